Background: an optimization exercise with open tools, aiming at a short achievable clock period and few clock cycles. Do not read the settings as production practice.
Only simulation tests tie the RTL to the original design; equivalence was not proved.
The runs stand in the order in which they began. Some may have run side by side, so a run need not build on the results above it, and the first need not be the original design.
Not every run is shown, and edits may drop behaviour that the tests do not exercise.
Power and IR drop assume default switching activity.

==> design/flow/design.v <==
package cpuPkg;
    localparam int dataWidth    = 8;
    localparam int pcWidth      = 8;             
    localparam int memAddrWidth = 16;
    localparam int dataDepth    = 256;           
    localparam int ramAddrWidth = $clog2(dataDepth);
    localparam int vidAddrWidth = 12;            
    localparam logic [memAddrWidth-1:0] ramLast    = 16'h0FFF;    
    localparam logic [memAddrWidth-1:0] ioDirAddr  = 16'h1000;
    localparam logic [memAddrWidth-1:0] ioPortAddr = 16'h1001;
    localparam logic [memAddrWidth-1:0] ioPinsAddr = 16'h1002;
    localparam logic [memAddrWidth-1:0] vidBase    = 16'h2000;
    localparam logic [memAddrWidth-1:0] vidLast    = 16'h2960;
    localparam logic [3:0] opLdi  = 4'h0;
    localparam logic [3:0] opAdd  = 4'h1;
    localparam logic [3:0] opSub  = 4'h2;
    localparam logic [3:0] opAnd  = 4'h3;
    localparam logic [3:0] opOr   = 4'h4;
    localparam logic [3:0] opXor  = 4'h5;
    localparam logic [3:0] opAdc  = 4'h6;
    localparam logic [3:0] opLd   = 4'h7;
    localparam logic [3:0] opSt   = 4'h8;
    localparam logic [3:0] opIncp = 4'h9;
    localparam logic [3:0] opBz   = 4'hA;
    localparam logic [3:0] opJmp  = 4'hB;
    localparam logic [3:0] opHalt = 4'hC;        
    typedef struct packed {
        logic [3:0]           rd;
        logic [dataWidth-1:0] imm;
        logic [3:0]           op;
    } immFormat;
    typedef struct packed {
        logic [3:0] rd;
        logic [3:0] rs;
        logic [3:0] rt;
        logic [3:0] op;
    } regFormat;
    typedef union packed {
        immFormat immForm;
        regFormat regForm;
    } instrWord;
    typedef struct packed {
        logic carry;
        logic zero;
        logic negative;
    } flagsWord;
endpackage
`timescale 1ns/10ps
import cpuPkg::*;
module fetchStage (
    input  logic                       clk,
    input  logic                       rst,
    input  logic                       run,
    input  logic                       progWe,
    input  logic [cpuPkg::pcWidth-1:0] progAddr,
    input  logic [15:0]                progData,
    input  logic                       wbDone,
    input  logic                       halt,
    input  logic                       branchTaken,
    input  logic [cpuPkg::pcWidth-1:0] branchTarget,
    output cpuPkg::instrWord           instr,
    output logic                       fetchValid,
    output logic                       halted
);
    logic [15:0]        rom [2**pcWidth];
    logic [pcWidth-1:0] pc;                      
    logic [pcWidth-1:0] fetchAddr;
    logic               busy;                    
    logic               issue;
    always_ff @(posedge clk) begin
        if (progWe)
            rom[progAddr] <= progData;
    end
    assign fetchAddr = (wbDone && branchTaken) ? branchTarget : pc;
    assign issue = run && !halted && (!busy || (wbDone && !halt));
    always_ff @(posedge clk) begin
        if (issue)
            instr <= rom[fetchAddr];
    end
    always_ff @(posedge clk) begin
        if (rst) begin
            pc         <= '0;
            busy       <= 1'b0;
            fetchValid <= 1'b0;
            halted     <= 1'b0;
        end else begin
            fetchValid <= issue;
            if (issue) begin
                pc   <= fetchAddr + 1'b1;
                busy <= 1'b1;
            end else if (wbDone) begin
                pc   <= fetchAddr;               
                busy <= 1'b0;
            end
            halted <= halted | (wbDone & halt);  
        end
    end
endmodule
`timescale 1ns/10ps
import cpuPkg::*;
module regFile (
    input  logic                         clk,
    input  logic                         rst,
    input  logic [3:0]                   rs,
    input  logic [3:0]                   rt,
    input  logic [3:0]                   rd,
    input  logic [cpuPkg::dataWidth-1:0] wrData,
    input  logic                         we,
    input  logic                         incPair,
    output logic [cpuPkg::dataWidth-1:0] rsData,
    output logic [cpuPkg::dataWidth-1:0] rtData
);
    logic [dataWidth-1:0]   regs [16];
    logic [3:0]             evenSel;
    logic [3:0]             oddSel;
    logic [2*dataWidth-1:0] pairNext;
    assign rsData = regs[rs];
    assign rtData = regs[rt];
    assign evenSel  = {rs[3:1], 1'b0};
    assign oddSel   = {rs[3:1], 1'b1};
    assign pairNext = {regs[oddSel], regs[evenSel]} + 1'b1;
    always_ff @(posedge clk) begin
        if (rst) begin
            for (int i = 0; i < 16; i++)
                regs[i] <= '0;
        end else if (we) begin
            regs[rd] <= wrData;                  
        end else if (incPair) begin
            regs[evenSel] <= pairNext[dataWidth-1:0];
            regs[oddSel]  <= pairNext[2*dataWidth-1:dataWidth];
        end
    end
endmodule
`timescale 1ns/10ps
import cpuPkg::*;
module decodeStage (
    input  logic                         clk,
    input  logic                         rst,
    input  cpuPkg::instrWord             instr,
    input  logic                         fetchValid,
    input  logic                         wbDone,
    input  logic [cpuPkg::dataWidth-1:0] wbData,
    output logic                         decValid,
    output logic [3:0]                   op,
    output logic [cpuPkg::dataWidth-1:0] imm,
    output logic [cpuPkg::dataWidth-1:0] opA,
    output logic [cpuPkg::dataWidth-1:0] opB,
    output logic [cpuPkg::dataWidth-1:0] storeData,
    output logic                         halt
);
    logic [3:0]           rdQ;                   
    logic [3:0]           rsQ;                   
    logic [3:0]           rsSel;
    logic [3:0]           rtSel;
    logic [dataWidth-1:0] rsData;
    logic [dataWidth-1:0] rtData;
    logic                 writesReg;
    logic                 regWe;
    logic                 incPair;
    assign rsSel = fetchValid ? instr.regForm.rs : rsQ;
    assign rtSel = fetchValid ? instr.regForm.rt : rdQ;
    assign storeData = rtData;                   
    always_comb begin
        case (op)
            opLdi, opAdd, opSub, opAnd, opOr, opXor, opAdc, opLd: writesReg = 1'b1;
            default:                                              writesReg = 1'b0;
        endcase
    end
    assign regWe   = wbDone && writesReg;
    assign incPair = wbDone && (op == opIncp);
    assign halt    = (op == opHalt);
    regFile registers (
        .clk     (clk),
        .rst     (rst),
        .rs      (rsSel),
        .rt      (rtSel),
        .rd      (rdQ),
        .wrData  (wbData),
        .we      (regWe),
        .incPair (incPair),
        .rsData  (rsData),
        .rtData  (rtData)
    );
    always_ff @(posedge clk) begin
        if (rst) begin
            decValid <= 1'b0;
            op       <= '0;
        end else begin
            decValid <= fetchValid;
            if (fetchValid)
                op <= instr.regForm.op;
        end
    end
    always_ff @(posedge clk) begin
        if (fetchValid) begin
            imm <= instr.immForm.imm;
            rdQ <= instr.immForm.rd;
            rsQ <= instr.regForm.rs;
            opA <= rsData;
            opB <= rtData;
        end
    end
endmodule
`timescale 1ns/10ps
import cpuPkg::*;
module executeStage (
    input  logic                            clk,
    input  logic                            rst,
    input  logic                            decValid,
    input  logic [3:0]                      op,
    input  logic [cpuPkg::dataWidth-1:0]    imm,
    input  logic [cpuPkg::dataWidth-1:0]    opA,
    input  logic [cpuPkg::dataWidth-1:0]    opB,
    input  logic [cpuPkg::dataWidth-1:0]    storeData,
    output logic                            exValid,
    output logic [cpuPkg::dataWidth-1:0]    result,
    output logic [cpuPkg::memAddrWidth-1:0] memAddr,
    output logic                            memWe,
    output logic                            memRe,
    output logic [cpuPkg::dataWidth-1:0]    memData,
    output logic                            branchTaken,
    output logic [cpuPkg::pcWidth-1:0]      branchTarget
);
    cpuPkg::flagsWord           flags;
    logic [dataWidth:0] aluSum;                  
    logic               isAlu;
    always_comb begin
        aluSum = '0;
        isAlu  = 1'b1;
        case (op)
            opAdd:   aluSum = {1'b0, opA} + {1'b0, opB};
            opSub:   aluSum = {1'b0, opA} + {1'b0, ~opB} + 1'b1;   
            opAdc:   aluSum = {1'b0, opA} + {1'b0, opB} + flags.carry;
            opAnd:   aluSum = {1'b0, opA & opB};
            opOr:    aluSum = {1'b0, opA | opB};
            opXor:   aluSum = {1'b0, opA ^ opB};
            default: isAlu  = 1'b0;
        endcase
    end
    always_ff @(posedge clk) begin
        if (rst) begin
            exValid     <= 1'b0;
            memWe       <= 1'b0;
            memRe       <= 1'b0;
            branchTaken <= 1'b0;
            flags       <= '0;
        end else begin
            exValid <= decValid;
            memWe   <= decValid && (op == opSt);   
            memRe   <= decValid && (op == opLd);
            if (decValid)
                branchTaken <= (op == opJmp) || ((op == opBz) && flags.zero);
            if (decValid && isAlu) begin
                flags.carry    <= aluSum[dataWidth];
                flags.zero     <= (aluSum[dataWidth-1:0] == '0);
                flags.negative <= aluSum[dataWidth-1];
            end
        end
    end
    always_ff @(posedge clk) begin
        if (decValid) begin
            result       <= isAlu ? aluSum[dataWidth-1:0] : imm;   
            memAddr      <= {opB, opA};
            memData      <= storeData;
            branchTarget <= imm[pcWidth-1:0];
        end
    end
endmodule
`timescale 1ns/10ps
import cpuPkg::*;
module memoryStage (
    input  logic                            clk,
    input  logic                            rst,
    input  logic                            exValid,
    input  logic [cpuPkg::dataWidth-1:0]    result,
    input  logic [cpuPkg::memAddrWidth-1:0] memAddr,
    input  logic                            memWe,
    input  logic                            memRe,
    input  logic [cpuPkg::dataWidth-1:0]    memData,
    input  logic [cpuPkg::dataWidth-1:0]    ioPins,
    output logic                            wbDone,
    output logic [cpuPkg::dataWidth-1:0]    wbData,
    output logic [cpuPkg::dataWidth-1:0]    ioDir,
    output logic [cpuPkg::dataWidth-1:0]    ioPort,
    output logic                            vidWe,
    output logic [cpuPkg::vidAddrWidth-1:0] vidAddr,
    output logic [cpuPkg::dataWidth-1:0]    vidData
);
    logic [dataWidth-1:0]    ram [dataDepth];
    logic [dataWidth-1:0]    loadData;
    logic [memAddrWidth-1:0] vidOffset;
    logic                    inRam;
    logic                    inVid;
    assign inRam     = (memAddr <= ramLast);
    assign inVid     = (memAddr >= vidBase) && (memAddr <= vidLast);
    assign vidOffset = memAddr - vidBase;
    assign vidWe   = memWe && inVid;
    assign vidAddr = vidOffset[vidAddrWidth-1:0];
    assign vidData = memData;
    always_ff @(posedge clk) begin
        if (memWe && inRam)
            ram[memAddr[ramAddrWidth-1:0]] <= memData;   
    end
    always_comb begin
        loadData = '0;                           
        if (inRam)
            loadData = ram[memAddr[ramAddrWidth-1:0]];
        else if (memAddr == ioDirAddr)
            loadData = ioDir;
        else if (memAddr == ioPortAddr)
            loadData = ioPort;
        else if (memAddr == ioPinsAddr)
            loadData = ioPins;
    end
    always_ff @(posedge clk) begin
        if (rst) begin
            wbDone <= 1'b0;
            ioDir  <= '0;
            ioPort <= '0;
        end else begin
            wbDone <= exValid;
            if (memWe && (memAddr == ioDirAddr))
                ioDir <= memData;
            if (memWe && (memAddr == ioPortAddr))
                ioPort <= memData;
        end
    end
    always_ff @(posedge clk) begin
        if (exValid)
            wbData <= memRe ? loadData : result;
    end
endmodule
`timescale 1ns/10ps
import cpuPkg::*;
module cpuTop (
    input  logic                            clk,
    input  logic                            rst,
    input  logic                            run,
    input  logic                            progWe,
    input  logic [cpuPkg::pcWidth-1:0]      progAddr,
    input  logic [15:0]                     progData,
    input  logic [cpuPkg::dataWidth-1:0]    ioPins,
    output logic                            halted,
    output logic [cpuPkg::dataWidth-1:0]    ioDir,
    output logic [cpuPkg::dataWidth-1:0]    ioPort,
    output logic                            vidWe,
    output logic [cpuPkg::vidAddrWidth-1:0] vidAddr,
    output logic [cpuPkg::dataWidth-1:0]    vidData
);
    cpuPkg::instrWord                instr;
    logic                    fetchValid;
    logic                    decValid;
    logic                    exValid;
    logic                    wbDone;
    logic                    halt;
    logic [3:0]              op;
    logic [dataWidth-1:0]    imm;
    logic [dataWidth-1:0]    opA;
    logic [dataWidth-1:0]    opB;
    logic [dataWidth-1:0]    storeData;
    logic [dataWidth-1:0]    result;
    logic [memAddrWidth-1:0] memAddr;
    logic                    memWe;
    logic                    memRe;
    logic [dataWidth-1:0]    memData;
    logic                    branchTaken;
    logic [pcWidth-1:0]      branchTarget;
    logic [dataWidth-1:0]    wbData;
    fetchStage fetch (
        .clk(clk), .rst(rst), .run(run), .progWe(progWe), .progAddr(progAddr),
        .progData(progData), .wbDone(wbDone), .halt(halt), .branchTaken(branchTaken),
        .branchTarget(branchTarget), .instr(instr), .fetchValid(fetchValid), .halted(halted)
    );
    decodeStage decode (
        .clk(clk), .rst(rst), .instr(instr), .fetchValid(fetchValid), .wbDone(wbDone),
        .wbData(wbData), .decValid(decValid), .op(op), .imm(imm), .opA(opA), .opB(opB),
        .storeData(storeData), .halt(halt)
    );
    executeStage execute (
        .clk(clk), .rst(rst), .decValid(decValid), .op(op), .imm(imm), .opA(opA),
        .opB(opB), .storeData(storeData), .exValid(exValid), .result(result),
        .memAddr(memAddr), .memWe(memWe), .memRe(memRe), .memData(memData),
        .branchTaken(branchTaken), .branchTarget(branchTarget)
    );
    memoryStage memory (
        .clk(clk), .rst(rst), .exValid(exValid), .result(result), .memAddr(memAddr),
        .memWe(memWe), .memRe(memRe), .memData(memData), .ioPins(ioPins),
        .wbDone(wbDone), .wbData(wbData), .ioDir(ioDir), .ioPort(ioPort),
        .vidWe(vidWe), .vidAddr(vidAddr), .vidData(vidData)
    );
endmodule
==> design/flow/run.sh <==
#!/bin/bash
# synth_recipe.tcl (not shown) runs the flow's synth.tcl, then flattens the netlist and writes it again
# the make line also repeats each setting of config.mk as NAME=value (left out here)
make -C /OpenROAD-flow-scripts/flow DESIGN_CONFIG=/design/flow/config.mk WORK_HOME=/design/flow/orfs CLKGATE_MAP_FILE= SYNTH_SCRIPT=/design/flow/synth_recipe.tcl finish
==> design/flow/config.mk <==
export PLATFORM = sky130hd
export DESIGN_NAME = cpuTop
export DESIGN_NICKNAME = cpuTop
export VERILOG_FILES = /design/flow/design.v
export SDC_FILE = /design/flow/constraint.sdc
export NUM_CORES = 4
export LEC_CHECK = 0
export CAP_MARGIN = 20
export CORE_MARGIN = 2
export CORE_UTILIZATION = 40
export SLEW_MARGIN = 20
==> design/flow/constraint.sdc <==
create_clock -name core_clock -period 10.0 [get_ports {clk}]
set_input_delay 2.0000 -clock core_clock [delete_from_list [all_inputs] [get_ports {clk}]]
set_output_delay 2.0000 -clock core_clock [all_outputs]
set_load 0.01 [all_outputs]
==> results.sh, run 1 <==
export IMPL_final_hold_violation_count=0
export IMPL_clock_root_buffer="clkbuf_16"
export IMPL_ys_warnings_count=5
export IMPL_drc_errors=0
export IMPL_cts_setup_buffers=0
export IMPL_layout_common_cells="6364 x edfxtp_1, 2020 x nand2_1, 1003 x mux4_2"
export IMPL_dieHeight_um=798
export IMPL_startpoint="memory.wbDone"
export IMPL_synth_flop_cell="edfxtp_1"
export IMPL_finalSetupTns_ns=0
export IMPL_yosys_area_top_type="edfxtp_1"
export IMPL_dr_pass1_iters=8
export IMPL_path_clk_slew_ns=0.06
export IMPL_syn_nets=14500
export IMPL_synth_avg_cell_area_um2=17.5
export IMPL_htree_levels=6
export IMPL_cts_resized=0
export IMPL_layout_commonest_cell="edfxtp_1"
export IMPL_first_global_vias=135000
export IMPL_seqCellArea_um2=192000
export IMPL_synth_seq_cells=6415
export IMPL_synth_enable_flop_cells=6364
export IMPL_cts_tree="done"
export IMPL_hpwl_mm=442
export IMPL_clock_fmax_mhz=151
export IMPL_wl_mm=741
export IMPL_crit_fanout=71
export IMPL_r2r_start="memory.wbDone"
export IMPL_multi_input_area_um2=56600
export IMPL_r2r_cells=12
export IMPL_muxShareOfSynthArea=0.108
export IMPL_fillerInstances=53200
export IMPL_r2r_end="fetch.instr[13]"
export IMPL_drive_above_1_share=0.170
export IMPL_crit_required_ns=10.76
export IMPL_area_delta_synth_final_pct=12.9
export IMPL_synth_top_cells_by_area="edfxtp_1 76%, mux4_2 9.0%, nand2_1 3.0%"
export IMPL_place_congestion=0.898
export IMPL_io_buffer_count=73
export IMPL_rows=291
export IMPL_syn_area_um2=252000
export IMPL_vias_per_cell=5.94
export IMPL_synth_simple_area_share=0.0606
export IMPL_seq_area_frac_synth=0.761
export IMPL_clockBufferDepth=4
export IMPL_yosysUniqueCellTypes=89
export IMPL_vias=140000
export IMPL_rsz0062_at_grt="no"
export IMPL_overflow=0
export IMPL_slew_headroom=0.167
export IMPL_fp_dieW_um=798
export IMPL_antenna_found_initial=39
export IMPL_drv_slew=0
export IMPL_yosys_area_share_adder=0.00155
export IMPL_critical_path_class="flop to flop"
export IMPL_postRouteAntennaNets=0
export IMPL_tightestPinTransition_ns=1.25
export IMPL_hold_path_class="flop to flop"
export IMPL_fin_crit_sh=0.664
export IMPL_fin_worst_skew_ns=0.107
export IMPL_synth_comb_area_leader="multiplexers"
export IMPL_cap_violations=0
export IMPL_synth_xor_area_frac=0.00129
export IMPL_p_leak_nw=89.0
export IMPL_fin_cells=23600
export IMPL_crit_path_end="fetch.instr[13]"
export IMPL_grt_pass1_wl_mm=1040
export IMPL_layout_min_cycle_time_ns=6.64
export IMPL_core_area_um2=628000
export IMPL_grtUsageTotal=0.226
export IMPL_synth_top_cell_area_share=0.757
export IMPL_p_per_area_nw_per_um2=200
export IMPL_insertion_delay_ns=1.15
export IMPL_max_vdd_ir_drop_uv=217
export IMPL_synth_cells=14400
export IMPL_wire_per_inst_um=31.3
export IMPL_status="complete, no violations"
export IMPL_cp_arrival_ns=7.40
export IMPL_cts_num_sinks=6415
export IMPL_nets=14800
export IMPL_reg2reg_slack_ns=3.36
export IMPL_grt_max_degree=164
export IMPL_start_util=0.402
export IMPL_setup_viol=0
export IMPL_synth_compound_area_frac=0.0501
export IMPL_die_area_um2=637000
export IMPL_ios=74
export IMPL_setup_worst_path_start_class="flop"
export IMPL_cts_buffers=656
export IMPL_drt_iter0_drc=20000
export IMPL_cts_hold_buf=0
export IMPL_dp_cells=22400
export IMPL_async_reset_ff_frac=0
export IMPL_critical_path_endpoint_type="flop"
stage by stage:
| stage | hold slack (ns) | instance area [um^2] | setup slack [ns] | power (W) | utilization |
|---|---|---|---|---|---|
| 2_1_floorplan | 0.400 | 252000 | 4.68 | 0.0323 | - |
| 3_3_place_gp | 0.489 | 264000 | 3.67 | 0.0338 | 0.421 |
| 3_5_place_dp | 0.495 | 264000 | 3.67 | 0.0339 | 0.421 |
| 4_1_cts | 0.504 | 285000 | 3.67 | 0.0571 | 0.453 |
| 5_1_grt | 0.554 | 285000 | 3.33 | 0.0583 | 0.454 |
| 6_report | 0.503 | 285000 | 3.36 | 0.0569 | 0.454 |
logic make-up (layout without fill, tap and decap cells):
group / after synthesis / after routing
flops: 6415 / 6415
simple gates: 3629 / 3629
compound gates: 1885 / 1885
mux: 1459 / 1459
buf+inv: 976 / 1825
xor+xnor: 32 / 32
fa+ha+maj: 30 / 30
other cells: 0 / 19
per-layer routing:
layer  routed length, um  up-vias  part of all wire  global-route usage
li1                    -    58100                 -                   -
met1              294000    73500              0.40               0.318
met2              340000     7428              0.46               0.350
met3               75200     1303              0.10              0.0482
met4               31900        6             0.043              0.0835
met5                  45        -          0.000061                   0
critical path, cell delays in order, from the launching register on:
cell and delay (ns):
dfxtp_1 0.60, a21boi_0 0.88, nor2_4 0.24, buf_12 0.26, inv_8 0.59, buf_4 0.65
nor3_2 0.12, buf_4 0.27, a22o_1 0.25, a211oi_1 0.48, o2111ai_1 0.37, o221ai_1 0.94
o21ai_0 0.39
cell usage after synthesis (all sizes together) (6+ instances only):
library cell and count:
a311oi 33, xnor2 19, mux2i 446, o31ai 17
a21oi 553, nand4 71, mux4 1003, a32oi 118
a22o 139, o211ai 15, or4 13, edfxtp 6364
and2 12, o32ai 6, a31oi 253, o311ai 12
and3 80, o221ai 6, nand3b 6, a21o 9
o21ai 126, a221oi 106, mux2 10, nor4 23
ha 28, o22ai 89, a22oi 290, clkbuf 442
dfxtp 51, a211oi 56, nor2 657, inv 36
or2 6, buf 497, nor3 58, nand2b 26
xor2 13, nor2b 32, nand3 548, o2111ai 16
nand2 2050, or3 26
cell type report:
type | instances | share of cell area
Inverter | 37 | 0.000580
Timing Repair Buffer | 597 | 0.0183
Clock buffer | 853 | 0.0609
Multi-Input combinational cell | 7035 | 0.199
Antenna cell | 19 | 0.000167
Sequential cell | 6415 | 0.674
Clock inverter | 338 | 0.0105
Tap cell | 8350 | 0.0367
where the power goes:
| group | total [W] | switching, W | internal (W) |
|---|---|---|---|
| logic | 0.00359 | 0.00248 | 0.00111 |
| clock network | 0.0236 | 0.0104 | 0.0131 |
| registers | 0.0297 | 0.000120 | 0.0296 |
| total | 0.0569 | 0.0130 | 0.0439 |
worst min path at each step:
stage,slack [ns],cells past startpoint,end,from
after detailed placement,0.50,2,execute.flags[1],execute.flags[1]
after global routing,0.55,0,decode.rdQ[1],fetch.instr[13]
after global placement,0.49,2,execute.flags[1],execute.flags[1]
after floorplan,0.40,0,decode.rdQ[0],fetch.instr[12]
final,0.50,2,execute.flags[1],execute.flags[1]
after CTS,0.50,2,execute.flags[1],execute.flags[1]
flip-flops by register name, summed over array words and instances (netlist names), 8 cells and up, named ones only:
signal                 count
decode.imm                 8
decode.opA                 8
decode.opB                 8
decode.registers.regs    128
execute.branchTarget       8
execute.memAddr           16
execute.memData            8
execute.result             8
fetch.instr               16
fetch.pc                   8
fetch.rom               4096
memory.ioDir               8
memory.ioPort              8
memory.ram              2048
memory.wbData              8
Testbench counts, summed over its fixed seeds: cycles 357,627.
==> run 2, diff against run 1 <==
==> design/flow/design.v (replaced) <==
package cpuPkg;
    localparam int dataWidth    = 8;
    localparam int pcWidth      = 8;             
    localparam int memAddrWidth = 16;
    localparam int dataDepth    = 256;           
    localparam int ramAddrWidth = $clog2(dataDepth);
    localparam int vidAddrWidth = 12;            
    localparam logic [memAddrWidth-1:0] ramLast    = 16'h0FFF;    
    localparam logic [memAddrWidth-1:0] ioDirAddr  = 16'h1000;
    localparam logic [memAddrWidth-1:0] ioPortAddr = 16'h1001;
    localparam logic [memAddrWidth-1:0] ioPinsAddr = 16'h1002;
    localparam logic [memAddrWidth-1:0] vidBase    = 16'h2000;
    localparam logic [memAddrWidth-1:0] vidLast    = 16'h2960;
    localparam logic [3:0] opLdi  = 4'h0;
    localparam logic [3:0] opAdd  = 4'h1;
    localparam logic [3:0] opSub  = 4'h2;
    localparam logic [3:0] opAnd  = 4'h3;
    localparam logic [3:0] opOr   = 4'h4;
    localparam logic [3:0] opXor  = 4'h5;
    localparam logic [3:0] opAdc  = 4'h6;
    localparam logic [3:0] opLd   = 4'h7;
    localparam logic [3:0] opSt   = 4'h8;
    localparam logic [3:0] opIncp = 4'h9;
    localparam logic [3:0] opBz   = 4'hA;
    localparam logic [3:0] opJmp  = 4'hB;
    localparam logic [3:0] opHalt = 4'hC;        
    typedef struct packed {
        logic [3:0]           rd;
        logic [dataWidth-1:0] imm;
        logic [3:0]           op;
    } immFormat;
    typedef struct packed {
        logic [3:0] rd;
        logic [3:0] rs;
        logic [3:0] rt;
        logic [3:0] op;
    } regFormat;
    typedef union packed {
        immFormat immForm;
        regFormat regForm;
    } instrWord;
    typedef struct packed {
        logic carry;
        logic zero;
        logic negative;
    } flagsWord;
endpackage
`timescale 1ns/10ps
module cpuTop (
    input  logic        clk,
    input  logic        rst,
    input  logic        run,
    input  logic        progWe,
    input  logic [7:0]  progAddr,
    input  logic [15:0] progData,
    input  logic [7:0]  ioPins,
    output logic        halted,
    output logic [7:0]  ioDir,
    output logic [7:0]  ioPort,
    output logic        vidWe,
    output logic [11:0] vidAddr,
    output logic [7:0]  vidData
);
    logic        rstQ;
    logic        runQ;
    logic [7:0]  pinsQ;
    logic        pWe;
    logic [7:0]  pAddr;
    logic [15:0] pData;
    always_ff @(posedge clk) begin
        rstQ  <= rst;
        runQ  <= run & ~rst;
        pinsQ <= ioPins;
        pWe   <= progWe & rst;
        pAddr <= progAddr;
        pData <= progData;
    end
    logic [15:0] rom [256];
    logic [7:0]  ram [256];
    always_ff @(posedge clk) begin
        if (pWe)
            rom[pAddr] <= pData;
    end
    logic        stopped;
    logic        adv;
    logic        dValid;
    logic [15:0] dIr;
    logic [7:0]  pcF;                            
    logic        xValid;
    logic [3:0]  xOp;
    logic [3:0]  xRd;
    logic [2:0]  xPair;
    logic [7:0]  xImm;
    logic [7:0]  xA;
    logic [7:0]  xB;
    logic [7:0]  xC;
    logic [7:0]  regs [16];
    logic        cFlag;
    logic        zFlag;
    assign adv = runQ & ~rstQ & ~stopped;
    logic [7:0]  addB;
    logic        cin;
    logic [8:0]  sum9;
    logic [7:0]  alu8;
    logic        aluC;
    logic        setsFlags;
    logic [15:0] addr;
    logic        inRam;
    logic        isDir;
    logic        isPort;
    logic        isPins;
    logic        inVid;
    logic [7:0]  ldVal;
    logic [15:0] inc16;
    logic [7:0]  res8;
    logic        writesRd;
    logic        isIncp;
    logic        isSt;
    logic        isHalt;
    logic        zEff;
    always_comb begin
        addB = (xOp == 4'h2) ? ~xB : xB;
        cin  = (xOp == 4'h2) | ((xOp == 4'h6) & cFlag);
        sum9 = {1'b0, xA} + {1'b0, addB} + {8'd0, cin};
        case (xOp)
            4'h3:    alu8 = xA & xB;
            4'h4:    alu8 = xA | xB;
            4'h5:    alu8 = xA ^ xB;
            default: alu8 = sum9[7:0];
        endcase
        aluC = (xOp == 4'h1) | (xOp == 4'h2) | (xOp == 4'h6) ? sum9[8] : 1'b0;
    end
    assign setsFlags = xValid & (xOp >= 4'h1) & (xOp <= 4'h6);
    assign zEff      = setsFlags ? (alu8 == 8'h00) : zFlag;
    assign addr   = {xB, xA};
    assign inRam  = (xB[7:4] == 4'h0);
    assign isDir  = (addr == 16'h1000);
    assign isPort = (addr == 16'h1001);
    assign isPins = (addr == 16'h1002);
    assign inVid  = (addr >= 16'h2000) && (addr <= 16'h2960);
    always_comb begin
        ldVal = 8'h00;
        if (inRam)
            ldVal = ram[xA];
        else if (isDir)
            ldVal = ioDir;
        else if (isPort)
            ldVal = ioPort;
        else if (isPins)
            ldVal = pinsQ;
    end
    assign inc16 = addr + 16'd1;
    always_comb begin
        case (xOp)
            4'h0:    res8 = xImm;
            4'h7:    res8 = ldVal;
            default: res8 = alu8;
        endcase
    end
    assign writesRd = xValid & ~xOp[3];          
    assign isIncp   = xValid & (xOp == 4'h9);
    assign isSt     = xValid & (xOp == 4'h8);
    assign isHalt   = xValid & (xOp == 4'hC);
    function automatic logic [7:0] fwd(input logic [3:0] idx);
        if (isIncp && (idx[3:1] == xPair))
            fwd = idx[0] ? inc16[15:8] : inc16[7:0];
        else if (writesRd && (idx == xRd))
            fwd = res8;
        else
            fwd = regs[idx];
    endfunction
    logic [3:0]  dOp;
    logic [3:0]  dRd;
    logic [3:0]  dRs;
    logic [3:0]  dRt;
    logic [7:0]  dImm;
    logic [3:0]  idxA;
    logic [3:0]  idxB;
    logic        taken;
    logic [15:0] seqWord;
    logic [15:0] tgtWord;
    assign dOp  = dIr[3:0];
    assign dRd  = dIr[15:12];
    assign dRs  = dIr[11:8];
    assign dRt  = dIr[7:4];
    assign dImm = dIr[11:4];
    assign idxA = (dOp == 4'h9) ? {dRs[3:1], 1'b0} : dRs;
    assign idxB = (dOp == 4'h9) ? {dRs[3:1], 1'b1} : dRt;
    assign taken   = dValid & ((dOp == 4'hB) | ((dOp == 4'hA) & zEff));
    assign seqWord = rom[pcF];
    assign tgtWord = rom[dImm];
    always_ff @(posedge clk) begin
        if (rstQ) begin
            dValid <= 1'b0;
            pcF    <= 8'h00;
        end else if (adv) begin
            dValid <= 1'b1;
            if (taken) begin
                dIr <= tgtWord;
                pcF <= dImm + 8'd1;
            end else begin
                dIr <= seqWord;
                pcF <= pcF + 8'd1;
            end
        end
    end
    always_ff @(posedge clk) begin
        if (rstQ)
            xValid <= 1'b0;
        else if (adv)
            xValid <= dValid;
    end
    always_ff @(posedge clk) begin
        if (adv) begin
            xOp   <= dOp;
            xRd   <= dRd;
            xPair <= dRs[3:1];
            xImm  <= dImm;
            xA    <= fwd(idxA);
            xB    <= fwd(idxB);
            xC    <= fwd(dRd);
        end
    end
    for (genvar i = 0; i < 16; i++) begin : gRegs
        always_ff @(posedge clk) begin
            if (rstQ)
                regs[i] <= 8'h00;
            else if (adv) begin
                if (isIncp && (xPair == i[3:1]))
                    regs[i] <= i[0] ? inc16[15:8] : inc16[7:0];
                else if (writesRd && (xRd == i[3:0]))
                    regs[i] <= res8;
            end
        end
    end
    always_ff @(posedge clk) begin
        if (rstQ) begin
            cFlag <= 1'b0;
            zFlag <= 1'b0;
        end else if (adv && setsFlags) begin
            cFlag <= aluC;
            zFlag <= (alu8 == 8'h00);
        end
    end
    always_ff @(posedge clk) begin
        if (adv && isSt && inRam)
            ram[xA] <= xC;
    end
    always_ff @(posedge clk) begin
        if (rstQ)
            stopped <= 1'b0;
        else if (adv && isHalt)
            stopped <= 1'b1;
    end
    always_ff @(posedge clk) begin
        if (rst) begin
            halted <= 1'b0;
            vidWe  <= 1'b0;
            ioDir  <= 8'h00;
            ioPort <= 8'h00;
        end else begin
            vidWe <= adv & isSt & inVid;
            if (adv && isSt && isDir)
                ioDir <= xC;
            if (adv && isSt && isPort)
                ioPort <= xC;
            if (adv && isHalt)
                halted <= 1'b1;
        end
    end
    always_ff @(posedge clk) begin
        if (adv && isSt && inVid) begin
            vidAddr <= addr[11:0];
            vidData <= xC;
        end
    end
endmodule
--- a/design/flow/config.mk
+++ b/design/flow/config.mk
@@ -5,7 +5,9 @@
 export SDC_FILE = /design/flow/constraint.sdc
 export NUM_CORES = 4
 export LEC_CHECK = 0
+export ABC_CLOCK_PERIOD_IN_PS = 3000
 export CAP_MARGIN = 20
 export CORE_MARGIN = 2
-export CORE_UTILIZATION = 40
+export CORE_UTILIZATION = 55
+export SETUP_SLACK_MARGIN = 5
 export SLEW_MARGIN = 20
==> run 2 against run 1 <==
Via count up 11%. Sequential cell count up 23. Register-to-register slack better by 1.6 ns. Final cell count down 9.9%. Global-route usage up 12 points. Non-clock buffer count up 65. Critical path depth down 2. Clock power up 6%. Die area down 18%. Area after synthesis up 13%.
==> results.sh, run 2 <==
export IMPL_rsz0062_at_grt="yes"
export IMPL_async_reset_ff_frac=0
export IMPL_layout_commonest_cell="edfxtp_1"
export IMPL_status="complete, no violations"
export IMPL_path_clk_slew_ns=0.06
export IMPL_ys_warnings_count=2
export IMPL_htree_levels=6
export IMPL_insertion_delay_ns=1.16
export IMPL_drt_iter0_drc=22300
export IMPL_cap_violations=0
export IMPL_place_congestion=0.970
export IMPL_tightestPinTransition_ns=1.24
export IMPL_cts_buffers=674
export IMPL_drv_slew=0
export IMPL_cts_tree="done"
export IMPL_fillerInstances=35500
export IMPL_layout_common_cells="6220 x edfxtp_1, 3187 x mux4_2, 680 x clkbuf_16"
export IMPL_io_buffer_count=73
export IMPL_critical_path_endpoint_type="flop"
export IMPL_vias=155000
export IMPL_synth_top_cell_area_share=0.657
export IMPL_largest_reg_flops=4096
export IMPL_postRouteAntennaNets=0
export IMPL_hpwl_mm=546
export IMPL_syn_area_um2=284000
export IMPL_nets=13900
export IMPL_area_delta_synth_final_pct=12.1
export IMPL_clockBufferDepth=4
export IMPL_hold_path_class="flop to flop"
export IMPL_dieHeight_um=723
export IMPL_overflow=0
export IMPL_core_area_um2=516000
export IMPL_setup_viol=0
export IMPL_wire_per_inst_um=42.5
export IMPL_crit_required_ns=11.02
export IMPL_yosysUniqueCellTypes=90
export IMPL_ios=74
export IMPL_yosys_area_top_type="edfxtp_1"
export IMPL_synth_avg_cell_area_um2=21.1
export IMPL_vias_per_cell=7.29
export IMPL_dr_pass1_iters=7
export IMPL_antenna_found_initial=58
export IMPL_wl_mm=905
export IMPL_p_per_area_nw_per_um2=184
export IMPL_setup_worst_path_start_class="flop"
export IMPL_critical_path_class="flop to flop"
export IMPL_synth_enable_flop_cells=6220
export IMPL_grtUsageTotal=0.346
export IMPL_fp_dieW_um=723
export IMPL_cts_num_sinks=6438
export IMPL_critical_path_slowest_cell="dfxtp_4"
export IMPL_syn_nets=13600
export IMPL_finalSetupTns_ns=0
export IMPL_first_global_vias=155000
export IMPL_synth_flop_cell="edfxtp_1"
export IMPL_slowest_delay_ns=0.73
export IMPL_crit_fanout=25
export IMPL_slew_headroom=0.172
export IMPL_synth_commonest_cells="6220 x edfxtp_1, 3187 x mux4_2, 747 x nor2_1"
export IMPL_grt_pass1_wl_mm=1250
export IMPL_max_flop_register="rom"
export IMPL_p_leak_nw=96.2
export IMPL_grt_max_degree=201
export IMPL_cp_arrival_ns=6.04
export IMPL_drc_errors=0
export IMPL_final_hold_violation_count=0
export IMPL_die_area_um2=523000
export IMPL_max_vdd_ir_drop_uv=180
export IMPL_synth_most_common_cell="edfxtp_1"
export IMPL_seq_area_frac_synth=0.672
export IMPL_synth_top_cells_by_area="edfxtp_1 66%, mux4_2 25%, dfxtp_1 1.5%"
export IMPL_synth_seq_cells=6438
export IMPL_fin_worst_skew_ns=0.0947
export IMPL_rows=264
export IMPL_layout_min_cycle_time_ns=5.02
export IMPL_drive_above_1_share=0.362
export IMPL_clock_root_buffer="clkbuf_16"
export IMPL_clock_fmax_mhz=199
export IMPL_start_util=0.551
export IMPL_synth_cells=13500
export IMPL_worstPathCellList="buf_4 > buf_4 > mux4_2 > mux4_2 > a22oi_1 > nand2_1 > a22oi_1 > o221ai_1 > mux2_2 > mux2_2"
export IMPL_fin_crit_sh=0.502
export IMPL_power_w=0.0587
run 2: cell count changes in the layout (fill, tap and decap cells not counted), sizes merged, moves of 104 or more:
cell    delta
mux4    +2184
a32oi    -104
mux2i    -332
a31oi    -225
dfxtp    +167
a21oi    -369
nand2   -1738
nand3    -399
edfxtp   -144
run 2: layout make-up:
class / instances / area, um^2 / area share
Inverter: 49 / 194 / 0.000608
Clock inverter: 396 / 4360 / 0.0137
Multi-Input combinational cell: 5983 / 90100 / 0.283
Timing Repair Buffer: 662 / 6330 / 0.0198
Antenna cell: 19 / 47.5 / 0.000149
Tap cell: 6916 / 8650 / 0.0271
Clock buffer: 850 / 17800 / 0.0557
Sequential cell: 6438 / 191000 / 0.600
run 2: timing repair:
item | 4_1_cts | 5_1_grt
pin swaps | 4 | 8
cloned | 5 | 1
endpoints found under the hold margin | 0 | 0
setup buffers | 26 | 3
resized for setup | 52 | 43
hold buffers | 0 | 0
endpoints found under the setup margin | 161 | 73
run 2: final timing paths:
check	depth (start not counted)	start	slack [ns]	endpoint
setup / recovery	10	flop	4.98	flop
hold reg to reg	2	stopped	0.49	stopped
hold / removal	2	stopped	0.49	stopped
setup reg to reg	10	flop	4.98	flop
run 2: through the flow:
| stage | util | instances | hold slack, ns | worst slack (ns) | area (um^2) |
|---|---|---|---|---|---|
| 2_1_floorplan | - | 13500 | 0.424 | 5.01 | 284000 |
| 3_3_place_gp | 0.572 | 20000 | 0.469 | 3.74 | 295000 |
| 3_5_place_dp | 0.573 | 20000 | 0.470 | 3.80 | 295000 |
| 4_1_cts | 0.617 | 21300 | 0.485 | 4.95 | 318000 |
| 5_1_grt | 0.618 | 21300 | 0.510 | 4.91 | 319000 |
| 6_report | 0.618 | 21300 | 0.485 | 4.98 | 319000 |
run 2: report_power, final:
group | internal [W] | switching (W)
sequential | 0.0295 | 0.000131
combinational | 0.00159 | 0.00238
clock | 0.0141 | 0.0110
run 2: cells by family after synthesis:
kind of cell / after synthesis / synth area share
AO/OA/AOI/OAI: 1030 / 0.0259
XOR/XNOR: 51 / 0.00157
adder cells (fa/ha/maj): 31 / 0.00142
buffers and inverters: 1071 / 0.0171
flip-flops: 6438 / 0.672
multiplexers: 3351 / 0.258
AND/OR/NAND/NOR: 1520 / 0.0235
run 2: worst max-delay path: cells and delay by family (launching register included):
kind / cells / cell delay [ns]
simple gates: 1 / 0.31
buf+inv: 2 / 0.94
flops: 1 / 0.73
compound gates: 3 / 1.33
mux: 4 / 1.50
run 2: metal layers:
layer | wire (um) | up-vias | global-route usage
li1 | - | 59400 | -
met4 | 48000 | 20 | 0.152
met3 | 92900 | 1836 | 0.0746
met5 | 466 | - | 0
met1 | 334000 | 84400 | 0.477
met2 | 430000 | 9693 | 0.541
Testbench counts for the RTL of run 2, summed over its fixed seeds: cycles 95,745.
==> run 3, diff against run 2 <==
==> design/flow/design.v (replaced) <==
package cpuPkg;
    localparam int dataWidth    = 8;
    localparam int pcWidth      = 8;             
    localparam int memAddrWidth = 16;
    localparam int dataDepth    = 256;           
    localparam int ramAddrWidth = $clog2(dataDepth);
    localparam int vidAddrWidth = 12;            
    localparam logic [memAddrWidth-1:0] ramLast    = 16'h0FFF;    
    localparam logic [memAddrWidth-1:0] ioDirAddr  = 16'h1000;
    localparam logic [memAddrWidth-1:0] ioPortAddr = 16'h1001;
    localparam logic [memAddrWidth-1:0] ioPinsAddr = 16'h1002;
    localparam logic [memAddrWidth-1:0] vidBase    = 16'h2000;
    localparam logic [memAddrWidth-1:0] vidLast    = 16'h2960;
    localparam logic [3:0] opLdi  = 4'h0;
    localparam logic [3:0] opAdd  = 4'h1;
    localparam logic [3:0] opSub  = 4'h2;
    localparam logic [3:0] opAnd  = 4'h3;
    localparam logic [3:0] opOr   = 4'h4;
    localparam logic [3:0] opXor  = 4'h5;
    localparam logic [3:0] opAdc  = 4'h6;
    localparam logic [3:0] opLd   = 4'h7;
    localparam logic [3:0] opSt   = 4'h8;
    localparam logic [3:0] opIncp = 4'h9;
    localparam logic [3:0] opBz   = 4'hA;
    localparam logic [3:0] opJmp  = 4'hB;
    localparam logic [3:0] opHalt = 4'hC;        
    typedef struct packed {
        logic [3:0]           rd;
        logic [dataWidth-1:0] imm;
        logic [3:0]           op;
    } immFormat;
    typedef struct packed {
        logic [3:0] rd;
        logic [3:0] rs;
        logic [3:0] rt;
        logic [3:0] op;
    } regFormat;
    typedef union packed {
        immFormat immForm;
        regFormat regForm;
    } instrWord;
    typedef struct packed {
        logic carry;
        logic zero;
        logic negative;
    } flagsWord;
endpackage
`timescale 1ns/10ps
module cpuTop (
    input  logic        clk,
    input  logic        rst,
    input  logic        run,
    input  logic        progWe,
    input  logic [7:0]  progAddr,
    input  logic [15:0] progData,
    input  logic [7:0]  ioPins,
    output logic        halted,
    output logic [7:0]  ioDir,
    output logic [7:0]  ioPort,
    output logic        vidWe,
    output logic [11:0] vidAddr,
    output logic [7:0]  vidData
);
    logic        rstQ;
    logic        runQ;
    logic [7:0]  pinsQ;
    logic        pWe;
    logic [7:0]  pAddr;
    logic [15:0] pData;
    always_ff @(posedge clk) begin
        rstQ  <= rst;
        runQ  <= run & ~rst;
        pinsQ <= ioPins;
        pWe   <= progWe & rst;
        pAddr <= progAddr;
        pData <= progData;
    end
    logic [255:0][15:0] rom;
    logic [255:0][7:0]  ram;
    for (genvar i = 0; i < 256; i++) begin : gRom
        always_ff @(posedge clk) begin
            if (pWe && (pAddr == i[7:0]))
                rom[i] <= pData;
        end
    end
    function automatic logic [15:0] romRead(input logic [255:0] sel);
        romRead = 16'h0000;
        for (int i = 0; i < 256; i++)
            romRead = romRead | (rom[i] & {16{sel[i]}});
    endfunction
    function automatic logic [255:0] rotl(input logic [255:0] x, input int k);
        rotl = (x << k) | (x >> (256 - k));
    endfunction
    function automatic logic [255:0] dec(input logic [7:0] a);
        logic [15:0] hi;
        logic [15:0] lo;
        for (int i = 0; i < 16; i++) begin
            hi[i] = (a[7:4] == i[3:0]);
            lo[i] = (a[3:0] == i[3:0]);
        end
        for (int i = 0; i < 256; i++)
            dec[i] = hi[i / 16] & lo[i % 16];
    endfunction
    function automatic logic isAluOp(input logic [3:0] op);
        isAluOp = !op[3] && (op != 4'h0) && (op != 4'h7);
    endfunction
    function automatic logic [8:0] add8(input logic [7:0] a, input logic [7:0] b,
                                        input logic ci);
        logic [8:0] g;
        logic [8:0] p;
        logic [8:0] gn;
        logic [8:0] pn;
        g = {a & b, ci};
        p = {a ^ b, 1'b0};
        for (int d = 1; d < 9; d = d * 2) begin
            gn = g;
            pn = p;
            for (int i = d; i < 9; i++) begin
                gn[i] = g[i] | (p[i] & g[i - d]);
                pn[i] = p[i] & p[i - d];
            end
            g = gn;
            p = pn;
        end
        add8 = {g[8], (a ^ b) ^ g[7:0]};
    endfunction
    function automatic logic [15:0] inc16f(input logic [15:0] x);
        logic [15:0] p;
        logic [15:0] pn;
        p = x;
        for (int d = 1; d < 16; d = d * 2) begin
            pn = p;
            for (int i = d; i < 16; i++)
                pn[i] = p[i] & p[i - d];
            p = pn;
        end
        inc16f = x ^ {p[14:0], 1'b1};
    endfunction
    function automatic logic isJmp(input logic [15:0] w);
        isJmp = (w[3:0] == 4'hB);
    endfunction
    function automatic logic isNop(input logic [15:0] w);
        isNop = w[3] & w[2] & (w[1] | w[0]);
    endfunction
    function automatic logic isBz(input logic [15:0] w);
        isBz = (w[3:0] == 4'hA);
    endfunction
    function automatic logic isHaltW(input logic [15:0] w);
        isHaltW = (w[3:0] == 4'hC);
    endfunction
    function automatic logic isMem(input logic [15:0] w);
        isMem = (w[3:0] == 4'h7) || (w[3:0] == 4'h8);
    endfunction
    function automatic logic setsFlagsW(input logic [15:0] w);
        setsFlagsW = isAluOp(w[3:0]);
    endfunction
    function automatic logic [3:0] idxA(input logic [15:0] w);
        idxA = (w[3:0] == 4'h9) ? {w[11:9], 1'b0} : w[11:8];
    endfunction
    function automatic logic [3:0] idxB(input logic [15:0] w);
        idxB = (w[3:0] == 4'h9) ? {w[11:9], 1'b1} : w[7:4];
    endfunction
    function automatic logic rawHazard(input logic [15:0] a, input logic [15:0] b);
        logic aWrRd;
        logic aInc;
        logic bRdA;
        logic bRdB;
        logic bRdC;
        aWrRd = (a[3] == 1'b0);                  
        aInc  = (a[3:0] == 4'h9);
        bRdA  = isAluOp(b[3:0]) || (b[3:0] == 4'h7) || (b[3:0] == 4'h8) || (b[3:0] == 4'h9);
        bRdB  = bRdA;
        bRdC  = (b[3:0] == 4'h8);
        rawHazard = 1'b0;
        if (aWrRd) begin
            if (bRdA && (idxA(b) == a[15:12])) rawHazard = 1'b1;
            if (bRdB && (idxB(b) == a[15:12])) rawHazard = 1'b1;
            if (bRdC && (b[15:12] == a[15:12])) rawHazard = 1'b1;
        end
        if (aInc) begin
            if (bRdA && (idxA(b) >> 1) == a[11:9]) rawHazard = 1'b1;
            if (bRdB && (idxB(b) >> 1) == a[11:9]) rawHazard = 1'b1;
            if (bRdC && (b[15:13] == a[11:9])) rawHazard = 1'b1;
        end
    endfunction
    function automatic logic canPair(input logic [15:0] a, input logic [15:0] b);
        canPair = !isBz(a) && !isHaltW(a) && !isBz(b) && !isHaltW(b)
                  && !((a[3:0] == 4'h8) && (b[3:0] == 4'h8))
                  && !((b[3:0] == 4'h6) && setsFlagsW(a))
                  && (!rawHazard(a, b) || (a[3:0] == 4'h0));
    endfunction
    logic        stopped;
    logic        adv;
    logic [255:0] fOH;                           
    logic        lastBz;                         
    logic [15:0] fb [4];                         
    logic [2:0]  fbCnt;
    logic [15:0] q [8];                          
    logic [3:0]  qCnt;
    logic        dValid0;
    logic        dValid1;
    logic [15:0] dIr0;
    logic [15:0] dIr1;
    logic        dHasBz;
    logic        dBzMid;                         
    logic [255:0] dBzOH;                         
    logic [15:0] sIr0;                           
    logic [15:0] sIr1;                           
    logic        xValid [2];
    logic [3:0]  xOp [2];
    logic [3:0]  xRd [2];
    logic [2:0]  xPair [2];
    logic [7:0]  xImm [2];
    logic [7:0]  xA [2];
    logic [7:0]  xB [2];
    logic        xHasBz;
    logic        xBzMid;
    logic        xmLane1;                        
    logic        xlLd;
    logic        xlLane1;
    logic [7:0]  xlA;
    logic [7:0]  xlB;
    logic [255:0] xlOH;
    logic [255:0] xBzOH;
    logic        xmLd;
    logic        xmSt;
    logic [7:0]  xmA;
    logic [255:0] xmOH;                          
    logic [7:0]  xmB;
    logic [7:0]  xmC;
    logic [7:0]  regs [16];
    logic        cFlag;
    logic        zFlag;
    assign adv = runQ & ~rstQ & ~stopped;
    logic [7:0]  alu8 [2];
    logic        aluC [2];
    logic        setsFlags [2];
    logic [15:0] inc16 [2];
    logic [7:0]  res8 [2];
    logic        writesRd [2];
    logic        isIncp [2];
    logic        isHalt;
    logic        zEff;
    logic        taken;
    logic [15:0] addr;
    logic        inRam;
    logic        isDir;
    logic        isPort;
    logic        isPins;
    logic        inVid;
    logic [7:0]  ldVal;
    logic [7:0]  ldValL;
    logic [7:0]  opA [2];
    logic [7:0]  opB [2];
    logic        cIn [2];
    assign opA[0] = xA[0];
    assign opB[0] = xB[0];
    assign cIn[0] = cFlag;
    assign opA[1] = xA[1];
    assign opB[1] = xB[1];
    assign cIn[1] = cFlag;
    for (genvar k = 0; k < 2; k++) begin : gLane
        logic [7:0] addB;
        logic       cin;
        logic [8:0] sum9;
        always_comb begin
            addB = (xOp[k] == 4'h2) ? ~opB[k] : opB[k];
            cin  = (xOp[k] == 4'h2) | ((xOp[k] == 4'h6) & cIn[k]);
            sum9 = add8(opA[k], addB, cin);
            case (xOp[k])
                4'h3:    alu8[k] = opA[k] & opB[k];
                4'h4:    alu8[k] = opA[k] | opB[k];
                4'h5:    alu8[k] = opA[k] ^ opB[k];
                default: alu8[k] = sum9[7:0];
            endcase
            aluC[k] = ((xOp[k] == 4'h1) | (xOp[k] == 4'h2) | (xOp[k] == 4'h6)) & sum9[8];
            case (xOp[k])
                4'h0:    res8[k] = xImm[k];
                4'h7:    res8[k] = (xmLane1 == k[0]) ? ldVal : ldValL;
                default: res8[k] = alu8[k];
            endcase
        end
        assign setsFlags[k] = xValid[k] & isAluOp(xOp[k]);
        assign inc16[k]     = inc16f({opB[k], opA[k]});
        assign writesRd[k]  = xValid[k] & ~xOp[k][3];
        assign isIncp[k]    = xValid[k] & (xOp[k] == 4'h9);
    end
    assign isHalt = xValid[0] & (xOp[0] == 4'hC);
    logic kill1;                                 
    logic live1;
    function automatic logic fastZ(input logic [3:0] op, input logic [7:0] a,
                                   input logic [7:0] b, input logic cf);
        logic [7:0] bb;
        logic [7:0] k;
        bb = (op == 4'h2) ? ~b : b;
        k  = {a[6:0] | bb[6:0], (op == 4'h2) | ((op == 4'h6) & cf)};
        case (op)
            4'h3:    fastZ = ((a & b) == 8'h00);
            4'h4:    fastZ = ((a | b) == 8'h00);
            4'h5:    fastZ = (a == b);
            default: fastZ = ((a ^ bb) == k);
        endcase
    endfunction
    always_comb begin
        if (setsFlags[1] && !xBzMid)
            zEff = fastZ(xOp[1], xA[1], xB[1], cFlag);
        else if (setsFlags[0])
            zEff = fastZ(xOp[0], xA[0], xB[0], cFlag);
        else
            zEff = zFlag;
    end
    assign taken = xValid[0] & xHasBz & zEff;
    assign kill1 = taken & xBzMid;
    assign live1 = ~kill1;
    assign addr   = {xmB, xmA};
    assign inRam  = (xmB[7:4] == 4'h0);
    assign isDir  = (xmB == 8'h10) && xmOH[0];
    assign isPort = (xmB == 8'h10) && xmOH[1];
    assign isPins = (xmB == 8'h10) && xmOH[2];
    assign inVid  = (xmB[7:3] == 5'b00100)
                    || (xmB == 8'h28)
                    || ((xmB == 8'h29) && !xmA[7] && (!(xmA[6] && xmA[5]) || (xmA[4:0] == 5'd0)));
    logic [7:0] ramVal;
    always_comb begin
        ramVal = 8'h00;
        for (int i = 0; i < 256; i++)
            ramVal = ramVal | (ram[i] & {8{xmOH[i]}});
        ldVal = 8'h00;
        if (inRam)
            ldVal = ramVal;
        else if (isDir)
            ldVal = ioDir;
        else if (isPort)
            ldVal = ioPort;
        else if (isPins)
            ldVal = pinsQ;
    end
    logic       lInRam;
    logic       lIsDir;
    logic       lIsPort;
    logic       lIsPins;
    logic [7:0] ramValL;
    logic       lFromSt;
    assign lInRam  = (xlB[7:4] == 4'h0);
    assign lIsDir  = (xlB == 8'h10) && xlOH[0];
    assign lIsPort = (xlB == 8'h10) && xlOH[1];
    assign lIsPins = (xlB == 8'h10) && xlOH[2];
    assign lFromSt = xmSt && !xmLane1 && (xmA == xlA)
                     && ((inRam && lInRam) || ((xmB == xlB) && (lIsDir || lIsPort)));
    always_comb begin
        ramValL = 8'h00;
        for (int i = 0; i < 256; i++)
            ramValL = ramValL | (ram[i] & {8{xlOH[i]}});
        ldValL = 8'h00;
        if (lFromSt)
            ldValL = xmC;
        else if (lInRam)
            ldValL = ramValL;
        else if (lIsDir)
            ldValL = ioDir;
        else if (lIsPort)
            ldValL = ioPort;
        else if (lIsPins)
            ldValL = pinsQ;
    end
    function automatic logic [7:0] laneVal(input int k, input logic [3:0] idx);
        if (isIncp[k])
            laneVal = idx[0] ? inc16[k][15:8] : inc16[k][7:0];
        else
            laneVal = res8[k];
    endfunction
    function automatic logic laneHit(input int k, input logic [3:0] idx);
        laneHit = (isIncp[k] && (idx[3:1] == xPair[k])) || (writesRd[k] && (idx == xRd[k]));
    endfunction
    function automatic logic [7:0] fwd(input logic [3:0] idx);
        if (laneHit(1, idx))
            fwd = laneVal(1, idx);
        else if (laneHit(0, idx))
            fwd = laneVal(0, idx);
        else
            fwd = regs[idx];
    endfunction
    function automatic logic [7:0] fwdS(input logic [3:0] idx);
        if (laneHit(1, idx) && !xBzMid)
            fwdS = laneVal(1, idx);
        else if (laneHit(0, idx))
            fwdS = laneVal(0, idx);
        else
            fwdS = regs[idx];
    endfunction
    function automatic logic [7:0] fwd1(input logic [3:0] idx);
        if (dIr0[3:0] == 4'h0 && idx == dIr0[15:12])
            fwd1 = dIr0[11:4];
        else
            fwd1 = fwd(idx);
    endfunction
    logic sOk;                                   
    logic s1Ok;                                  
    assign sOk  = !isJmp(sIr0) && !isNop(sIr0) && !isBz(sIr0);
    assign s1Ok = !isJmp(sIr1) && !isNop(sIr1);
    logic [15:0]  g [4];
    logic [15:0]  h [2];
    assign g[0] = romRead(fOH);
    assign g[1] = romRead(rotl(fOH, 1));
    assign g[2] = romRead(rotl(fOH, 2));
    assign g[3] = romRead(rotl(fOH, 3));
    assign h[0] = romRead(rotl(xBzOH, 2));
    assign h[1] = romRead(rotl(xBzOH, 3));
    logic [3:0]   gKeep;
    logic [3:0]   gJmp;                          
    logic         gLastBz;
    logic [1:0]   hKeep;
    logic [1:0]   hJmp;
    logic         hLastBz;
    always_comb begin
        logic alive;
        logic lbv;
        alive = 1'b1;
        lbv   = lastBz;
        for (int i = 0; i < 4; i++) begin
            gJmp[i]  = alive && isJmp(g[i]);
            gKeep[i] = alive && !isJmp(g[i]) && !isNop(g[i]) && !(isBz(g[i]) && lbv);
            if (gKeep[i])
                lbv = isBz(g[i]);
            alive = alive && !isJmp(g[i]);
        end
        gLastBz = lbv;
        alive = 1'b1;
        lbv   = 1'b0;
        for (int i = 0; i < 2; i++) begin
            hJmp[i]  = alive && isJmp(h[i]);
            hKeep[i] = alive && !isJmp(h[i]) && !isNop(h[i]) && !(isBz(h[i]) && lbv);
            if (hKeep[i])
                lbv = isBz(h[i]);
            alive = alive && !isJmp(h[i]);
        end
        hLastBz = lbv;
    end
    logic [15:0]  ge [4];
    logic [2:0]   geCnt;
    logic [15:0]  he [2];
    logic [1:0]   heCnt;
    always_comb begin
        ge[0] = g[0];
        ge[1] = g[1];
        ge[2] = g[2];
        ge[3] = g[3];
        case (gKeep)
            4'b0000: begin geCnt = 3'd0; end
            4'b0001: begin geCnt = 3'd1; end
            4'b0010: begin geCnt = 3'd1; ge[0] = g[1]; end
            4'b0011: begin geCnt = 3'd2; end
            4'b0100: begin geCnt = 3'd1; ge[0] = g[2]; end
            4'b0101: begin geCnt = 3'd2; ge[1] = g[2]; end
            4'b0110: begin geCnt = 3'd2; ge[0] = g[1]; ge[1] = g[2]; end
            4'b0111: begin geCnt = 3'd3; end
            4'b1000: begin geCnt = 3'd1; ge[0] = g[3]; end
            4'b1001: begin geCnt = 3'd2; ge[1] = g[3]; end
            4'b1010: begin geCnt = 3'd2; ge[0] = g[1]; ge[1] = g[3]; end
            4'b1011: begin geCnt = 3'd3; ge[2] = g[3]; end
            4'b1100: begin geCnt = 3'd2; ge[0] = g[2]; ge[1] = g[3]; end
            4'b1101: begin geCnt = 3'd3; ge[1] = g[2]; ge[2] = g[3]; end
            4'b1110: begin geCnt = 3'd3; ge[0] = g[1]; ge[1] = g[2]; ge[2] = g[3]; end
            default: begin geCnt = 3'd4; end
        endcase
        he[0] = h[0];
        he[1] = h[1];
        case (hKeep)
            2'b00:   begin heCnt = 2'd0; end
            2'b01:   begin heCnt = 2'd1; end
            2'b10:   begin heCnt = 2'd1; he[0] = h[1]; end
            default: begin heCnt = 2'd2; end
        endcase
    end
    logic [255:0] gNext;
    logic [255:0] hNext;
    always_comb begin
        if (gJmp[0])
            gNext = dec(g[0][11:4]);
        else if (gJmp[1])
            gNext = dec(g[1][11:4]);
        else if (gJmp[2])
            gNext = dec(g[2][11:4]);
        else if (gJmp[3])
            gNext = dec(g[3][11:4]);
        else
            gNext = rotl(fOH, 4);
        if (hJmp[0])
            hNext = dec(h[0][11:4]);
        else if (hJmp[1])
            hNext = dec(h[1][11:4]);
        else
            hNext = rotl(xBzOH, 4);
    end
    logic [15:0]  e [4];
    logic [2:0]   eCnt;
    logic [255:0] nfpc;
    logic         nLastBz;
    always_comb begin
        if (taken) begin
            e[0]    = he[0];
            e[1]    = he[1];
            e[2]    = he[1];
            e[3]    = he[1];
            eCnt    = {1'b0, heCnt};
            nfpc    = hNext;
            nLastBz = hLastBz;
        end else begin
            e[0]    = ge[0];
            e[1]    = ge[1];
            e[2]    = ge[2];
            e[3]    = ge[3];
            eCnt    = geCnt;
            nfpc    = gNext;
            nLastBz = gLastBz;
        end
    end
    logic [15:0] s [11];
    logic [3:0]  sCnt;
    logic        pair;
    logic        pairA;                          
    logic        pairM;                          
    logic        midBz;
    logic        leadBz;                         
    logic        attach;
    logic [15:0] bzWord;
    logic [1:0]  take;
    logic        fetchEn;
    function automatic logic atLeast(input int k);
        atLeast = 1'b0;
        for (int m = 0; m <= 8; m++)
            if ((qCnt == 4'(m)) && ((m >= k) || (int'(fbCnt) >= k - m)))
                atLeast = 1'b1;
    endfunction
    logic        sv1;
    logic        sv2;
    logic        sv3;
    logic [3:0]  sLeft [4];                      
    always_comb begin
        for (int j = 0; j < 11; j++) begin
            s[j] = fb[3];
            for (int k = 3; k >= 0; k--)
                if ((j >= k) && (qCnt == 4'(j - k)))
                    s[j] = fb[k];
            for (int m = j + 1; m <= 8; m++)
                if (qCnt == 4'(m))
                    s[j] = q[j < 8 ? j : 0];
        end
        sCnt     = qCnt + {1'b0, fbCnt};
        sLeft[0] = sCnt;
        sLeft[1] = sCnt - 4'd1;
        sLeft[2] = sCnt - 4'd2;
        sLeft[3] = sCnt - 4'd3;
        sv1      = atLeast(1);
        sv2      = atLeast(2);
        sv3      = atLeast(3);
        pairA  = sv2 && canPair(s[0], s[1]);
        midBz  = sv2 && isBz(s[1]) && !isBz(s[0]) && !isHaltW(s[0]);
        pairM  = midBz && sv3 && canPair(s[0], s[2]);
        leadBz = sv2 && isBz(s[0]) && !isBz(s[1]) && !isHaltW(s[1]);
        pair   = pairA | pairM | leadBz;
        bzWord = midBz ? s[1] : s[2];
        attach = midBz | (pairA && sv3 && isBz(s[2]));
        case ({sv1, pair, attach})
            3'b100:  take = 2'd1;
            3'b110:  take = 2'd2;
            3'b101:  take = 2'd2;
            3'b111:  take = 2'd3;
            default: take = 2'd0;
        endcase
        fetchEn = !atLeast(7);
        if (isBz(s[0]))
            bzWord = s[0];
    end
    always_ff @(posedge clk) begin
        if (rstQ) begin
            fOH     <= 256'd1;
            lastBz  <= 1'b0;
            fbCnt   <= 3'd0;
            qCnt    <= 4'd0;
            dValid0 <= 1'b0;
            dValid1 <= 1'b0;
        end else if (adv) begin
            if (taken) begin
                qCnt    <= 4'd0;
                dBzMid  <= 1'b0;
                dValid1 <= 1'b0;
                if (!sOk) begin
                    fOH     <= xBzOH;
                    lastBz  <= 1'b0;
                    fbCnt   <= 3'd0;
                    dValid0 <= 1'b0;
                end else if (!s1Ok) begin
                    fOH     <= rotl(xBzOH, 1);
                    lastBz  <= 1'b0;
                    fbCnt   <= 3'd0;
                    dValid0 <= 1'b0;
                end else begin
                    fOH     <= nfpc;
                    lastBz  <= nLastBz;
                    fbCnt   <= eCnt;
                    dValid0 <= 1'b1;
                end
            end else begin
                qCnt    <= sLeft[take];
                dValid0 <= sv1;
                dValid1 <= pair;
                dBzMid  <= midBz | leadBz;
                if (fetchEn) begin
                    fOH    <= nfpc;
                    lastBz <= nLastBz;
                    fbCnt  <= eCnt;
                end else
                    fbCnt  <= 3'd0;
            end
        end
    end
    always_ff @(posedge clk) begin
        if (adv) begin
            for (int i = 0; i < 4; i++)
                fb[i] <= e[i];
            for (int i = 0; i < 8; i++)
                q[i] <= s[i + take];
            if (taken) begin
                dIr0    <= sIr1;
                dHasBz  <= isBz(sIr1);
                dBzOH   <= dec(sIr1[11:4]);
            end else begin
                dIr0    <= s[0];
                dIr1    <= pairM ? s[2] : s[1];
                dHasBz  <= isBz(s[0]) | attach;
                dBzOH   <= dec(bzWord[11:4]);
            end
        end
    end
    always_ff @(posedge clk) begin
        if (adv) begin
            sIr0 <= romRead(dBzOH);
            sIr1 <= romRead(rotl(dBzOH, 1));
        end
    end
    logic        dMem0;
    logic        dMem1;                          
    logic        dMem2;                          
    assign dMem0 = dValid0 && isMem(dIr0);
    assign dMem2 = dMem0 && dValid1 && isMem(dIr1);
    assign dMem1 = dValid1 && isMem(dIr1) && !(dMem0 && (dIr1[3:0] == 4'h7));
    always_ff @(posedge clk) begin
        if (rstQ) begin
            xValid[0] <= 1'b0;
            xValid[1] <= 1'b0;
            xmLd      <= 1'b0;
            xmSt      <= 1'b0;
            xlLd      <= 1'b0;
        end else if (adv) begin
            xlLd <= !taken && dMem2;
            xValid[0] <= taken ? sOk : dValid0;
            xValid[1] <= taken ? 1'b0 : dValid1;
            if (taken) begin
                xmLd <= sOk && (sIr0[3:0] == 4'h7);
                xmSt <= sOk && (sIr0[3:0] == 4'h8);
            end else if (dMem1) begin
                xmLd <= (dIr1[3:0] == 4'h7);
                xmSt <= (dIr1[3:0] == 4'h8);
            end else begin
                xmLd <= dValid0 && (dIr0[3:0] == 4'h7);
                xmSt <= dValid0 && (dIr0[3:0] == 4'h8);
            end
        end
    end
    always_ff @(posedge clk) begin
        if (adv) begin
            if (taken) begin
                xOp[0]   <= sIr0[3:0];
                xRd[0]   <= sIr0[15:12];
                xPair[0] <= sIr0[11:9];
                xImm[0]  <= sIr0[11:4];
                xA[0]    <= fwdS(idxA(sIr0));
                xB[0]    <= fwdS(idxB(sIr0));
                xHasBz   <= 1'b0;
                xBzMid   <= 1'b0;
                xmLane1  <= 1'b0;
                xmA      <= fwdS(idxA(sIr0));
                xmOH     <= dec(fwdS(idxA(sIr0)));
                xmB      <= fwdS(idxB(sIr0));
                xmC      <= fwdS(sIr0[15:12]);
            end else begin
                xOp[0]   <= dIr0[3:0];
                xRd[0]   <= dIr0[15:12];
                xPair[0] <= dIr0[11:9];
                xImm[0]  <= dIr0[11:4];
                xA[0]    <= fwd(idxA(dIr0));
                xB[0]    <= fwd(idxB(dIr0));
                xOp[1]   <= dIr1[3:0];
                xRd[1]   <= dIr1[15:12];
                xPair[1] <= dIr1[11:9];
                xImm[1]  <= dIr1[11:4];
                xA[1]    <= fwd1(idxA(dIr1));
                xB[1]    <= fwd1(idxB(dIr1));
                xHasBz   <= dHasBz;
                xBzMid   <= dBzMid;
                xmLane1  <= dMem1;
                if (dMem1) begin
                    xmA  <= fwd1(idxA(dIr1));
                    xmOH <= dec(fwd1(idxA(dIr1)));
                    xmB  <= fwd1(idxB(dIr1));
                    xmC  <= fwd1(dIr1[15:12]);
                end else begin
                    xmA  <= fwd(idxA(dIr0));
                    xmOH <= dec(fwd(idxA(dIr0)));
                    xmB  <= fwd(idxB(dIr0));
                    xmC  <= fwd(dIr0[15:12]);
                end
            end
            xBzOH   <= dBzOH;
            xlLane1 <= !dMem1;
            if (dMem1) begin
                xlA  <= fwd(idxA(dIr0));
                xlOH <= dec(fwd(idxA(dIr0)));
                xlB  <= fwd(idxB(dIr0));
            end else begin
                xlA  <= fwd1(idxA(dIr1));
                xlOH <= dec(fwd1(idxA(dIr1)));
                xlB  <= fwd1(idxB(dIr1));
            end
        end
    end
    logic       stEn;
    logic [7:0] stData;
    assign stEn   = adv & xmSt & ~(xmLane1 & kill1);
    assign stData = xmC;
    for (genvar i = 0; i < 16; i++) begin : gRegs
        always_ff @(posedge clk) begin
            if (rstQ)
                regs[i] <= 8'h00;
            else if (adv) begin
                if (laneHit(1, i[3:0]) && live1)
                    regs[i] <= laneVal(1, i[3:0]);
                else if (laneHit(0, i[3:0]))
                    regs[i] <= laneVal(0, i[3:0]);
            end
        end
    end
    always_ff @(posedge clk) begin
        if (rstQ) begin
            cFlag <= 1'b0;
            zFlag <= 1'b0;
        end else if (adv) begin
            if (setsFlags[1] && live1) begin
                cFlag <= aluC[1];
                zFlag <= (alu8[1] == 8'h00);
            end else if (setsFlags[0]) begin
                cFlag <= aluC[0];
                zFlag <= (alu8[0] == 8'h00);
            end
        end
    end
    for (genvar i = 0; i < 256; i++) begin : gRam
        always_ff @(posedge clk) begin
            if (stEn && inRam && xmOH[i])
                ram[i] <= stData;
        end
    end
    always_ff @(posedge clk) begin
        if (rstQ)
            stopped <= 1'b0;
        else if (adv && isHalt)
            stopped <= 1'b1;
    end
    always_ff @(posedge clk) begin
        if (rst) begin
            halted <= 1'b0;
            vidWe  <= 1'b0;
            ioDir  <= 8'h00;
            ioPort <= 8'h00;
        end else begin
            vidWe <= stEn & inVid;
            if (stEn && isDir)
                ioDir <= stData;
            if (stEn && isPort)
                ioPort <= stData;
            if (adv && isHalt)
                halted <= 1'b1;
        end
    end
    always_ff @(posedge clk) begin
        if (stEn && inVid) begin
            vidAddr <= addr[11:0];
            vidData <= stData;
        end
    end
endmodule
==> design/flow/flow/run.sh (new file) <==
#!/bin/bash
# The standard layout (its own synthesis and ORFS steps, unchanged), with
# the timing repair asked for more setup slack than the clock period needs,
# so that the layout runs faster than the design's period requires. The
# make output goes to make_finish.log; each ORFS step keeps its own log under
# orfs/logs.
set -uo pipefail
bash standard.sh SETUP_SLACK_MARGIN=6.3 finish > make_finish.log 2>&1
==> design/flow/standard.sh (new file) <==
#!/bin/bash
# synth_recipe.tcl (not shown) runs the flow's synth.tcl, then flattens the netlist and writes it again
# the make line also repeats each setting of config.mk as NAME=value (left out here)
make -C /OpenROAD-flow-scripts/flow DESIGN_CONFIG=/design/flow/config.mk WORK_HOME=/design/flow/orfs CLKGATE_MAP_FILE= SYNTH_SCRIPT=/design/flow/synth_recipe.tcl "${@:-finish}"
--- a/design/flow/config.mk
+++ b/design/flow/config.mk
@@ -8,6 +8,6 @@
 export ABC_CLOCK_PERIOD_IN_PS = 3000
 export CAP_MARGIN = 20
 export CORE_MARGIN = 2
-export CORE_UTILIZATION = 55
-export SETUP_SLACK_MARGIN = 5
+export CORE_UTILIZATION = 45
 export SLEW_MARGIN = 20
+export TNS_END_PERCENT = 10
removed: design/flow/run.sh
==> run 3 against run 2 <==
The run now fails in global routing (5_1_grt). Synthesized cell count grew to 3.8 times the previous value. Area after synthesis up 84%.
==> results.sh, run 3 <==
export IMPL_status="aborted with a tool error"
export IMPL_haltStage="global routing (5_1_grt)"
export IMPL_error_line="[ERROR GRT-0116] Global routing finished with congestion. Check the congestion regions in the DRC Viewer."
export IMPL_clockBufferDepth=5
export IMPL_syn_nets=51700
export IMPL_start_util=0.451
export IMPL_grt_pass1_wl_mm=10400
export IMPL_cts_num_sinks=8006
export IMPL_ys_warnings_count=28
export IMPL_postPlaceCellArea_um2=551000
export IMPL_synth_enable_flop_cells=7553
export IMPL_first_global_vias=779000
export IMPL_synth_seq_cells=8006
export IMPL_overflow=383000
export IMPL_async_reset_ff_frac=0
export IMPL_cts_hold_buf=0
export IMPL_synth_commonest_cells="7818 x a221oi_1, 7553 x edfxtp_1, 7514 x a22o_1"
export IMPL_dieHeight_mm=1.08
export IMPL_place_congestion=2.49
export IMPL_rows=396
export IMPL_yosys_area_top_type="edfxtp_1"
export IMPL_grt_max_degree=208
export IMPL_yosysUniqueCellTypes=127
export IMPL_synth_top_cell_area_share=0.433
export IMPL_ios=74
export IMPL_hpwl_mm=4820
export IMPL_synth_flop_cell="edfxtp_1"
export IMPL_clock_root_buffer="clkbuf_16"
export IMPL_synth_most_common_cell="a221oi_1"
export IMPL_cts_buffers=849
export IMPL_synth_cells=51600
export IMPL_grtUsageTotal=1.37
export IMPL_htree_levels=6
export IMPL_synth_top_cells_by_area="edfxtp_1 43%, a221oi_1 13%, a22o_1 13%"
export IMPL_io_buffer_count=73
export IMPL_syn_area_um2=524000
export IMPL_seq_area_frac_synth=0.450
export IMPL_synth_avg_cell_area_um2=10.2
export IMPL_fp_dieW_mm=1.08
run 3: changes by cell type after synthesis, moves of 1333 or more:
| cell | delta |
|---|---|
| a221oi_1 | +7750 |
| a22o_1 | +7459 |
| a22oi_1 | +3566 |
| buf_1 | +2208 |
| clkbuf_1 | +6517 |
| edfxtp_1 | +1333 |
| mux4_2 | -3168 |
| nand4_1 | +2625 |
run 3: logic make-up after synthesis:
| family | share of synthesized area |
|---|---|
| xor+xnor | 0.00431 |
| compound gates | 0.373 |
| mux | 0.0103 |
| simple gates | 0.0862 |
| flops | 0.450 |
| buf+inv | 0.0744 |
| fa+ha+maj | 0.00189 |
run 3: worst max path at each step:
| stage | start | endpoint | cells after the start |
|---|---|---|---|
| after CTS | qCnt[1] | dBzOH[57] | 14 |
| after floorplan | xmC[1] | xmOH[46] | 10 |
| after detailed placement | fOH[32] | fOH[229] | 16 |
| after global placement | fOH[32] | fOH[74] | 18 |
run 3: per-stage QoR:
| stage | hold WS (ns) | util | worst slack, ns | power (W) | std cells |
|---|---|---|---|---|---|
| after floorplan | 0.424 | - | 3.83 | 0.0432 | 51600 |
| after global placement | 0.452 | 0.473 | 1.36 | 0.0501 | 62100 |
| after detailed placement | 0.442 | 0.474 | 1.78 | 0.0501 | 62200 |
| after CTS | 0.450 | 0.539 | 4.35 | 0.0838 | 66500 |
run 3: routing by layer:
layer  overflow  global-route usage
met2     179000                1.69
met1     127000                1.38
met4      29400                1.14
met3      42400                1.13
met5       4932                1.06
run 3: timing repair:
| action | in CTS |
|---|---|
| resized for setup | 4115 |
| endpoints found under the setup margin | 5726 |
| gates cloned | 195 |
| endpoints found under the hold margin | 0 |
| setup buffers | 2489 |
| pin swaps | 722 |
run 3: power by group through the flow:
stage | Combinational (W) | Sequential [W] | Clock [W]
floorplan | 0.00526 | 0.0379 | 0
global placement | 0.0116 | 0.0385 | 0
detailed placement | 0.0116 | 0.0385 | 0
CTS | 0.0131 | 0.0375 | 0.0332
Testbench counts for the RTL of run 3, summed over its fixed seeds: cycles 51,359.
==> run 4, diff against run 3 <==
--- a/design/flow/design.v
+++ b/design/flow/design.v
@@ -191,6 +191,7 @@
     endfunction
     logic        stopped;
     logic        adv;
+    logic [7:0]  fpc;                            
     logic [255:0] fOH;                           
     logic        lastBz;                         
     logic [15:0] fb [4];                         
@@ -203,6 +204,7 @@
     logic [15:0] dIr1;
     logic        dHasBz;
     logic        dBzMid;                         
+    logic [7:0]  dBzImm;                         
     logic [255:0] dBzOH;                         
     logic [15:0] sIr0;                           
     logic [15:0] sIr1;                           
@@ -221,6 +223,7 @@
     logic [7:0]  xlA;
     logic [7:0]  xlB;
     logic [255:0] xlOH;
+    logic [7:0]  xBzImm;
     logic [255:0] xBzOH;
     logic        xmLd;
     logic        xmSt;
@@ -400,6 +403,7 @@
     assign s1Ok = !isJmp(sIr1) && !isNop(sIr1);
     logic [15:0]  g [4];
     logic [15:0]  h [2];
+    assign fOH  = dec(fpc);
     assign g[0] = romRead(fOH);
     assign g[1] = romRead(rotl(fOH, 1));
     assign g[2] = romRead(rotl(fOH, 2));
@@ -472,29 +476,29 @@
             default: begin heCnt = 2'd2; end
         endcase
     end
-    logic [255:0] gNext;
-    logic [255:0] hNext;
+    logic [7:0] gNext;
+    logic [7:0] hNext;
     always_comb begin
         if (gJmp[0])
-            gNext = dec(g[0][11:4]);
+            gNext = g[0][11:4];
         else if (gJmp[1])
-            gNext = dec(g[1][11:4]);
+            gNext = g[1][11:4];
         else if (gJmp[2])
-            gNext = dec(g[2][11:4]);
+            gNext = g[2][11:4];
         else if (gJmp[3])
-            gNext = dec(g[3][11:4]);
+            gNext = g[3][11:4];
         else
-            gNext = rotl(fOH, 4);
+            gNext = fpc + 8'd4;
         if (hJmp[0])
-            hNext = dec(h[0][11:4]);
+            hNext = h[0][11:4];
         else if (hJmp[1])
-            hNext = dec(h[1][11:4]);
+            hNext = h[1][11:4];
         else
-            hNext = rotl(xBzOH, 4);
+            hNext = xBzImm + 8'd4;
     end
     logic [15:0]  e [4];
     logic [2:0]   eCnt;
-    logic [255:0] nfpc;
+    logic [7:0]   nfpc;
     logic         nLastBz;
     always_comb begin
         if (taken) begin
@@ -556,8 +560,8 @@
         sv3      = atLeast(3);
         pairA  = sv2 && canPair(s[0], s[1]);
         midBz  = sv2 && isBz(s[1]) && !isBz(s[0]) && !isHaltW(s[0]);
-        pairM  = midBz && sv3 && canPair(s[0], s[2]);
-        leadBz = sv2 && isBz(s[0]) && !isBz(s[1]) && !isHaltW(s[1]);
+        pairM  = midBz && sv3 && canPair(s[0], s[2]) && (s[2][3:0] != 4'h8);
+        leadBz = sv2 && isBz(s[0]) && !isBz(s[1]) && !isHaltW(s[1]) && (s[1][3:0] != 4'h8);
         pair   = pairA | pairM | leadBz;
         bzWord = midBz ? s[1] : s[2];
         attach = midBz | (pairA && sv3 && isBz(s[2]));
@@ -574,7 +578,7 @@
     end
     always_ff @(posedge clk) begin
         if (rstQ) begin
-            fOH     <= 256'd1;
+            fpc     <= 8'h00;
             lastBz  <= 1'b0;
             fbCnt   <= 3'd0;
             qCnt    <= 4'd0;
@@ -586,17 +590,17 @@
                 dBzMid  <= 1'b0;
                 dValid1 <= 1'b0;
                 if (!sOk) begin
-                    fOH     <= xBzOH;
+                    fpc     <= xBzImm;
                     lastBz  <= 1'b0;
                     fbCnt   <= 3'd0;
                     dValid0 <= 1'b0;
                 end else if (!s1Ok) begin
-                    fOH     <= rotl(xBzOH, 1);
+                    fpc     <= xBzImm + 8'd1;
                     lastBz  <= 1'b0;
                     fbCnt   <= 3'd0;
                     dValid0 <= 1'b0;
                 end else begin
-                    fOH     <= nfpc;
+                    fpc     <= nfpc;
                     lastBz  <= nLastBz;
                     fbCnt   <= eCnt;
                     dValid0 <= 1'b1;
@@ -607,7 +611,7 @@
                 dValid1 <= pair;
                 dBzMid  <= midBz | leadBz;
                 if (fetchEn) begin
-                    fOH    <= nfpc;
+                    fpc    <= nfpc;
                     lastBz <= nLastBz;
                     fbCnt  <= eCnt;
                 end else
@@ -624,15 +628,16 @@
             if (taken) begin
                 dIr0    <= sIr1;
                 dHasBz  <= isBz(sIr1);
-                dBzOH   <= dec(sIr1[11:4]);
+                dBzImm  <= sIr1[11:4];
             end else begin
                 dIr0    <= s[0];
                 dIr1    <= pairM ? s[2] : s[1];
                 dHasBz  <= isBz(s[0]) | attach;
-                dBzOH   <= dec(bzWord[11:4]);
+                dBzImm  <= bzWord[11:4];
             end
         end
     end
+    assign dBzOH = dec(dBzImm);
     always_ff @(posedge clk) begin
         if (adv) begin
             sIr0 <= romRead(dBzOH);
@@ -713,6 +718,7 @@
                 end
             end
             xBzOH   <= dBzOH;
+            xBzImm  <= dBzImm;
             xlLane1 <= !dMem1;
             if (dMem1) begin
                 xlA  <= fwd(idxA(dIr0));
@@ -727,7 +733,7 @@
     end
     logic       stEn;
     logic [7:0] stData;
-    assign stEn   = adv & xmSt & ~(xmLane1 & kill1);
+    assign stEn   = adv & xmSt;                  
     assign stData = xmC;
     for (genvar i = 0; i < 16; i++) begin : gRegs
         always_ff @(posedge clk) begin
==> run 4 against run 3 <==
The flow again stops in global routing (5_1_grt). Area after synthesis down 5.1%. Synthesized cell count down 1.9%.
==> results.sh, run 4 <==
export IMPL_fp_dieW_mm=1.06
export IMPL_synth_avg_cell_area_um2=9.82
export IMPL_clock_root_buffer="clkbuf_16"
export IMPL_io_buffer_count=73
export IMPL_clockBufferDepth=5
export IMPL_synth_most_common_cell="a22oi_1"
export IMPL_first_global_vias=729000
export IMPL_grtUsageTotal=1.33
export IMPL_synth_flop_cell="edfxtp_1"
export IMPL_syn_area_um2=497000
export IMPL_grt_max_degree=185
export IMPL_synth_top_cells_by_area="edfxtp_1 44%, a22oi_1 13%, a22o_1 8.0%"
export IMPL_synth_commonest_cells="8912 x a22oi_1, 7313 x edfxtp_1, 5908 x clkbuf_1"
export IMPL_place_ws_ns=1.39
export IMPL_overflow=362000
export IMPL_dieHeight_mm=1.06
export IMPL_rows=386
export IMPL_start_util=0.451
export IMPL_yosys_area_top_type="edfxtp_1"
export IMPL_cts_buffers=795
export IMPL_ios=74
export IMPL_ys_warnings_count=28
export IMPL_grt_pass1_wl_mm=9590
export IMPL_synth_cells=50600
export IMPL_place_congestion=2.40
export IMPL_synth_enable_flop_cells=7313
export IMPL_haltStage="global routing (5_1_grt)"
export IMPL_cts_hold_buf=0
export IMPL_hpwl_mm=4680
export IMPL_synth_seq_cells=7518
export IMPL_status="aborted with a tool error"
export IMPL_htree_levels=6
export IMPL_syn_nets=50700
export IMPL_yosysUniqueCellTypes=126
export IMPL_async_reset_ff_frac=0
export IMPL_seq_area_frac_synth=0.450
export IMPL_cts_num_sinks=7518
export IMPL_error_line="[ERROR GRT-0116] Global routing finished with congestion. Check the congestion regions in the DRC Viewer."
export IMPL_synth_top_cell_area_share=0.442
-- run 4: cell count changes after synthesis, moves of 386 or more --
cell      change
nand3_1     +562
nor2_1      +460
nand2_1    +1753
clkbuf_1   -1175
a21oi_1     -386
a22oi_1    +5095
a22o_1     -2968
o22ai_1     -443
a221oi_1   -3468
-- run 4: cell families after synthesis --
group,after synthesis,share of synthesized area
compound gates,21600,0.344
xor+xnor,265,0.00469
fa+ha+maj,82,0.00211
buf+inv,9197,0.0719
flops,7518,0.450
mux,494,0.0109
simple gates,11400,0.116
-- run 4: layer usage --
metal  overflow  global-route usage
met1     112000                1.31
met2     184000                1.72
met4      26700                1.09
met3      35100                1.05
met5       4795               0.975
-- run 4: how the worst max path moves through the flow --
stage | endpoint | from | slack, ns | cells past startpoint
2_1_floorplan | xmOH[34] | xmC[6] | 4.13 | 12
3_3_place_gp | fb[1][1] | fpc[0] | 1.51 | 16
3_5_place_dp | fb[1][2] | fpc[0] | 1.39 | 16
4_1_cts | sIr1[7] | dBzImm[7] | 4.54 | 11
-- run 4: stage by stage --
step / area (um^2) / total power (W) / util / hold WS, ns / instances
2_1_floorplan: 498000 / 0.0484 / - / 0.424 / 50600
3_3_place_gp: 533000 / 0.0604 / 0.483 / 0.440 / 61900
3_5_place_dp: 535000 / 0.0606 / 0.485 / 0.458 / 62000
4_1_cts: 589000 / 0.0945 / 0.534 / 0.473 / 64800
-- run 4: repair_timing --
item / CTS
resized for setup: 2633
pin swaps: 691
setup buffers: 1198
endpoints found under the setup margin: 4596
gates cloned: 129
-- run 4: power groups by stage --
stage	sequential (W)	clock, W	combinational [W]
2_1_floorplan	0.0367	0	0.0116
3_3_place_gp	0.0371	0	0.0232
3_5_place_dp	0.0371	0	0.0234
4_1_cts	0.0364	0.0311	0.0270
Testbench counts for the RTL of run 4, summed over its fixed seeds: cycles 51,427.
==> run 5, diff against run 4 <==
--- a/design/flow/design.v
+++ b/design/flow/design.v
@@ -536,6 +536,7 @@
             if ((qCnt == 4'(m)) && ((m >= k) || (int'(fbCnt) >= k - m)))
                 atLeast = 1'b1;
     endfunction
+    logic [15:0] qNext [8];                      
     logic        sv1;
     logic        sv2;
     logic        sv3;
@@ -573,6 +574,14 @@
             default: take = 2'd0;
         endcase
         fetchEn = !atLeast(7);
+        for (int i = 0; i < 8; i++) begin
+            case (take)
+                2'd0:    qNext[i] = s[i];
+                2'd1:    qNext[i] = s[i + 1];
+                2'd2:    qNext[i] = s[i + 2];
+                default: qNext[i] = s[i + 3];
+            endcase
+        end
         if (isBz(s[0]))
             bzWord = s[0];
     end
@@ -624,7 +633,7 @@
             for (int i = 0; i < 4; i++)
                 fb[i] <= e[i];
             for (int i = 0; i < 8; i++)
-                q[i] <= s[i + take];
+                q[i] <= qNext[i];
             if (taken) begin
                 dIr0    <= sIr1;
                 dHasBz  <= isBz(sIr1);
==> run 5 against run 4 <==
The run again fails in global routing (5_1_grt). Area after synthesis rose by 0.12%. Synthesized cell count rose by 0.33%.
==> results.sh, run 5 <==
export IMPL_first_global_vias=732000
export IMPL_grt_pass1_wl_mm=9840
export IMPL_synth_enable_flop_cells=7313
export IMPL_syn_area_um2=498000
export IMPL_place_ws_ns=1.80
export IMPL_clock_root_buffer="clkbuf_16"
export IMPL_synth_avg_cell_area_um2=9.80
export IMPL_start_util=0.451
export IMPL_cts_buffers=787
export IMPL_htree_levels=6
export IMPL_io_buffer_count=73
export IMPL_dieHeight_mm=1.06
export IMPL_yosys_area_top_type="edfxtp_1"
export IMPL_fp_dieW_mm=1.06
export IMPL_error_line="[ERROR GRT-0116] Global routing finished with congestion. Check the congestion regions in the DRC Viewer."
export IMPL_synth_flop_cell="edfxtp_1"
export IMPL_rows=386
export IMPL_haltStage="global routing (5_1_grt)"
export IMPL_grtUsageTotal=1.36
export IMPL_synth_seq_cells=7518
export IMPL_async_reset_ff_frac=0
export IMPL_cts_hold_buf=0
export IMPL_cts_num_sinks=7518
export IMPL_postPlaceCellArea_um2=532000
export IMPL_seq_area_frac_synth=0.449
export IMPL_synth_top_cells_by_area="edfxtp_1 44%, a22oi_1 15%, a22o_1 7.2%"
export IMPL_synth_top_cell_area_share=0.441
export IMPL_synth_cells=50800
export IMPL_overflow=366000
export IMPL_ys_warnings_count=29
export IMPL_syn_nets=50900
export IMPL_place_congestion=2.41
export IMPL_clockBufferDepth=5
export IMPL_ios=74
export IMPL_grt_max_degree=201
export IMPL_hpwl_mm=4600
export IMPL_status="aborted with a tool error"
export IMPL_yosysUniqueCellTypes=117
export IMPL_synth_commonest_cells="10.1k x a22oi_1, 7313 x edfxtp_1, 5949 x clkbuf_1"
export IMPL_synth_most_common_cell="a22oi_1"
-- run 5: cell types whose count changed after synthesis, sizes merged, moves of 129 or more --
cell	delta
a221oi	-423
a22o	-443
nand3	-406
a22oi	+1189
a222oi	-162
o221ai	+129
-- run 5: how the worst min path moves through the flow --
stage / from / to / slack, ns / cells past startpoint
4_1_cts: halted / halted / 0.45 / 2
3_5_place_dp: halted / halted / 0.44 / 2
3_3_place_gp: halted / halted / 0.44 / 2
2_1_floorplan: dIr1[9] / xImm[1][5] / 0.42 / 0
-- run 5: through the flow --
step	utilization	hold WS [ns]	cells
after floorplan	-	0.424	50800
after global placement	0.480	0.437	61600
after detailed placement	0.482	0.441	61700
after CTS	0.531	0.450	64600
-- run 5: power groups by stage --
| stage | sequential, W | clock (W) | combinational, W |
|---|---|---|---|
| after CTS | 0.0367 | 0.0306 | 0.0424 |
| after detailed placement | 0.0376 | 0 | 0.0330 |
| after global placement | 0.0376 | 0 | 0.0329 |
| after floorplan | 0.0370 | 0 | 0.0162 |
-- run 5: routing by layer --
| layer | overflow | track usage |
|---|---|---|
| met1 | 111000 | 1.33 |
| met3 | 35700 | 1.09 |
| met4 | 27700 | 1.13 |
| met2 | 187000 | 1.75 |
| met5 | 4674 | 1.03 |
-- run 5: cell families after synthesis --
kind of cell             Yosys count  share of synthesized area
adder cells (fa/ha/maj)           91                    0.00229
AO/OA/AOI/OAI                  21800                      0.344
buffers and inverters           9193                     0.0718
flip-flops                      7518                      0.449
XOR/XNOR                         273                    0.00480
multiplexers                     631                     0.0137
AND/OR/NAND/NOR                11300                      0.114
-- run 5: repair_timing --
item	4_1_cts
endpoints found under the setup margin	4721
resized for setup	2430
gates cloned	187
pin swaps	475
setup buffers	1210
Testbench counts for the RTL of run 5, summed over its fixed seeds: cycles 51,427.

afterwards: timing with drivers on the ports:
The flow's constraints put no driver on any port. The routed layouts listed below were extracted and timed again, unchanged, in two steps.
Step 1 sets driving cells, clkbuf_16 on the clock port and buf_2 on the other inputs (assumed; they add their load-dependent delay and slew).
Step 2, shift: input delay + t, output delay - t, t = (earliest + latest rising clock arrival at the registers) / 2. This alone moves slack from input paths to output paths.
Slacks: ideal / step 1 / step 2; pairs: ideal / step 1.
| run | shift t [ns] | setup slack, ns | latest minus earliest clock arrival (ns) |
|---|---|---|---|
| run 1 | 1.237 | 3.359 / 3.359 / 3.359 | 0.130 / 0.131 |
| run 2 | 1.229 | 4.980 / 4.980 / 4.980 | 0.099 / 0.099 |
After both steps setup and hold are still met in every run listed.
